Context: an optimization exercise on an open-source flow, tuned for small area, a short achievable clock period and few clock cycles per item. The choices shown serve that exercise and are no tape-out recipe.
Where RTL was checked, it was by simulation tests only, not by an equivalence proof against the original.
Order is by start time. A run may have started before the one above it ended, and the first run may already hold edits.
Not every run is shown, and edits may drop behaviour that the tests do not exercise.
For run 2, only the layout was checked, not whether the RTL still works.

<file path="flow/design.v">
module vpu_lane_array #(
  parameter int DATA_W  = 32,
  parameter int LANES   = 4,
  parameter int OP_W    = 10,
  parameter int LATENCY = 2,
  parameter int LEN_W   = 16
) (
  input  logic                    clk,
  input  logic                    rst,
  input  logic                    start,
  input  logic [OP_W-1:0]         opcode,
  input  logic [LEN_W-1:0]        vec_len,
  input  logic                    in_valid,
  output logic                    in_ready,
  input  logic [LANES*DATA_W-1:0] operand0,
  input  logic [LANES*DATA_W-1:0] operand1,
  output logic                    out_valid,
  input  logic                    out_ready,
  output logic [LANES*DATA_W-1:0] result_out,
  output logic                    out_last,
  output logic                    busy,
  output logic                    done
);
  typedef enum logic [1:0] {
    IDLE,
    RUN,
    DRAIN
  } state_t;
  localparam logic [OP_W-1:0] OP_ADD  = OP_W'(0);
  localparam logic [OP_W-1:0] OP_SUB  = OP_W'(1);
  localparam logic [OP_W-1:0] OP_RELU = OP_W'(2);
  localparam logic [OP_W-1:0] OP_MUL  = OP_W'(3);
  localparam logic [OP_W-1:0] OP_DREL = OP_W'(4);
  localparam logic [OP_W-1:0] OP_MAX  = OP_W'(5);
  localparam logic [OP_W-1:0] OP_MIN  = OP_W'(6);
  function automatic logic [31:0] fp_add(
    input logic [31:0] a_in,
    input logic [31:0] b_in
  );
    logic [31:0] a, b, x, y;
    logic [26:0] mx, my, mask;
    logic [27:0] s;
    logic [24:0] r;
    logic [7:0]  d;
    logic [31:0] res;
    logic        sx, rnd, cancel;
    int          e;
    a = (a_in[30:23] == 8'd0) ? {a_in[31], 31'd0} : a_in;
    b = (b_in[30:23] == 8'd0) ? {b_in[31], 31'd0} : b_in;
    if (a[30:0] >= b[30:0]) begin
      x = a;
      y = b;
    end else begin
      x = b;
      y = a;
    end
    sx = x[31];
    cancel = 1'b0;
    mx = {1'b1, x[22:0], 3'd0};
    my = {1'b1, y[22:0], 3'd0};
    d  = x[30:23] - y[30:23];
    if (d > 8'd26) begin
      my = 27'd1;
    end else begin
      mask = (27'd1 << d) - 27'd1;
      my   = (my >> d) | {26'd0, |(my & mask)};
    end
    e = int'({24'd0, x[30:23]});
    if (x[31] == y[31]) begin
      s = {1'b0, mx} + {1'b0, my};
      if (s[27]) begin
        s = {1'b0, s[27:2], s[1] | s[0]};
        e = e + 1;
      end
    end else begin
      s = {1'b0, mx - my};
      cancel = (s == 28'd0);
      for (int i = 0; i < 26; i++) begin
        if (!s[26]) begin
          s = s << 1;
          e = e - 1;
        end
      end
    end
    rnd = s[2] & (s[1] | s[0] | s[3]);
    r   = {1'b0, s[26:3]} + {24'd0, rnd};
    if (r[24]) begin
      r = r >> 1;
      e = e + 1;
    end
    if (e >= 255) res = {sx, 8'hff, 23'd0};
    else if (e <= 0) res = {sx, 31'd0};
    else res = {sx, e[7:0], r[22:0]};
    if (cancel) res = 32'd0;
    if (y[30:0] == 31'd0) res = x;
    if (x[30:0] == 31'd0) res = {a[31] & b[31], 31'd0};
    if (x[30:23] == 8'hff) res = x;
    fp_add = res;
  endfunction
  function automatic logic [31:0] fp_mul(
    input logic [31:0] a,
    input logic [31:0] b
  );
    logic        sg, g, st;
    logic [47:0] p;
    logic [22:0] m;
    logic [24:0] r;
    logic [31:0] res;
    int          e;
    sg = a[31] ^ b[31];
    p = {24'd0, 1'b1, a[22:0]} * {24'd0, 1'b1, b[22:0]};
    e = int'({24'd0, a[30:23]}) + int'({24'd0, b[30:23]}) - 127;
    if (p[47]) begin
      m  = p[46:24];
      g  = p[23];
      st = |p[22:0];
      e  = e + 1;
    end else begin
      m  = p[45:23];
      g  = p[22];
      st = |p[21:0];
    end
    r = {2'b01, m} + {24'd0, g & (st | m[0])};
    if (r[24]) begin
      r = r >> 1;
      e = e + 1;
    end
    if (e >= 255) res = {sg, 8'hff, 23'd0};
    else if (e <= 0) res = {sg, 31'd0};
    else res = {sg, e[7:0], r[22:0]};
    if (a[30:23] == 8'd0 || b[30:23] == 8'd0) res = {sg, 31'd0};
    if (a[30:23] == 8'hff || b[30:23] == 8'hff) res = {sg, 8'hff, 23'd0};
    fp_mul = res;
  endfunction
  function automatic logic fp_gt(
    input logic [31:0] a,
    input logic [31:0] b
  );
    logic [31:0] ka, kb;
    ka = a[31] ? ~a : {1'b1, a[30:0]};
    kb = b[31] ? ~b : {1'b1, b[30:0]};
    fp_gt = ((a[30:0] | b[30:0]) == 31'd0) ? 1'b0 : (ka > kb);
  endfunction
  function automatic logic [31:0] lane_op(
    input logic [OP_W-1:0] op,
    input logic [31:0]     a,
    input logic [31:0]     b
  );
    logic [31:0] r;
    case (op)
      OP_ADD:  r = fp_add(a, b);
      OP_SUB:  r = fp_add(a, {~b[31], b[30:0]});
      OP_RELU: r = a[31] ? 32'd0 : a;
      OP_MUL:  r = fp_mul(a, b);
      OP_DREL: begin
        if (a[31] || a[30:0] == 31'd0) r = 32'd0;
        else r = 32'h3f800000;
      end
      OP_MAX:  r = fp_gt(b, a) ? b : a;
      OP_MIN:  r = fp_gt(a, b) ? b : a;
      default: r = 32'd0;
    endcase
    lane_op = r;
  endfunction
  state_t                  state_q, state_d;
  logic [OP_W-1:0]         op_q, op_d;
  logic [LEN_W-1:0]        len_q, len_d;
  logic [LEN_W-1:0]        acc_q, acc_d;
  logic [LEN_W-1:0]        emit_q, emit_d;
  logic                    done_q, done_d;
  logic [LATENCY-1:0][LANES*DATA_W-1:0] pdata_q;
  logic [LATENCY-1:0][LANES*DATA_W-1:0] pdata_d;
  logic [LATENCY-1:0]      pvld_q, pvld_d;
  logic [LATENCY-1:0]      plast_q, plast_d;
  logic [LANES*DATA_W-1:0] lane_res;
  logic                    advance, in_fire, out_fire;
  assign out_valid  = pvld_q[LATENCY-1];
  assign result_out = pdata_q[LATENCY-1];
  assign out_last   = plast_q[LATENCY-1];
  assign busy       = (state_q != IDLE);
  assign done       = done_q;
  assign advance  = !out_valid || out_ready;
  assign in_ready = (state_q == RUN) && (acc_q < len_q) && advance;
  assign in_fire  = in_valid && in_ready;
  assign out_fire = out_valid && out_ready;
  always_comb begin
    lane_res = '0;
    for (int i = 0; i < LANES; i++) begin
      lane_res[i*DATA_W +: DATA_W] = lane_op(
        op_q,
        operand0[i*DATA_W +: DATA_W],
        operand1[i*DATA_W +: DATA_W]);
    end
  end
  always_comb begin
    pdata_d = pdata_q;
    pvld_d  = pvld_q;
    plast_d = plast_q;
    if (advance) begin
      pdata_d[0] = in_fire ? lane_res : '0;
      pvld_d[0]  = in_fire;
      plast_d[0] = in_fire && (acc_q == len_q - LEN_W'(1));
      for (int s = 1; s < LATENCY; s++) begin
        pdata_d[s] = pdata_q[s-1];
        pvld_d[s]  = pvld_q[s-1];
        plast_d[s] = plast_q[s-1];
      end
    end
  end
  always_comb begin
    state_d = state_q;
    op_d    = op_q;
    len_d   = len_q;
    acc_d   = in_fire ? acc_q + LEN_W'(1) : acc_q;
    emit_d  = out_fire ? emit_q + LEN_W'(1) : emit_q;
    done_d  = 1'b0;
    case (state_q)
      IDLE: begin
        if (start) begin
          op_d   = opcode;
          len_d  = vec_len;
          acc_d  = '0;
          emit_d = '0;
          if (vec_len == '0) done_d = 1'b1;
          else state_d = RUN;
        end
      end
      RUN: begin
        if (acc_d == len_q) state_d = DRAIN;
      end
      DRAIN: begin
        if (emit_d == len_q) begin
          state_d = IDLE;
          done_d  = 1'b1;
        end
      end
      default: state_d = IDLE;
    endcase
  end
  always_ff @(posedge clk or posedge rst) begin
    if (rst) begin
      state_q <= IDLE;
      op_q    <= '0;
      len_q   <= '0;
      acc_q   <= '0;
      emit_q  <= '0;
      done_q  <= 1'b0;
      pvld_q  <= '0;
      plast_q <= '0;
      for (int s = 0; s < LATENCY; s++) pdata_q[s] <= '0;
    end else begin
      state_q <= state_d;
      op_q    <= op_d;
      len_q   <= len_d;
      acc_q   <= acc_d;
      emit_q  <= emit_d;
      done_q  <= done_d;
      pvld_q  <= pvld_d;
      plast_q <= plast_d;
      pdata_q <= pdata_d;
    end
  end
endmodule
</file>
<file path="flow/run.sh">
#!/bin/bash
# synth_recipe.tcl (not shown) runs the flow's synth.tcl, then flattens the netlist and writes it again
# the make line also repeats each setting of config.mk as NAME=value (left out here)
make -C /OpenROAD-flow-scripts/flow DESIGN_CONFIG=/design/flow/config.mk WORK_HOME=/design/flow/orfs CLKGATE_MAP_FILE= SYNTH_SCRIPT=/design/flow/synth_recipe.tcl finish
</file>
<file path="flow/config.mk">
export PLATFORM = sky130hd
export DESIGN_NAME = vpu_lane_array
export DESIGN_NICKNAME = vpu_lane_array
export VERILOG_FILES = /design/flow/design.v
export SDC_FILE = /design/flow/constraint.sdc
export NUM_CORES = 4
export LEC_CHECK = 0
export CAP_MARGIN = 20
export CORE_MARGIN = 2
export CORE_UTILIZATION = 30
export PLACE_DENSITY = 0.45
export SLEW_MARGIN = 20
</file>
<file path="flow/constraint.sdc">
create_clock -name core_clock -period 45.0 [get_ports {clk}]
set_input_delay 9.0000 -clock core_clock [delete_from_list [all_inputs] [get_ports {clk}]]
set_output_delay 9.0000 -clock core_clock [all_outputs]
set_load 0.01 [all_outputs]
</file>
==> notes.md, run 1 <==
CTS tree=built; final wirelength=1110000 um; maximum number of pins on one net before global-route repair=120; DRC violations left=0; mapped cell area=248000 um^2; simple-gate share of the synthesized area=28.0%; Main synth FF type=dfrtp_1; worst hold path class=flip-flop to flip-flop; IO buf count=419; Post-DP Area=263000 um^2; DR iter-0 viols=22600; largest family of logic cells by synthesized area=simple AND/OR/NAND/NOR gates; DR pass1 iterations=9; Worst EP required=45700 ps; startpoint types=input port; final setup margin=3050 ps; CTS resizes=0; Chip Height=913 um; Synth cell types=174; hold buffer count at cts=0; CP max-delay cell=clkdlybuf4s50_1; sequential area share after synthesis=3.24%; post-synthesis compound-gate area fraction=21.2%; number of flops mapped to enable cells by yosys=0; layout cell share with drive strength beyond 1=6.54%; Die Wd=913 um; hold endpoint=pvld_q[0]; RR Startpoint=len_q[1]; final cycle utilization of the critical path=93.2%; vias in the first global route=252000; vias=256000; highest clock rate=23.8 MHz; Synth async-reset ratio=100%; Final Wtd Congestion=0.960; most common cell after layout, fill and taps aside=nand2_1; post-route minimum period=41950 ps; Final HPWL DP=880000 um; Initial Utilization=30.1%; Layout area overhead=7.06%; Net count, final=37400; Slew Limit Fails=0; htree depth=2; most frequent cells in the layout=4083 x nand2_1, 2784 x inv_1, 2678 x nor2_1, 1945 x xnor2_1, 1936 x fa_1; Num CTS Buffers=52; Slew @ Worst Pin=1210 ps; syn nets=38100; # setup viols final=0; Max clock buf depth=3; Clock transition at path regs=60 ps; XOR/XNOR share of the synthesized area=10.7%; Ports=420; All-Layer GR Usage=25.4%; crit path capture type=flip-flop; Core Box Area=823000 um^2; final hold vios=0; mux share of post-synthesis cell area=5.49%; clock root cell=clkbuf_16; Die ar.=833000 um^2; status=timing/DRC/antenna clean; setup bufs post-CTS=0; Synth Instances=34300; maxcap violations=0; Worst Hold Depth=2; worst r2r dst=pdata_q[54]; Fin Clk Skew=47.9 ps; Worst-Skew Late Latency=840 ps; reg-to-reg setup timing slack=37960 ps; initial antenna violation count=93; Via-to-Cell Ratio=5.74; Rows=333; DR WL/cell=24.8 um; DP Worst Slack=2820 ps; R2R depth=30; Final TNS setup=0 ps; number of synthesis warnings=1; worst rel slew slack=18.6%; post-layout instance area=265000 um^2; critical path's most frequent cell=ha_1; first-pass GRT wire length=1660000 um; Hold Worst Slack=482 ps; CTS Sinks=321; register bit total from synthesis=321; antenna-violating nets left=0; CP Max Fanout=49; RSZ-0062 raised after global routing=no; min-delay src=pvld_q[0]; Adder-Cell Fraction of Synth Area=23.7%; WP data arrival=42650 ps; worst stage delay on the critical path=950 ps; Avg Cell Area, Syn=7.21 um^2; critical path class=input port to flip-flop; gr ovfl total=0
-- flip-flops by register name, summed over array words and instances (netlist names) --
signal,cells
emit_q,16
state_q,2
acc_q,16
len_q,16
done_q,1
plast_q,2
pvld_q,2
pdata_q,256
op_q,10
-- worst max-delay path by stage --
stage                   from            to  slack, ps  cells past startpoint
2_1_floorplan  operand1[121]  pdata_q[111]       6350                    153
3_3_place_gp   operand0[121]  pdata_q[122]       3220                    139
3_5_place_dp    operand1[93]   pdata_q[77]       2820                    126
4_1_cts         operand1[93]   pdata_q[77]       3570                    126
5_1_grt         operand0[88]   pdata_q[77]        570                    130
6_report        operand1[93]   pdata_q[77]       3050                    126
-- critical path, delay by kind of cell --
family	cells	cell delay, ps
multiplexers	11	2250
buffers and inverters	6	2080
AND/OR/NAND/NOR	44	12210
adder cells (fa/ha/maj)	23	7530
XOR/XNOR	7	1870
AO/OA/AOI/OAI	35	7510
-- stage by stage --
stage	instances	util, %
after global placement	44400	32.0
after global routing	44600	32.2
after floorplan	34300	-
after CTS	44500	32.2
final	44600	32.2
after detailed placement	44400	32.0
-- Yosys cell counts (all sizes together), types with 266 or more instances --
cell type | n | area, um^2
and3 | 407 | 2550
mux2 | 403 | 4550
nand3 | 1117 | 5640
dfrtp | 321 | 8030
xor2 | 768 | 6970
a211oi | 380 | 3000
a21oi | 1949 | 9830
fa | 1936 | 38800
a21o | 301 | 2260
clkbuf | 1388 | 5220
nor3 | 1142 | 5950
nand4 | 591 | 3730
mux2i | 806 | 8080
buf | 584 | 3210
nor2 | 2703 | 10200
inv | 2795 | 10500
or3 | 368 | 2310
nor4 | 489 | 3270
a31oi | 334 | 2160
o21bai | 319 | 2400
ha | 1576 | 19700
xnor2 | 2025 | 18400
o211ai | 412 | 3170
and2 | 1325 | 8290
nand2b | 266 | 1660
nand2 | 4095 | 15400
o21ai | 1557 | 7840
-- kinds of logic (layout without fill, tap and decap cells) --
group                    after synthesis  count (layout)
flip-flops                           321             321
adder cells (fa/ha/maj)             3537            3537
multiplexers                        1252            1252
other                                  0              40
buffers and inverters               4778            4091
AND/OR/NAND/NOR                    13900           13900
AO/OA/AOI/OAI                       7758            7758
XOR/XNOR                            2847            2847
-- metal layers --
metal	global-route usage, %	share of wire [%]	vias up
met2	41.0	44	8120
met3	2.99	5.7	1418
met5	0	0.022	-
met4	8.99	4.3	38
li1	-	-	120000
met1	35.1	46	127000
-- layout make-up --
class,count,area (um^2)
Fill cell,89300,558000
Multi-Input combinational cell,29200,221000
Tap cell,10900,13600
Inverter,2804,10500
Timing Repair Buffer,1192,9910
Sequential cell,321,8030
Clock buffer,63,1400
Clock inverter,32,325
Antenna cell,40,100
Testbench counts, summed over its fixed seeds: cycles 17,526, beats 16,078.
Power of run 1 is not shown: the default activity estimate is doubtful for this run.
--- run 2: outline of the changes from run 1 ---
flow/design.v: 263 -> 1916 lines; modules unchanged: 0
  vpu_lane_array: edited, 263 -> 219 lines
  mul24_dadda: new, 1697 lines, shown in part
==> module vpu_lane_array as of run 2 <==
module vpu_lane_array #(
  parameter int DATA_W  = 32,
  parameter int LANES   = 4,
  parameter int OP_W    = 10,
  parameter int LATENCY = 3,
  parameter int LEN_W   = 16
) (
  input  logic                    clk,
  input  logic                    rst,
  input  logic                    start,
  input  logic [OP_W-1:0]         opcode,
  input  logic [LEN_W-1:0]        vec_len,
  input  logic                    in_valid,
  output logic                    in_ready,
  input  logic [LANES*DATA_W-1:0] operand0,
  input  logic [LANES*DATA_W-1:0] operand1,
  output logic                    out_valid,
  input  logic                    out_ready,
  output logic [LANES*DATA_W-1:0] result_out,
  output logic                    out_last,
  output logic                    busy,
  output logic                    done
);
  localparam int W  = LANES * DATA_W;
  localparam int MW = 41;    
  function automatic logic [MW-1:0] pass_val(input logic [31:0] v);
    pass_val = {1'b0, 1'b1, v[31], 2'b00, v[30:23], 2'b01, v[22:0], 3'b000};
  endfunction
  function automatic logic [MW-1:0] zero_val(input logic sg);
    zero_val = {1'b1, 1'b0, sg, 38'd0};
  endfunction
  function automatic logic [31:0] stage2(input logic [MW-1:0] m);
    logic        zero, fpass, sg, rnd, found;
    logic signed [9:0] e;
    logic [27:0] s;
    logic [26:0] t;
    logic [24:0] r;
    logic [4:0]  lz;
    logic [31:0] res;
    zero  = m[40];
    fpass = m[39];
    sg    = m[38];
    e     = m[37:28];
    s     = m[27:0];
    lz = 5'd0;
    found = 1'b0;
    for (int i = 26; i >= 0; i--) begin
      if (!found && s[i]) begin
        lz = 5'(26 - i);
        found = 1'b1;
      end
    end
    if (s[27]) begin
      t = {s[27:2], s[1] | s[0]};
      e = e + 10'sd1;
    end else begin
      t = s[26:0] << lz;
      e = e - 10'(lz);
    end
    rnd = t[2] & (t[1] | t[0] | t[3]);
    r   = {1'b0, t[26:3]} + {24'd0, rnd};
    if (r[24]) e = e + 10'sd1;
    if (fpass) res = {sg, e[7:0], r[22:0]};
    else if (!s[27] && !found) res = 32'd0;
    else if (e >= 10'sd255) res = {sg, 8'hff, 23'd0};
    else if (e <= 10'sd0) res = {sg, 31'd0};
    else res = {sg, e[7:0], r[24] ? 23'd0 : r[22:0]};
    if (zero) res = {sg, 31'd0};
    stage2 = res;
  endfunction
  logic             busy_q, done_q, rdy_q;
  logic [LEN_W-1:0] rem_q;           
  logic             s0v_q, s0l_q;    
  logic [W-1:0]     a_q, b_q;
  logic             mv_q, ml_q;      
  logic [LANES*MW-1:0] m_q;
  logic             kv_q, kl_q;      
  logic [W-1:0]     k_q;
  logic             rv_q, rl_q;      
  logic [W-1:0]     r_q;
  logic [LANES*MW-1:0] m_d;          
  logic [W-1:0]     c;               
  logic op_add, op_sub, op_mul, op_relu, op_drel, op_max, op_min;
  assign in_ready   = rdy_q;
  assign out_valid  = rv_q;
  assign result_out = r_q;
  assign out_last   = rl_q;
  assign busy       = busy_q;
  assign done       = done_q;
  for (genvar i = 0; i < LANES; i++) begin : g_lane
    logic [31:0] a, b, x, y, pv;
    logic [47:0] r0, r1;
    logic [47:0] p;
    logic [26:0] mx, my, mys, mask;
    logic [27:0] s_add;
    logic [7:0]  d;
    logic        bgt, eq, both0, b_gt_a, a_gt_b, sub;
    logic        a_e0, b_e0, a_ef, b_ef;
    logic [9:0]  e_mul;
    assign a = a_q[i*DATA_W +: DATA_W];
    assign b = b_q[i*DATA_W +: DATA_W];
    mul24_dadda u_mul (.a({1'b1, a[22:0]}), .b({1'b1, b[22:0]}), .r0(r0), .r1(r1));
    assign p = r0 + r1;
    assign e_mul = {2'b00, a[30:23]} + {2'b00, b[30:23]} - 10'd127;
    assign bgt   = b[30:0] > a[30:0];
    assign eq    = b[30:0] == a[30:0];
    assign both0 = (a[30:0] | b[30:0]) == 31'd0;
    assign b_gt_a = !both0 && ((a[31] && !b[31]) || (!a[31] && !b[31] && bgt) ||
                               (a[31] && b[31] && !bgt && !eq));
    assign a_gt_b = !both0 && ((b[31] && !a[31]) || (!a[31] && !b[31] && !bgt && !eq) ||
                               (a[31] && b[31] && bgt));
    assign x   = bgt ? {b[31] ^ op_sub, b[30:0]} : a;
    assign y   = bgt ? a : {b[31] ^ op_sub, b[30:0]};
    assign mx  = {1'b1, x[22:0], 3'd0};
    assign my  = {1'b1, y[22:0], 3'd0};
    assign d   = x[30:23] - y[30:23];
    assign mask = ~(27'h7ffffff << d);
    assign mys = (d > 8'd26) ? 27'd1 : ((my >> d) | {26'd0, |(my & mask)});
    assign sub = x[31] ^ y[31];
    always_comb begin
      s_add = {1'b0, mx} + {1'b0, mys ^ {27{sub}}} + {27'd0, sub};
      if (sub) s_add[27] = 1'b0;
    end
    assign a_e0 = a[30:23] == 8'd0;
    assign b_e0 = b[30:23] == 8'd0;
    assign a_ef = a[30:23] == 8'hff;
    assign b_ef = b[30:23] == 8'hff;
    assign pv = (op_max && b_gt_a) || (op_min && a_gt_b) ? b :
                (op_add || op_sub) ? x :
                op_drel ? 32'h3f800000 : a;
    always_comb begin
      logic [MW-1:0] m;
      if (op_add || op_sub) begin
        if (x[30:23] == 8'hff) m = pass_val(x);
        else if (x[30:23] == 8'd0) m = zero_val(a[31] & (b[31] ^ op_sub));
        else if (y[30:23] == 8'd0) m = pass_val(x);
        else m = {1'b0, 1'b0, x[31], {2'b00, x[30:23]}, s_add};
      end else if (op_mul) begin
        if (a_ef || b_ef) m = pass_val({a[31] ^ b[31], 8'hff, 23'd0});
        else if (a_e0 || b_e0) m = zero_val(a[31] ^ b[31]);
        else m = {1'b0, 1'b0, a[31] ^ b[31], e_mul, p[47:21], |p[20:0]};
      end else if (op_relu) begin
        m = a[31] ? zero_val(1'b0) : pass_val(a);
      end else if (op_drel) begin
        m = (a[31] || a[30:0] == 31'd0) ? zero_val(1'b0) : pass_val(32'h3f800000);
      end else if (op_max || op_min) begin
        m = pass_val(pv);
      end else begin
        m = zero_val(1'b0);
      end
      m_d[i*MW +: MW] = m;
    end
    assign c[i*DATA_W +: DATA_W] = stage2(m_q[i*MW +: MW]);
  end
  logic in_fire, out_fire, r_take, adv, accept, fin, k_load;
  logic s0v_d, kv_d, busy_d, nz_d;
  assign in_fire  = in_valid && rdy_q;
  assign out_fire = rv_q && out_ready;
  assign r_take   = !rv_q || out_ready;
  assign adv      = r_take || !kv_q;
  assign k_load   = kv_q == r_take;
  assign accept   = start && !busy_q;
  assign fin      = out_fire && rl_q;
  assign s0v_d    = adv ? in_fire : s0v_q;
  assign kv_d     = k_load ? mv_q : kv_q;
  assign busy_d   = accept ? (vec_len != '0) : (busy_q && !fin);
  assign nz_d     = accept ? (vec_len != '0) :
                    in_fire ? (rem_q != LEN_W'(1)) : (rem_q != '0);
  always_ff @(posedge clk or posedge rst) begin
    if (rst) begin
      busy_q <= 1'b0;
      done_q <= 1'b0;
      rdy_q  <= 1'b0;
      rem_q  <= '0;
      s0v_q  <= 1'b0;
      mv_q   <= 1'b0;
      kv_q   <= 1'b0;
      rv_q   <= 1'b0;
    end else begin
      busy_q <= busy_d;
      done_q <= (accept && vec_len == '0) || fin;
      rdy_q  <= busy_d && nz_d && !kv_d;
      if (accept) rem_q <= vec_len;
      else if (in_fire) rem_q <= rem_q - LEN_W'(1);
      s0v_q  <= s0v_d;
      if (adv) mv_q <= s0v_q;
      kv_q   <= kv_d;
      if (r_take) rv_q <= kv_q || mv_q;
    end
  end
  always_ff @(posedge clk) begin
    if (accept) begin
      op_add  <= opcode == OP_W'(0);
      op_sub  <= opcode == OP_W'(1);
      op_relu <= opcode == OP_W'(2);
      op_mul  <= opcode == OP_W'(3);
      op_drel <= opcode == OP_W'(4);
      op_max  <= opcode == OP_W'(5);
      op_min  <= opcode == OP_W'(6);
    end
    if (rdy_q) begin
      a_q   <= operand0;
      b_q   <= operand1;
      s0l_q <= rem_q == LEN_W'(1);
    end
    if (adv) begin
      m_q  <= m_d;
      ml_q <= s0l_q;
    end
    if (k_load) begin
      k_q  <= c;
      kl_q <= ml_q;
    end
    if (r_take) begin
      r_q  <= kv_q ? k_q : c;
      rl_q <= kv_q ? kl_q : ml_q;
    end
  end
endmodule
==> module mul24_dadda as of run 2, first 18 of 1697 lines <==
module mul24_dadda (
  input  logic [23:0] a,
  input  logic [23:0] b,
  output logic [47:0] r0,
  output logic [47:0] r1
);
  logic pp0_0, pp0_1, pp0_2, pp0_3, pp0_4, pp0_5, pp0_6, pp0_7, pp0_8, pp0_9, pp0_10, pp0_11, pp0_12, pp0_13, pp0_14, pp0_15;
  logic pp0_16, pp0_17, pp0_18, pp0_19, pp0_20, pp0_21, pp0_22, pp0_23, pp1_0, pp1_1, pp1_2, pp1_3, pp1_4, pp1_5, pp1_6, pp1_7;
  logic pp1_8, pp1_9, pp1_10, pp1_11, pp1_12, pp1_13, pp1_14, pp1_15, pp1_16, pp1_17, pp1_18, pp1_19, pp1_20, pp1_21, pp1_22, pp1_23;
  logic pp2_0, pp2_1, pp2_2, pp2_3, pp2_4, pp2_5, pp2_6, pp2_7, pp2_8, pp2_9, pp2_10, pp2_11, pp2_12, pp2_13, pp2_14, pp2_15;
  logic pp2_16, pp2_17, pp2_18, pp2_19, pp2_20, pp2_21, pp2_22, pp2_23, pp3_0, pp3_1, pp3_2, pp3_3, pp3_4, pp3_5, pp3_6, pp3_7;
  logic pp3_8, pp3_9, pp3_10, pp3_11, pp3_12, pp3_13, pp3_14, pp3_15, pp3_16, pp3_17, pp3_18, pp3_19, pp3_20, pp3_21, pp3_22, pp3_23;
  logic pp4_0, pp4_1, pp4_2, pp4_3, pp4_4, pp4_5, pp4_6, pp4_7, pp4_8, pp4_9, pp4_10, pp4_11, pp4_12, pp4_13, pp4_14, pp4_15;
  logic pp4_16, pp4_17, pp4_18, pp4_19, pp4_20, pp4_21, pp4_22, pp4_23, pp5_0, pp5_1, pp5_2, pp5_3, pp5_4, pp5_5, pp5_6, pp5_7;
  logic pp5_8, pp5_9, pp5_10, pp5_11, pp5_12, pp5_13, pp5_14, pp5_15, pp5_16, pp5_17, pp5_18, pp5_19, pp5_20, pp5_21, pp5_22, pp5_23;
  logic pp6_0, pp6_1, pp6_2, pp6_3, pp6_4, pp6_5, pp6_6, pp6_7, pp6_8, pp6_9, pp6_10, pp6_11, pp6_12, pp6_13, pp6_14, pp6_15;
  logic pp6_16, pp6_17, pp6_18, pp6_19, pp6_20, pp6_21, pp6_22, pp6_23, pp7_0, pp7_1, pp7_2, pp7_3, pp7_4, pp7_5, pp7_6, pp7_7;
  logic pp7_8, pp7_9, pp7_10, pp7_11, pp7_12, pp7_13, pp7_14, pp7_15, pp7_16, pp7_17, pp7_18, pp7_19, pp7_20, pp7_21, pp7_22, pp7_23;
==> run 2 against run 1 <==
Compared with the run above:
- synthesized area down 45%
- count of clock-buffer cells in the layout up 48
- design area down 43%
- fmax rose to 3.6 times the previous value
- sequential share of layout area up 11 points
- first-iteration DRC count down 55%
- clock skew down 2.4 ps
==> notes.md, run 2 <==
status=timing/DRC/antenna clean; vias in the first global route=117000 (-53%); most common cell after layout, fill and taps aside=inv_1; worst hold path class=flip-flop to flip-flop; Core Box Area=449000 um^2 (-45%); antenna-violating nets left=0 (unchanged); post-route minimum period=11550 ps (-30400 ps); Final Wtd Congestion=0.938 (-2.3%); maxcap violations=0 (unchanged); Synth area leaders=fa_1 29%, edfxtp_1 15%, ha_1 7.6%; Synth async-reset ratio=3.24% (-97 points); XOR/XNOR share of the synthesized area=3.55% (-7.2 points); hold buffer count at cts=0 (unchanged); Main synth FF type=edfxtp_1; CTS Sinks=710 (+120%); Top reg by flops=m_q; Rows=246 (-26%); largest family of logic cells by synthesized area=adder cells; Fin Clk Skew=45.5 ps (-2.38 ps); WP data arrival=12000 ps (-30650 ps); setup bufs post-CTS=0 (unchanged); sequential area share after synthesis=15.7% (+12 points); final cycle utilization of the critical path=25.7% (-68 points); CTS resizes=0 (unchanged); Largest register FFs=164 (-36%); maximum number of pins on one net before global-route repair=93 (-23%); Worst-Skew Late Latency=860 ps (+20 ps); Slew @ Worst Pin=1170 ps (-35.5 ps); Worst EP required=45450 ps (-250 ps); number of flops mapped to enable cells by yosys=687 (+687); most frequent cells in the layout=2705 x inv_1, 2270 x nor2_1, 1944 x fa_1, 1411 x nand2_1, 825 x ha_1; Die Wd=676 um (-26%); CTS tree=built; syn nets=19100 (-50%); simple-gate share of the synthesized area=16.4% (-12 points); final hold vios=0 (unchanged); Initial Utilization=30.2% (+0.038 points); gr ovfl total=0 (unchanged); M2 GR Usage=38.5% (-2.5 points); All-Layer GR Usage=24.1% (-1.4 points); critical path class=input port to flip-flop; met1 usage=33.3% (-1.8 points); final wirelength=558000 um (-50%); DRC violations left=0 (unchanged); Max clock buf depth=4 (+1); RSZ-0062 raised after global routing=no; Net count, final=19300 (-49%); number of synthesis warnings=1 (unchanged); startpoint types=input port; Final TNS setup=0 ps (unchanged); top cell type by total area after synthesis=fa_1; fillers=47400 (-47%); htree depth=3 (+1); DR iter-0 viols=10100 (-55%); top-count cell post-synth=inv_1; DR WL/cell=25.1 um (+1.1%); Slew Limit Fails=0 (unchanged); layout cell share with drive strength beyond 1=5.73% (-0.80 points); Die ar.=457000 um^2 (-45%); Num CTS Buffers=98 (+88%); Final HPWL DP=416000 um (-53%); initial antenna violation count=27 (-71%); Synth Instances=16100 (-53%); gr busiest metal=met2; share of Yosys cell area claimed by the top area cell type=28.7% (+13 points); IO buf count=419 (unchanged); met3 Use GR=3.38% (+0.39 points); mux share of post-synthesis cell area=4.04% (-1.4 points); Ports=420 (unchanged); CP Max Fanout=70 (+43%); post-synthesis compound-gate area fraction=13.8% (-7.4 points); commonest cells in the netlist=2711 x inv_1, 2279 x nor2_1, 1944 x fa_1; DR pass1 iterations=6 (-3); Avg Cell Area, Syn=8.42 um^2 (+17%); # setup viols final=0 (unchanged); vias=117000 (-54%); Synth cell types=118 (-32%); Adder-Cell Fraction of Synth Area=36.4% (+13 points); clock root cell=clkbuf_16; crit path capture type=flip-flop; worst rel slew slack=21.8% (+3.2 points); mapped cell area=135000 um^2 (-45%); highest clock rate=86.6 MHz (+260%); Layout area overhead=11.4%; register bit total from synthesis=710 (+120%); Clock transition at path regs=60 ps (about the same); Chip Height=676 um (-26%); Via-to-Cell Ratio=5.27 (-8.2%); first-pass GRT wire length=815000 um (-51%)
## run 2: changes by cell type after synthesis, moves of 668 or more
cell      previous run  this run
clkbuf_1          1386       718
xnor2_1           1953       388
nor3_1            1102       215
and2_1            1304        76
ha_1              1576       827
o21ai_0           1381       588
nand2_1           4086      1411
nand3_1           1111       315
a21oi_1           1930       685
edfxtp_1             0       687
## run 2: routing by layer
layer	vias to the layer above	routed length, um
met5	-	29
met4	4	22000
met3	790	38200
met2	4471	251000
met1	59000	246000
li1	53000	-
## run 2: layout make-up
class / count / area [um^2] / area share [%]
multi-input combinational: 11700 / 101000 / 66.8
sequential: 710 / 21200 / 14.1
inverter: 2768 / 10400 / 6.89
timing repair buffer: 900 / 7800 / 5.17
tap: 5952 / 7450 / 4.94
clock buffer: 111 / 2520 / 1.67
clock inverter: 65 / 669 / 0.444
antenna: 24 / 60.1 / 0.0398
## run 2: logic make-up after synthesis
kind of cell | count (synthesis)
and+or+nand+nor | 5086
buffers and inverters | 3642
AOI/OAI and AO/OA | 2842
adders and majority gates | 2772
DFF | 710
xor gates and xnor gates | 548
muxes | 476
## run 2: path summary, 6_finish.rpt
kind	from	end	slack [ps]	cells after the start
min in group asynchronous	rst	kv_q	8670	2
setup reg to reg	b_q[82]	m_q[108]	34510	33
setup / recovery	out_ready	m_q[92]	33450	7
hold / removal	s0l_q	ml_q	410	0
hold reg to reg	s0l_q	ml_q	410	0
max in group asynchronous	rst	rdy_q	35680	2
## run 2: metrics by stage
stage,hold WS [ps],util (%),instances,setup WS [ps],instance area [um^2]
after floorplan,400,-,16100,28530,135000
after global placement,405,32.9,22100,32550,148000
after detailed placement,419,32.9,22100,32560,148000
after CTS,413,33.6,22200,33480,151000
after global routing,435,33.6,22200,33220,151000
final,410,33.6,22300,33450,151000
## run 2: worst max-delay path: stages
cell	delay (ps)
clkdlybuf4s50_1	490
nand2b_4	380
inv_1	150
ha_4	220
inv_8	290
buf_4	660
buf_4	570
Power of run 2 is left out: the tool's default activity adds up to more than one toggle a clock period on the data nets, which glitch-free logic cannot reach.
==> inputs of run 3 (changes only) <==
--- a/flow/design.v
+++ b/flow/design.v
@@ -22,22 +22,18 @@
   output logic                    done
 );
   localparam int W  = LANES * DATA_W;
-  localparam int MW = 41;    
+  localparam int MW = 40;    
   function automatic logic [MW-1:0] pass_val(input logic [31:0] v);
-    pass_val = {1'b0, 1'b1, v[31], 2'b00, v[30:23], 2'b01, v[22:0], 3'b000};
-  endfunction
-  function automatic logic [MW-1:0] zero_val(input logic sg);
-    zero_val = {1'b1, 1'b0, sg, 38'd0};
+    pass_val = {1'b1, v[31], 2'b00, v[30:23], 2'b01, v[22:0], 3'b000};
   endfunction
   function automatic logic [31:0] stage2(input logic [MW-1:0] m);
-    logic        zero, fpass, sg, rnd, found;
+    logic        fpass, sg, rnd, found;
     logic signed [9:0] e;
     logic [27:0] s;
     logic [26:0] t;
     logic [24:0] r;
     logic [4:0]  lz;
     logic [31:0] res;
-    zero  = m[40];
     fpass = m[39];
     sg    = m[38];
     e     = m[37:28];
@@ -65,105 +61,127 @@
     else if (e >= 10'sd255) res = {sg, 8'hff, 23'd0};
     else if (e <= 10'sd0) res = {sg, 31'd0};
     else res = {sg, e[7:0], r[24] ? 23'd0 : r[22:0]};
-    if (zero) res = {sg, 31'd0};
     stage2 = res;
   endfunction
-  logic             busy_q, done_q, rdy_q;
+  logic             busy_q, done_q, rdy_q, rdy_o_q;
   logic [LEN_W-1:0] rem_q;           
   logic             s0v_q, s0l_q;    
   logic [W-1:0]     a_q, b_q;
   logic             mv_q, ml_q;      
-  logic [LANES*MW-1:0] m_q;
   logic             kv_q, kl_q;      
   logic [W-1:0]     k_q;
   logic             rv_q, rl_q;      
   logic [W-1:0]     r_q;
   logic [LANES*MW-1:0] m_d;          
   logic [W-1:0]     c;               
+  logic             ph_q;            
   logic op_add, op_sub, op_mul, op_relu, op_drel, op_max, op_min;
-  assign in_ready   = rdy_q;
+  assign in_ready   = rdy_o_q;
   assign out_valid  = rv_q;
   assign result_out = r_q;
   assign out_last   = rl_q;
   assign busy       = busy_q;
   assign done       = done_q;
+  logic [47:0] p0, p1, r00, r01, r10, r11;
+  logic [23:0] ma0, mb0, ma1, mb1;
+  assign ma0 = {1'b1, a_q[0*DATA_W +: 23]};
+  assign mb0 = {1'b1, b_q[0*DATA_W +: 23]};
+  assign ma1 = {1'b1, a_q[1*DATA_W +: 23]};
+  assign mb1 = {1'b1, b_q[1*DATA_W +: 23]};
+  mul24_dadda u_mul0 (.a(ma0), .b(mb0), .r0(r00), .r1(r01));
+  mul24_dadda u_mul1 (.a(ma1), .b(mb1), .r0(r10), .r1(r11));
+  assign p0 = r00 + r01;
+  assign p1 = r10 + r11;
   for (genvar i = 0; i < LANES; i++) begin : g_lane
     logic [31:0] a, b, x, y, pv;
-    logic [47:0] r0, r1;
     logic [47:0] p;
-    logic [26:0] mx, my, mys, mask;
+    logic [MW-1:0] m_q;
+    logic [26:0] ma, mb, sh_in, big, mx, my, mys, mask;
     logic [27:0] s_add;
+    logic [8:0]  dab, dba;
     logic [7:0]  d;
+    logic        a_ge, e_eq, swp;
     logic        bgt, eq, both0, b_gt_a, a_gt_b, sub;
     logic        a_e0, b_e0, a_ef, b_ef;
     logic [9:0]  e_mul;
     assign a = a_q[i*DATA_W +: DATA_W];
     assign b = b_q[i*DATA_W +: DATA_W];
-    mul24_dadda u_mul (.a({1'b1, a[22:0]}), .b({1'b1, b[22:0]}), .r0(r0), .r1(r1));
-    assign p = r0 + r1;
+    assign p = (i % 2 == 0) ? p0 : p1;
     assign e_mul = {2'b00, a[30:23]} + {2'b00, b[30:23]} - 10'd127;
-    assign bgt   = b[30:0] > a[30:0];
-    assign eq    = b[30:0] == a[30:0];
+    assign dab  = {1'b0, a[30:23]} - {1'b0, b[30:23]};
+    assign dba  = {1'b0, b[30:23]} - {1'b0, a[30:23]};
+    assign a_ge = !dab[8];
+    assign e_eq = a[30:23] == b[30:23];
+    assign d    = a_ge ? dab[7:0] : dba[7:0];
+    assign swp  = e_eq && (b[22:0] > a[22:0]);
+    assign bgt   = !a_ge || swp;
+    assign eq    = e_eq && (b[22:0] == a[22:0]);
     assign both0 = (a[30:0] | b[30:0]) == 31'd0;
     assign b_gt_a = !both0 && ((a[31] && !b[31]) || (!a[31] && !b[31] && bgt) ||
                                (a[31] && b[31] && !bgt && !eq));
     assign a_gt_b = !both0 && ((b[31] && !a[31]) || (!a[31] && !b[31] && !bgt && !eq) ||
                                (a[31] && b[31] && bgt));
-    assign x   = bgt ? {b[31] ^ op_sub, b[30:0]} : a;
-    assign y   = bgt ? a : {b[31] ^ op_sub, b[30:0]};
-    assign mx  = {1'b1, x[22:0], 3'd0};
-    assign my  = {1'b1, y[22:0], 3'd0};
-    assign d   = x[30:23] - y[30:23];
-    assign mask = ~(27'h7ffffff << d);
-    assign mys = (d > 8'd26) ? 27'd1 : ((my >> d) | {26'd0, |(my & mask)});
-    assign sub = x[31] ^ y[31];
+    assign x     = bgt ? {b[31] ^ op_sub, b[30:0]} : a;
+    assign y     = bgt ? a : {b[31] ^ op_sub, b[30:0]};
+    assign ma    = {1'b1, a[22:0], 3'd0};
+    assign mb    = {1'b1, b[22:0], 3'd0};
+    assign sh_in = a_ge ? mb : ma;
+    assign big   = a_ge ? ma : mb;
+    assign mask  = ~(27'h7ffffff << d);
+    assign mys   = (d > 8'd26) ? 27'd1 : ((sh_in >> d) | {26'd0, |(sh_in & mask)});
+    assign mx    = swp ? mys : big;
+    assign my    = swp ? big : mys;
+    assign sub   = a[31] ^ b[31] ^ op_sub;
     always_comb begin
-      s_add = {1'b0, mx} + {1'b0, mys ^ {27{sub}}} + {27'd0, sub};
+      s_add = {1'b0, mx} + {1'b0, my ^ {27{sub}}} + {27'd0, sub};
       if (sub) s_add[27] = 1'b0;
     end
     assign a_e0 = a[30:23] == 8'd0;
     assign b_e0 = b[30:23] == 8'd0;
     assign a_ef = a[30:23] == 8'hff;
     assign b_ef = b[30:23] == 8'hff;
-    assign pv = (op_max && b_gt_a) || (op_min && a_gt_b) ? b :
-                (op_add || op_sub) ? x :
-                op_drel ? 32'h3f800000 : a;
+    logic use_b, use_a, fpass, sg_c;
+    logic [31:0] kv_c;
+    logic [9:0]  e_c;
+    logic [27:0] s_c;
+    assign use_b = ((op_add || op_sub) && bgt && !(a_e0 && b_e0)) ||
+                   (op_max && b_gt_a) || (op_min && a_gt_b);
+    assign use_a = ((op_add || op_sub) && !bgt && !(a_e0 && b_e0)) ||
+                   (op_relu && !a[31]) || (op_max && !b_gt_a) || (op_min && !a_gt_b);
     always_comb begin
-      logic [MW-1:0] m;
-      if (op_add || op_sub) begin
-        if (x[30:23] == 8'hff) m = pass_val(x);
-        else if (x[30:23] == 8'd0) m = zero_val(a[31] & (b[31] ^ op_sub));
-        else if (y[30:23] == 8'd0) m = pass_val(x);
-        else m = {1'b0, 1'b0, x[31], {2'b00, x[30:23]}, s_add};
-      end else if (op_mul) begin
-        if (a_ef || b_ef) m = pass_val({a[31] ^ b[31], 8'hff, 23'd0});
-        else if (a_e0 || b_e0) m = zero_val(a[31] ^ b[31]);
-        else m = {1'b0, 1'b0, a[31] ^ b[31], e_mul, p[47:21], |p[20:0]};
-      end else if (op_relu) begin
-        m = a[31] ? zero_val(1'b0) : pass_val(a);
-      end else if (op_drel) begin
-        m = (a[31] || a[30:0] == 31'd0) ? zero_val(1'b0) : pass_val(32'h3f800000);
-      end else if (op_max || op_min) begin
-        m = pass_val(pv);
-      end else begin
-        m = zero_val(1'b0);
-      end
-      m_d[i*MW +: MW] = m;
+      if (op_mul) kv_c = (a_ef || b_ef) ? {a[31] ^ b[31], 8'hff, 23'd0} : {a[31] ^ b[31], 31'd0};
+      else if (op_drel) kv_c = (a[31] || a[30:0] == 31'd0) ? 32'd0 : 32'h3f800000;
+      else if (op_add || op_sub) kv_c = {a[31] & (b[31] ^ op_sub), 31'd0};
+      else kv_c = 32'd0;
+    end
+    assign pv = use_b ? {b[31] ^ op_sub, b[30:0]} : use_a ? a : kv_c;
+    assign fpass = op_mul ? (a_ef || b_ef || a_e0 || b_e0) :
+                   (op_add || op_sub) ? (a_ef || b_ef || a_e0 || b_e0) : 1'b1;
+    assign sg_c  = op_mul ? a[31] ^ b[31] : x[31];
+    assign e_c   = op_mul ? e_mul : {2'b00, x[30:23]};
+    assign s_c   = op_mul ? {p[47:21], |p[20:0]} : s_add;
+    assign m_d[i*MW +: MW] = fpass ? pass_val(pv) : {1'b0, sg_c, e_c, s_c};
+    always_ff @(posedge clk) begin
+      if (!kv_q && (i >= 2 || !(op_mul && ph_q))) m_q <= m_d[i*MW +: MW];
     end
-    assign c[i*DATA_W +: DATA_W] = stage2(m_q[i*MW +: MW]);
+    assign c[i*DATA_W +: DATA_W] = stage2(m_q);
   end
-  logic in_fire, out_fire, r_take, adv, accept, fin, k_load;
-  logic s0v_d, kv_d, busy_d, nz_d;
+  logic in_fire, out_fire, r_take, accept, fin, s0_done, s0_load, ph_go;
+  logic s0v_d, kv_d, busy_d, nz_d, ph_d, rdy_d;
   assign in_fire  = in_valid && rdy_q;
   assign out_fire = rv_q && out_ready;
   assign r_take   = !rv_q || out_ready;
-  assign adv      = r_take || !kv_q;
-  assign k_load   = kv_q == r_take;
   assign accept   = start && !busy_q;
   assign fin      = out_fire && rl_q;
-  assign s0v_d    = adv ? in_fire : s0v_q;
-  assign kv_d     = k_load ? mv_q : kv_q;
+  assign s0_done  = !op_mul || ph_q;
+  assign s0v_d    = rdy_q ? in_valid : (s0v_q && !(s0_done && !kv_q));
+  assign s0_load  = !s0v_q || (s0_done && !kv_q);
+  assign ph_go    = s0v_q && op_mul && !ph_q && !kv_q;
+  assign ph_d     = ph_go ? 1'b1 :
+                    (ph_q && !kv_q) ? 1'b0 : ph_q;
+  assign kv_d     = !r_take && (kv_q || mv_q);
   assign busy_d   = accept ? (vec_len != '0) : (busy_q && !fin);
+  assign rdy_d    = busy_d && nz_d && !kv_d && (!s0v_d || !op_mul || ph_d);
   assign nz_d     = accept ? (vec_len != '0) :
                     in_fire ? (rem_q != LEN_W'(1)) : (rem_q != '0);
   always_ff @(posedge clk or posedge rst) begin
@@ -171,19 +189,23 @@
       busy_q <= 1'b0;
       done_q <= 1'b0;
       rdy_q  <= 1'b0;
+      rdy_o_q <= 1'b0;
       rem_q  <= '0;
       s0v_q  <= 1'b0;
+      ph_q   <= 1'b0;
       mv_q   <= 1'b0;
       kv_q   <= 1'b0;
       rv_q   <= 1'b0;
     end else begin
       busy_q <= busy_d;
       done_q <= (accept && vec_len == '0) || fin;
-      rdy_q  <= busy_d && nz_d && !kv_d;
+      rdy_q  <= rdy_d;
+      rdy_o_q <= rdy_d;
       if (accept) rem_q <= vec_len;
       else if (in_fire) rem_q <= rem_q - LEN_W'(1);
       s0v_q  <= s0v_d;
-      if (adv) mv_q <= s0v_q;
+      ph_q   <= ph_d;
+      if (!kv_q) mv_q <= s0v_q && s0_done;
       kv_q   <= kv_d;
       if (r_take) rv_q <= kv_q || mv_q;
     end
@@ -198,16 +220,18 @@
       op_max  <= opcode == OP_W'(5);
       op_min  <= opcode == OP_W'(6);
     end
-    if (rdy_q) begin
+    if (s0_load) begin
       a_q   <= operand0;
       b_q   <= operand1;
       s0l_q <= rem_q == LEN_W'(1);
+    end else if (ph_go) begin
+      a_q[0*DATA_W +: 23] <= a_q[2*DATA_W +: 23];
+      a_q[1*DATA_W +: 23] <= a_q[3*DATA_W +: 23];
+      b_q[0*DATA_W +: 23] <= b_q[2*DATA_W +: 23];
+      b_q[1*DATA_W +: 23] <= b_q[3*DATA_W +: 23];
     end
-    if (adv) begin
-      m_q  <= m_d;
-      ml_q <= s0l_q;
-    end
-    if (k_load) begin
+    if (!kv_q) ml_q <= s0l_q;
+    if (!kv_q) begin
       k_q  <= c;
       kl_q <= ml_q;
     end
--- a/flow/config.mk
+++ b/flow/config.mk
@@ -7,6 +7,6 @@
 export LEC_CHECK = 0
 export CAP_MARGIN = 20
 export CORE_MARGIN = 2
-export CORE_UTILIZATION = 30
-export PLACE_DENSITY = 0.45
+export CORE_UTILIZATION = 55
+export PLACE_DENSITY = 0.65
 export SLEW_MARGIN = 20
==> run 3 against run 2 <==
Compared with the run above:
- highest routed layer unchanged
- global-route usage up 19 points
- cell count down 32%
- largest cell class unchanged
- via count down 16%
- critical path type unchanged
- die area down 59%
- critical path depth down 3
==> notes.md, run 3 <==
highest clock rate=88.7 MHz (+2.5%); htree depth=3 (unchanged); Final TNS setup=0 ps (unchanged); sequential area share after synthesis=19.4% (+3.7 points); Critical Path End=r_q[52]; CTS tree=built; DP Worst Slack=33100 ps (+537 ps); worst stage delay on the critical path=720 ps (+60 ps); critical path class=input port to flip-flop; vias=98400 (-16%); Die Wd=435 um (-36%); Clock transition at path regs=60 ps (about the same); DRC violations left=0 (unchanged); number of flops mapped to enable cells by yosys=554 (-19%); Core Box Area=185000 um^2 (-59%); antenna-violating nets left=0 (unchanged); CP max-delay cell=buf_4; RR Startpoint=a_q[55]; status=timing/DRC/antenna clean; Top reg by flops=g_lane.m_q; Num CTS Buffers=82 (-16%); final wirelength=417000 um (-25%); critical path's most frequent cell=buf_4; Synth async-reset ratio=3.39% (+0.16 points); Worst-Skew Late Latency=780 ps (-80 ps); Synth area leaders=fa_1 19%, edfxtp_1 16%, ha_1 8.2%; worst rel slew slack=21.0% (-0.79 points); syn nets=14400 (-25%); # setup viols final=0 (unchanged); Placed Instances=14900 (-33%); Slew Limit Fails=0 (unchanged); All-Layer GR Usage=43.1% (+19 points); RSZ-0062 raised after global routing=no; vias in the first global route=96000 (-18%); commonest cells in the netlist=1619 x nor2_1, 1539 x inv_1, 1218 x nand2_1; Final HPWL DP=318000 um (-24%); maxcap violations=0 (unchanged); worst r2r dst=g_lane[1].m_q[24]; Slew @ Worst Pin=1180 ps (+10.6 ps); CTS Sinks=707 (-0.42%); Synth Instances=12400 (-23%); maximum number of pins on one net before global-route repair=98 (+5.4%); Max clock buf depth=3 (-1); Worst Path Buf+Inv=3 (-2); Layout area overhead=9.54%; DR iter-0 viols=12700 (+26%); Avg Cell Area, Syn=8.23 um^2 (-2.3%); final setup margin=33730 ps (+279 ps); Fin Clk Skew=58.3 ps (+12.8 ps); Net count, final=14400 (-25%); hold buffer count at cts=0 (unchanged); R2R depth=36 (+9.1%); first-pass GRT wire length=616000 um (-24%); Chip Height=435 um (-36%); Via-to-Cell Ratio=6.53 (+24%); CTS resizes=0 (unchanged); Rows=158 (-36%); share of Yosys cell area claimed by the top area cell type=19.4% (-9.4 points); register bit total from synthesis=707 (-0.42%); setup bufs post-CTS=0 (unchanged); crit-path leading delay family=buffers and inverters; Worst EP required=45350 ps (-100 ps); number of synthesis warnings=1 (unchanged); Main synth FF type=edfxtp_1; final cycle utilization of the critical path=25.0% (-0.62 points); layout cell share with drive strength beyond 1=5.34% (-0.39 points); worst setup path startpoint=out_ready; IO buf count=419 (unchanged); DR WL/cell=27.7 um (+11%); top cell type by total area after synthesis=fa_1; gr ovfl total=0 (unchanged); reg-to-reg setup timing slack=34870 ps (+360 ps); WP data arrival=11620 ps (-380 ps); mapped cell area=102000 um^2 (-25%); post-route minimum period=11270 ps (-279 ps); top-count cell post-synth=nor2_1; Initial Utilization=55.2% (+25 points); worst-path cell chain=clkdlybuf4s50_1 -> nand2b_4 -> buf_4 -> buf_4; worst hold path class=flip-flop to flip-flop; clock root cell=clkbuf_16; Largest register FFs=160 (-2.4%); CP Max Fanout=57 (-19%); Die ar.=189000 um^2 (-59%); Non-Filler Instances=15100 (-32%); Final Wtd Congestion=1.06 (+13%); Finished Core Util=60.4% (+27 points); most frequent cells in the layout=1616 x nor2_1, 1538 x inv_1, 1217 x nand2_1, 988 x fa_1, 757 x a21oi_1; crit path capture type=flip-flop; Synth cell types=113 (-4.2%); final hold vios=0 (unchanged); critical path depth=4 (-3); DR pass1 iterations=11 (+5); Ports=420 (unchanged); initial antenna violation count=39 (+44%); most common cell after layout, fill and taps aside=nor2_1; startpoint types=input port
run 3: logic make-up (layout without fill, tap and decap cells):
kind of cell             Yosys count  after routing  share of synthesized area (%)
AO/OA/AOI/OAI                   2620           2620                           16.5
buffers and inverters           2281           2428                           8.50
XOR/XNOR                         476            476                           4.08
multiplexers                     536            536                           5.79
other                              0             22                              0
flip-flops                       707            707                           19.4
adder cells (fa/ha/maj)         1660           1660                           27.6
AND/OR/NAND/NOR                 4130           4130                           18.1
run 3: layout make-up:
class | count | area (um^2)
Tap cell | 2480 | 3100
Antenna cell | 22 | 55.1
Timing Repair Buffer | 699 | 6320
Multi-Input combinational cell | 9422 | 73900
Inverter | 1576 | 5930
Clock inverter | 47 | 497
Fill cell | 16500 | 73200
Clock buffer | 106 | 2240
Sequential cell | 707 | 19800
run 3: metal layers:
metal	wire length, um	track usage [%]
met1	154000	54.5
met2	172000	62.3
met3	54200	14.2
met4	35800	29.6
met5	294	0.378
run 3: how the worst min path moves through the flow:
stage                     start    to  cells after the start
final                     s0l_q  ml_q                      0
after global routing      s0l_q  ml_q                      0
after CTS                 s0l_q  ml_q                      0
after detailed placement  s0l_q  ml_q                      0
after global placement    s0l_q  ml_q                      0
after floorplan           s0l_q  ml_q                      0
run 3: worst reg2reg max path: cells and delay by family, from the launching register on:
| kind | cells | cell delay, ps |
|---|---|---|
| DFF | 1 | 640 |
| buffers and inverters | 3 | 1130 |
| AOI/OAI and AO/OA | 19 | 4770 |
| and+or+nand+nor | 9 | 1570 |
| xor gates and xnor gates | 1 | 130 |
| adders and majority gates | 3 | 1150 |
| muxes | 1 | 440 |
run 3: metrics by stage:
stage          hold slack (ps)  area, um^2
2_1_floorplan              400      102000
3_3_place_gp               434      109000
3_5_place_dp               405      109000
4_1_cts                    419      112000
5_1_grt                    444      112000
6_report                   417      112000
Testbench counts for the RTL of run 3, summed over its fixed seeds: cycles 19,703, beats 16,078.
Power of run 3 is left out for the same reason.
==> inputs of run 4 (changes only) <==
==> flow/flow/run.sh (new file) <==
#!/bin/bash
# The standard layout, with the port buffers made from sky130_fd_sc_hd__buf_2
# (ORFS's buffer_ports otherwise picks clkdlybuf4s50_1, a slow delay cell).
set -euo pipefail
export BUFFER_PORTS_ARGS="-buffer_cell sky130_fd_sc_hd__buf_2"
bash standard.sh > standard.log 2>&1
==> flow/standard.sh (new file) <==
#!/bin/bash
# synth_recipe.tcl (not shown) runs the flow's synth.tcl, then flattens the netlist and writes it again
# the make line also repeats each setting of config.mk as NAME=value (left out here)
make -C /OpenROAD-flow-scripts/flow DESIGN_CONFIG=/design/flow/config.mk WORK_HOME=/design/flow/orfs CLKGATE_MAP_FILE= SYNTH_SCRIPT=/design/flow/synth_recipe.tcl "${@:-finish}"
removed: flow/run.sh
==> run 4 against run 3 <==
Compared with the run above:
- highest routed layer unchanged
- hold slack better by 12 ps
- largest cell class unchanged
- non-clock buffer count down 3
- wire length down 0.23%
- critical endpoint is now r_q[35]
- cell count about the same
- critical path depth unchanged
- synthesized cell count unchanged
- first-iteration DRC count up 1.2%
- sequential cell count unchanged
- sequential share of layout area up 0.30 points
- fmax up 4.4%
- design area down 1.7%
- critical path type unchanged
==> notes.md, run 4 <==
status=timing/DRC/antenna clean; Rows=158 (unchanged); largest family of logic cells by synthesized area=adder cells; first-pass GRT wire length=612000 um (-0.59%); CTS resizes=0 (unchanged); sequential area share after synthesis=19.4% (unchanged); commonest cells in the netlist=1619 x nor2_1, 1539 x inv_1, 1218 x nand2_1; Finished Core Util=59.4% (-1.0 points); top cell type by total area after synthesis=fa_1; startpoint types=input port; Max clock buf depth=3 (unchanged); Post-DP Area=107000 um^2 (-1.9%); footprint of the multi-input gates=73900 um^2 (about the same); top-count cell post-synth=nor2_1; CTS Sinks=707 (unchanged); Synth Instances=12400 (unchanged); Net count, final=14400 (-0.014%); Final HPWL DP=315000 um (-0.70%); reg-to-reg setup timing slack=34620 ps (-250 ps); Die Wd=435 um (unchanged); post-route minimum period=10800 ps (-472 ps); mapped cell area=102000 um^2 (unchanged); mux share of post-synthesis cell area=5.79% (unchanged); Slew Limit Fails=0 (unchanged); critical path depth=4 (unchanged); critical path's most frequent cell=buf_4; M2 GR Usage=63.3% (+0.99 points); DR iter-0 viols=12900 (+1.2%); worst hold path class=flip-flop to flip-flop; # setup viols final=0 (unchanged); Largest register FFs=160 (unchanged); Die ar.=189000 um^2 (unchanged); antenna-violating nets left=0 (unchanged); critical path class=input port to flip-flop; Chip Height=435 um (unchanged); worst-path cell chain=buf_2 -> nand2b_4 -> buf_4 -> buf_4; simple-gate share of the synthesized area=18.1% (unchanged); worst r2r dst=g_lane[1].m_q[17]; Final Wtd Congestion=1.04 (-1.6%); maximum number of pins on one net before global-route repair=178 (+82%); htree depth=3 (unchanged); worst rel slew slack=16.0% (-5.0 points); clock root cell=clkbuf_16; number of flops mapped to enable cells by yosys=554 (unchanged); Avg Cell Area, Syn=8.23 um^2 (unchanged); final wirelength=416000 um (-0.23%); All-Layer GR Usage=42.9% (-0.16 points); met3 Use GR=13.3% (-0.90 points); XOR/XNOR share of the synthesized area=4.08% (unchanged); maxcap violations=0 (unchanged); final hold vios=0 (unchanged); Synth cell types=113 (unchanged); Synth area leaders=fa_1 19%, edfxtp_1 16%, ha_1 8.2%; Final TNS setup=0 ps (unchanged); crit-path leading delay family=buffers and inverters; Clock transition at path regs=60 ps (about the same); hold buffer count at cts=0 (unchanged); Fin Clk Skew=64.8 ps (+6.43 ps); R2R depth=27 (-25%); Worst EP required=45390 ps (+40 ps); DRC violations left=0 (unchanged); setup bufs post-CTS=0 (unchanged); worst setup path startpoint=out_ready; register bit total from synthesis=707 (unchanged); Num CTS Buffers=83 (+1.2%); final cycle utilization of the critical path=24.0% (-1.0 points); Core Box Area=185000 um^2 (unchanged); Adder-Cell Fraction of Synth Area=27.6% (unchanged); Critical Path End=r_q[35]; WP data arrival=11190 ps (-430 ps); most common cell after layout, fill and taps aside=nor2_1; Worst-Skew Late Latency=810 ps (+30 ps); syn nets=14400 (unchanged); CP Max Fanout=50 (-12%); highest clock rate=92.6 MHz (+4.4%); Top reg by flops=g_lane.m_q; DR WL/cell=27.6 um (-0.26%); CTS tree=built; met1 usage=54.8% (+0.23 points); gr ovfl total=0 (unchanged); Layout area overhead=7.70%; Synth async-reset ratio=3.39% (unchanged); Via-to-Cell Ratio=6.51 (-0.34%); post-layout instance area=110000 um^2 (-1.7%); Worst Path Buf+Inv=3 (unchanged); number of synthesis warnings=1 (unchanged); vias in the first global route=95500 (-0.51%); IO buf count=419 (unchanged); most frequent cells in the layout=1617 x nor2_1, 1538 x inv_1, 1217 x nand2_1, 988 x fa_1, 757 x a21oi_1; RSZ-0062 raised after global routing=no; Main synth FF type=edfxtp_1; post-synthesis compound-gate area fraction=16.5% (unchanged); Initial Utilization=55.2% (unchanged); vias=98100 (-0.32%); CP max-delay cell=buf_4; Reg area=19800 um^2 (unchanged); RR Startpoint=b_q[49]; initial antenna violation count=47 (+21%); crit path capture type=flip-flop; worst stage delay on the critical path=700 ps (-20 ps); share of Yosys cell area claimed by the top area cell type=19.4% (unchanged); DR pass1 iterations=14 (+3); gr busiest metal=met2; fillers=16600 (+0.61%); Ports=420 (unchanged); Slew @ Worst Pin=1260 ps (+74.7 ps); layout cell share with drive strength beyond 1=8.75% (+3.4 points)
run 4: cell type report:
class	instances	share of cell area [%]
multi-input combinational	9422	67.2
tap	2480	2.82
timing repair buffer	696	3.85
antenna	28	0.0637
clock buffer	107	2.10
clock inverter	47	0.551
sequential	707	18.0
inverter	1576	5.39
run 4: kinds of logic (layout without fill, tap and decap cells):
family / after synthesis / count (layout)
fa+ha+maj: 1660 / 1660
buf+inv: 2281 / 2426
flops: 707 / 707
compound gates: 2620 / 2620
mux: 536 / 536
xor+xnor: 476 / 476
other cells: 0 / 28
simple gates: 4130 / 4130
run 4: per-layer routing:
metal  share of wire, %  routed length, um
met5              0.049                204
met4                7.6              31700
met3                 13              53000
met2                 42             176000
met1                 37             156000
run 4: how the worst min path moves through the flow:
stage	from	to	slack (ps)	cells past startpoint
after CTS	s0l_q	ml_q	430	0
after global placement	s0l_q	ml_q	400	0
after floorplan	s0l_q	ml_q	400	0
after global routing	s0l_q	ml_q	430	0
after detailed placement	s0l_q	ml_q	410	0
final	s0l_q	ml_q	430	0
run 4: stage by stage:
step / instances / worst slack, ps / hold slack (ps)
after floorplan: 12400 / 32140 / 400
after global placement: 14900 / 33580 / 403
final: 15100 / 34200 / 429
after global routing: 15000 / 34150 / 433
after CTS: 15000 / 34290 / 427
after detailed placement: 14900 / 33480 / 414
Power of run 4 is left out for the same reason.
==> inputs of run 5 (changes only) <==
--- a/flow/config.mk
+++ b/flow/config.mk
@@ -7,6 +7,6 @@
 export LEC_CHECK = 0
 export CAP_MARGIN = 20
 export CORE_MARGIN = 2
-export CORE_UTILIZATION = 55
-export PLACE_DENSITY = 0.65
+export CORE_UTILIZATION = 60
+export PLACE_DENSITY = 0.7
 export SLEW_MARGIN = 20
==> run 5 against run 4 <==
Compared with the run above:
- still clean on timing, DRC and antenna
- design area decreased by 0.46%
- via count increased by 1.3%
- first-iteration DRC count rose by 5.2%
- wire length fell by 2.3%
- largest cell class unchanged
==> notes.md, run 5 <==
status=timing/DRC/antenna clean; most frequent cells in the layout=1617 x nor2_1, 1537 x inv_1, 1217 x nand2_1, 988 x fa_1, 757 x a21oi_1; setup bufs post-CTS=0 (unchanged); Fin Clk Skew=59.2 ps (-5.61 ps); layout cell share with drive strength beyond 1=8.70% (-0.044 points); DR WL/cell=27.5 um (-0.48%); maximum number of pins on one net before global-route repair=183 (+2.8%); Worst EP required=45360 ps (-30 ps); Final HPWL DP=307000 um (-2.8%); register bit total from synthesis=707 (unchanged); fillers=14300 (-14%); Synth Instances=12400 (unchanged); Hold Worst Slack=453 ps (+24.8 ps); vias in the first global route=96300 (+0.83%); IO buf count=419 (unchanged); Worst-Skew Late Latency=780 ps (-30 ps); Core Box Area=169000 um^2 (-8.5%); final setup margin=34220 ps (+24.3 ps); vias=99400 (+1.3%); number of synthesis warnings=1 (unchanged); gr ovfl total=0 (unchanged); # setup viols final=0 (unchanged); sequential area share after synthesis=19.4% (unchanged); M2 GR Usage=66.1% (+2.8 points); met1 usage=58.3% (+3.6 points); DR pass1 iterations=13 (-1); Ports=420 (unchanged); CTS tree=built; mapped cell area=102000 um^2 (unchanged); final cycle utilization of the critical path=23.9% (-0.054 points); Synth async-reset ratio=3.39% (unchanged); Initial Utilization=60.3% (+5.1 points); All-Layer GR Usage=46.0% (+3.1 points); Num CTS Buffers=80 (-3.6%); worst rel slew slack=11.1% (-4.9 points); final hold vios=0 (unchanged); Worst Hold Depth=0 (unchanged); Via-to-Cell Ratio=6.72 (+3.2%); Synth area leaders=fa_1 19%, edfxtp_1 16%, ha_1 8.2%; number of flops mapped to enable cells by yosys=554 (unchanged); DP Worst Slack=33520 ps (+40.9 ps); Die ar.=174000 um^2 (-8.3%); Rows=151 (-4.4%); initial antenna violation count=29 (-38%); Finished Core Util=64.7% (+5.2 points); CTS resizes=0 (unchanged); crit path capture type=flip-flop; CP Max Fanout=54 (+8.0%); Die Wd=417 um (-4.2%); top-count cell post-synth=nor2_1; Slew Limit Fails=0 (unchanged); Slew @ Worst Pin=1330 ps (+70.0 ps); syn nets=14400 (unchanged); R2R depth=29 (+7.4%); Synth cell types=113 (unchanged); startpoint types=input port; Largest register FFs=160 (unchanged); most common cell after layout, fill and taps aside=nor2_1; first-pass GRT wire length=602000 um (-1.7%); DR iter-0 viols=13500 (+5.2%); share of Yosys cell area claimed by the top area cell type=19.4% (unchanged); Max clock buf depth=3 (unchanged); DRC violations left=0 (unchanged); top cell type by total area after synthesis=fa_1; Final TNS setup=0 ps (unchanged); Final Wtd Congestion=1.08 (+3.4%); Main synth FF type=edfxtp_1; WP data arrival=11140 ps (-50 ps); post-route minimum period=10780 ps (-24.3 ps); Clock transition at path regs=60 ps (about the same); maxcap violations=0 (unchanged); gr busiest metal=met2; hold buffer count at cts=0 (unchanged); CTS Sinks=707 (unchanged); antenna-violating nets left=0 (unchanged); commonest cells in the netlist=1619 x nor2_1, 1539 x inv_1, 1218 x nand2_1; worst hold path class=flip-flop to flip-flop; Net count, final=14400 (-0.035%); Avg Cell Area, Syn=8.23 um^2 (unchanged); met3 Use GR=15.8% (+2.5 points); highest clock rate=92.8 MHz (+0.23%); Top reg by flops=g_lane.m_q; RSZ-0062 raised after global routing=no; final wirelength=407000 um (-2.3%); clock root cell=clkbuf_16; critical path class=input port to flip-flop; Chip Height=417 um (-4.2%); htree depth=3 (unchanged); Layout area overhead=7.20%
[run 5: logic make-up (layout without fill, tap and decap cells)]
kind of cell | Yosys count | in the layout | synth area share, %
AO/OA/AOI/OAI | 2620 | 2620 | 16.5
XOR/XNOR | 476 | 476 | 4.08
adder cells (fa/ha/maj) | 1660 | 1660 | 27.6
buffers and inverters | 2281 | 2420 | 8.50
flip-flops | 707 | 707 | 19.4
multiplexers | 536 | 536 | 5.79
other | 0 | 24 | 0
AND/OR/NAND/NOR | 4130 | 4130 | 18.1
[run 5: final cells by class]
type	instances	area, um^2	share of cell area [%]
flip-flops and latches	707	19800	18.1
multi-input cells	9422	73900	67.5
well taps	2218	2780	2.53
repair buffers	694	4220	3.86
clock buffers	103	2210	2.02
diodes	24	60.1	0.0549
inverters	1576	5930	5.42
clock inverters	47	572	0.522
[run 5: worst paths after layout]
path	start	end	slack, ps
max in group asynchronous	rst	kv_q	35880
max reg2reg	b_q[10]	g_lane[0].m_q[27]	34750
min	s0l_q	ml_q	450
min reg2reg	s0l_q	ml_q	450
max	out_ready	r_q[37]	34220
min in group asynchronous	rst	rem_q[2]	8450
[run 5: worst max-delay path: stages]
cell and delay (ps):
buf_2 90, nand2b_4 520, buf_4 670, buf_4 670
[run 5: layer usage]
metal / up-vias / part of all wire (%) / wire length (um)
met2: 7408 / 41 / 167000
li1: 42500 / - / -
met4: 28 / 8.2 / 33500
met3: 1791 / 14 / 57600
met5: - / 0.14 / 555
met1: 47700 / 36 / 148000
[run 5: metrics by stage]
stage	instance area [um^2]	cells
5_1_grt	109000	14800
3_3_place_gp	107000	14600
2_1_floorplan	102000	12400
3_5_place_dp	107000	14600
4_1_cts	109000	14800
6_report	109000	14800
Power of run 5 is left out for the same reason.
==> inputs of run 6 (changes only) <==
--- a/flow/design.v
+++ b/flow/design.v
@@ -72,6 +72,7 @@
   logic [W-1:0]     k_q;
   logic             rv_q, rl_q;      
   logic [W-1:0]     r_q;
+  logic [LANES-1:0] rvl_q;
   logic [LANES*MW-1:0] m_d;          
   logic [W-1:0]     c;               
   logic             ph_q;            
@@ -196,6 +197,7 @@
       mv_q   <= 1'b0;
       kv_q   <= 1'b0;
       rv_q   <= 1'b0;
+      rvl_q  <= '0;
     end else begin
       busy_q <= busy_d;
       done_q <= (accept && vec_len == '0) || fin;
@@ -208,6 +210,8 @@
       if (!kv_q) mv_q <= s0v_q && s0_done;
       kv_q   <= kv_d;
       if (r_take) rv_q <= kv_q || mv_q;
+      for (int i = 0; i < LANES; i++)
+        if (!rvl_q[i] || out_ready) rvl_q[i] <= kv_q || mv_q;
     end
   end
   always_ff @(posedge clk) begin
@@ -235,10 +239,10 @@
       k_q  <= c;
       kl_q <= ml_q;
     end
-    if (r_take) begin
-      r_q  <= kv_q ? k_q : c;
-      rl_q <= kv_q ? kl_q : ml_q;
-    end
+    if (r_take) rl_q <= kv_q ? kl_q : ml_q;
+    for (int i = 0; i < LANES; i++)
+      if (!rvl_q[i] || out_ready)
+        r_q[i*DATA_W +: DATA_W] <= kv_q ? k_q[i*DATA_W +: DATA_W] : c[i*DATA_W +: DATA_W];
   end
 endmodule
 module mul24_dadda (
==> run 6 against run 5 <==
Compared with the run above:
- register-to-register slack got worse by 290 ps
- design area increased by 1.6%
- first-iteration DRC count increased by 6.6%
- still clean on timing, DRC and antenna
- sequential share of layout area increased by 0.95 points
- count of clock-buffer cells in the layout decreased by 8
- clock skew increased by 10 ps
- critical path depth increased by 28
- hold slack got worse by 20 ps
- global-route usage about the same
==> notes.md, run 6 <==
CP Max Fanout=20 (-63%); WP data arrival=11030 ps (-110 ps); CP max-delay cell=clkinv_1; fillers=14500 (+1.9%); worst stage delay on the critical path=1060 ps (+390 ps); vias=100000 (+1.0%); most frequent cells in the layout=1691 x nor2_1, 1557 x inv_1, 1231 x nand2_1, 988 x fa_1, 856 x a21oi_1; Synth async-reset ratio=3.94% (+0.54 points); antenna-violating nets left=0 (unchanged); Final TNS setup=0 ps (unchanged); highest clock rate=94.9 MHz (+2.3%); Synth Instances=12600 (+1.3%); register bit total from synthesis=711 (+0.57%); most common cell after layout, fill and taps aside=nor2_1; Synth cell types=122 (+8.0%); Die Wd=420 um (+0.87%); status=timing/DRC/antenna clean; Via-to-Cell Ratio=6.70 (-0.36%); CTS resizes=0 (unchanged); layout cell share with drive strength beyond 1=8.36% (-0.34 points); DR pass1 iterations=14 (+1); All-Layer GR Usage=46.0% (about the same); initial antenna violation count=30 (+3.4%); number of flops mapped to enable cells by yosys=682 (+23%); worst hold path class=flip-flop to flip-flop; worst rel slew slack=20.4% (+9.3 points); Largest register FFs=160 (unchanged); Placed Instances=14800 (+1.4%); syn nets=14500 (+1.1%); critical path class=flip-flop to flip-flop; Slew @ Worst Pin=1190 ps (-136 ps); Non-Filler Instances=15000 (+1.4%); RSZ-0062 raised after global routing=no; Chip Height=420 um (+0.87%); share of Yosys cell area claimed by the top area cell type=19.7% (+0.34 points); hold buffer count at cts=0 (unchanged); post-route minimum period=10540 ps (-239 ps); DR iter-0 viols=14400 (+6.6%); Synth area leaders=edfxtp_1 20%, fa_1 19%, ha_1 8.1%; startpoint types=flip-flop; crit path capture type=flip-flop; Layout area overhead=7.05%; mapped cell area=104000 um^2 (+1.8%); sequential area share after synthesis=20.4% (+0.99 points); commonest cells in the netlist=1694 x nor2_1, 1560 x inv_1, 1233 x nand2_1; vias in the first global route=96900 (+0.65%); clock root cell=clkbuf_16; Worst-Skew Late Latency=780 ps (about the same); Rows=152 (+0.66%); gr ovfl total=0 (unchanged); Final Wtd Congestion=1.10 (+1.8%); Net count, final=14500 (+0.83%); Core Box Area=172000 um^2 (+1.6%); Final HPWL DP=316000 um (+3.2%); critical path's most frequent cell=fa_1; first-pass GRT wire length=610000 um (+1.4%); htree depth=3 (unchanged); Fin Clk Skew=69.5 ps (+10.4 ps); final cycle utilization of the critical path=23.4% (-0.53 points); Die ar.=177000 um^2 (+1.7%); setup bufs post-CTS=0 (unchanged); final wirelength=413000 um (+1.6%); Max clock buf depth=3 (unchanged); Main synth FF type=edfxtp_1; maxcap violations=0 (unchanged); # setup viols final=0 (unchanged); CTS tree=built; top cell type by total area after synthesis=edfxtp_1; Ports=420 (unchanged); final hold vios=0 (unchanged); Slew Limit Fails=0 (unchanged); IO buf count=419 (unchanged); maximum number of pins on one net before global-route repair=159 (-13%); DRC violations left=0 (unchanged); top-count cell post-synth=nor2_1; Clock transition at path regs=60 ps (about the same); CTS Sinks=711 (+0.57%); Avg Cell Area, Syn=8.26 um^2 (+0.43%); Initial Utilization=60.4% (+0.12 points); Worst EP required=45500 ps (+140 ps); number of synthesis warnings=1 (unchanged); Num CTS Buffers=85 (+6.3%); DR WL/cell=27.5 um (+0.17%); Top reg by flops=g_lane.m_q
## run 6: cell types whose count changed after synthesis, sizes merged, moves of 18 or more
cell / change
and3: -27
dfxtp: -128
mux2i: -74
o21a: +22
xnor2: +21
buf: +37
a21oi: +98
a2111oi: +19
a221o: -18
nor2: +59
inv: +23
o211ai: -25
edfxtp: +128
## run 6: through the flow
stage	hold slack (ps)	instance area, um^2	util, %	setup slack, ps
2_1_floorplan	400	104000	-	34770
6_report	433	111000	64.7	34460
3_5_place_dp	424	108000	62.9	34390
5_1_grt	443	111000	64.7	33980
4_1_cts	427	111000	64.7	34520
3_3_place_gp	414	108000	62.9	34370
## run 6: cells by family after synthesis
family / count (synthesis) / synth area share, %
muxes: 469 / 5.04
DFF: 711 / 20.4
adders and majority gates: 1661 / 27.1
AOI/OAI and AO/OA: 2729 / 16.8
xor gates and xnor gates: 486 / 4.10
and+or+nand+nor: 4187 / 18.0
buffers and inverters: 2332 / 8.58
## run 6: worst paths after layout
path | from | end | slack (ps) | cells past startpoint
setup reg to reg | a_q[42] | g_lane[3].m_q[27] | 34460 | 32
hold reg to reg | s0l_q | ml_q | 430 | 0
hold / removal | s0l_q | ml_q | 430 | 0
min in group asynchronous | rst | rdy_q | 8340 | 2
setup / recovery | a_q[42] | g_lane[3].m_q[27] | 34460 | 32
max in group asynchronous | rst | kv_q | 36220 | 2
## run 6: per-layer routing
metal  track usage, %  share of wire, %  vias to the layer above
met3             16.5                16                     1685
li1                 -                 -                    42900
met1             62.1                38                    48200
met2             63.4                40                     7699
met5            0.111             0.044                        -
met4             26.5               7.2                       22
## run 6: layout make-up
class	count	area, um^2	area share [%]
Antenna cell	16	40.0	0.0360
Timing Repair Buffer	664	3970	3.57
Clock buffer	95	2170	1.95
Multi-Input combinational cell	9532	74100	66.6
Inverter	1607	6040	5.43
Clock inverter	63	797	0.716
Sequential cell	711	21200	19.1
Tap cell	2310	2890	2.60
## run 6: critical path, delay by kind of cell (launching register included)
family / cells / cell delay, ps
buf+inv: 5 / 1300
simple gates: 5 / 1190
compound gates: 14 / 3250
flops: 1 / 790
fa+ha+maj: 8 / 3700
Testbench counts for the RTL of run 6, summed over its fixed seeds: cycles 19,703, beats 16,078.
Power of run 6 is left out for the same reason.

static timing again, ports no longer ideal:
How much do the figures lean on ideal ports? The routed layouts below were timed once more, with nothing changed but the port constraints.
Step 1, drivers: a clkbuf_16 drives clk and a buf_2 each remaining input, both assumed.
Step 2 also shifts input and output timing later by t, the mid clock arrival at the registers, as if the neighbouring blocks saw the same clock.
a / b / c = no drivers / after step 1 / after step 2; a / b = the first two.
run	t (ns)	setup WS [ns]	hold WS [ns]	worst setup path after step 2
run 1	0.957	3.052 / 3.039 / 2.083	0.482 / 0.482 / 0.482	input to register
run 2	0.948	33.449 / 33.533 / 32.585	0.410 / 0.410 / 0.410	input to register
run 3	0.843	33.728 / 33.798 / 32.955	0.417 / 0.417 / 0.417	input to register
run 4	0.873	34.200 / 34.279 / 33.406	0.429 / 0.429 / 0.429	input to register
run 5	0.843	34.225 / 34.291 / 33.448	0.453 / 0.453 / 0.453	input to register
run 6	0.842	34.464 / 34.460 / 34.464	0.433 / 0.433 / 0.433	register to register
After both steps every run listed still meets setup and hold. The setup slack of run 1, which loses most, moves by -0.013 ns with the drivers and by -0.969 ns with both steps.
